This is an optimization exercise on Yosys and OpenROAD, whose aim is small area and few clock cycles per item, not a production implementation.
RTL that was checked went through simulation tests only; none was proved equivalent to the original.
The runs stand in the order in which they began. Some may have run side by side, so a run need not build on the results above it, and the first need not be the original design.
Not every run is shown, and edits may drop behaviour that the tests do not exercise.
For run 1, only the layout was checked, not whether the RTL still works.
No activity file was given, so power comes from the tool's default toggle rates.

`flow/config.mk`:
```
export PLATFORM = sky130hd
export DESIGN_NAME = sorted_priority_queue_core
export DESIGN_NICKNAME = sorted_priority_queue_core
export VERILOG_FILES = /design/flow/design.v
export SDC_FILE = /design/flow/constraint.sdc
export NUM_CORES = 4
export LEC_CHECK = 0
export CAP_MARGIN = 20
export CORE_MARGIN = 2
export CORE_UTILIZATION = 40
export SLEW_MARGIN = 20
```
`flow/constraint.sdc`:
```
create_clock -name core_clock -period 5.5 [get_ports {clock}]
set_input_delay 1.1000 -clock core_clock [delete_from_list [all_inputs] [get_ports {clock}]]
set_output_delay 1.1000 -clock core_clock [all_outputs]
set_load 0.01 [all_outputs]
```
`flow/design.v`:
```
`default_nettype none
package spq_pkg;
   localparam int DEPTH   = 16;
   localparam int KEY_W   = 32;
   localparam int PAY_W   = 32;
   localparam int IDX_W   = $clog2(DEPTH);
   localparam int CNT_W   = $clog2(DEPTH + 1);
   localparam int OP_W    = 3;
   localparam int STAT_W  = 2;
   typedef enum logic [OP_W-1:0] {
      OP_INSERT    = 3'd0,
      OP_POP_FRONT = 3'd1,
      OP_POP_BACK  = 3'd2,
      OP_REMOVE    = 3'd3,
      OP_FIND      = 3'd4
   } op_type;
   typedef enum logic [STAT_W-1:0] {
      ST_OK    = 2'd0,
      ST_EMPTY = 2'd1,
      ST_FULL  = 2'd2,
      ST_RANGE = 2'd3
   } status_type;
   typedef struct packed {
      logic             ins_en;
      logic             del_en;
      logic [IDX_W-1:0] del_pos;
   } cell_ctrl_type;
   typedef struct packed {
      logic after;
      logic equal;
   } cell_flag_type;
endpackage
`default_nettype wire
`default_nettype none
module spq_cell (
   input  wire logic                        clock,
   input  wire logic [spq_pkg::IDX_W-1:0]   cell_index,
   input  wire logic [spq_pkg::CNT_W-1:0]   occupancy,
   input  wire logic                        sort_descending,
   input  wire spq_pkg::cell_ctrl_type      ctrl,
   input  wire logic                        left_after,
   input  wire logic [spq_pkg::KEY_W-1:0]   new_key,
   input  wire logic [spq_pkg::PAY_W-1:0]   new_payload,
   input  wire logic [spq_pkg::KEY_W-1:0]   left_key,
   input  wire logic [spq_pkg::PAY_W-1:0]   left_payload,
   input  wire logic [spq_pkg::KEY_W-1:0]   right_key,
   input  wire logic [spq_pkg::PAY_W-1:0]   right_payload,
   output spq_pkg::cell_flag_type           flags,
   output logic [spq_pkg::KEY_W-1:0]        key_q,
   output logic [spq_pkg::PAY_W-1:0]        payload_q
);
   logic [spq_pkg::KEY_W-1:0] key_ff;
   logic [spq_pkg::KEY_W-1:0] key_in;
   logic [spq_pkg::PAY_W-1:0] payload_ff;
   logic [spq_pkg::PAY_W-1:0] payload_in;
   logic                      occupied;
   assign occupied = ({1'b0, cell_index} < occupancy);
   always_comb begin
      flags.after = occupied &&
                    (sort_descending ? (new_key < key_ff) : (new_key > key_ff));
      flags.equal = (key_ff == new_key);
   end
   always_comb begin
      key_in     = key_ff;
      payload_in = payload_ff;
      if (ctrl.ins_en) begin
         if (!left_after) begin
            key_in     = left_key;
            payload_in = left_payload;
         end else if (!flags.after) begin
            key_in     = new_key;
            payload_in = new_payload;
         end
      end else if (ctrl.del_en && (cell_index >= ctrl.del_pos)) begin
         key_in     = right_key;
         payload_in = right_payload;
      end
   end
   always_ff @(posedge clock) begin
      key_ff     <= key_in;
      payload_ff <= payload_in;
   end
   assign key_q     = key_ff;
   assign payload_q = payload_ff;
endmodule
`default_nettype wire
`default_nettype none
module sorted_priority_queue_core (
   input  wire logic                         clock,
   input  wire logic                         reset,
   input  wire logic                         csr_wr_en,
   input  wire logic                         csr_wr_data,
   input  wire logic                         req_valid,
   output logic                              req_ready,
   input  wire logic [spq_pkg::OP_W-1:0]     req_operation,
   input  wire logic [spq_pkg::KEY_W-1:0]    req_key,
   input  wire logic [spq_pkg::PAY_W-1:0]    req_payload,
   input  wire logic [spq_pkg::IDX_W-1:0]    req_position,
   input  wire logic [spq_pkg::CNT_W-1:0]    req_range_end,
   output logic                              rsp_valid,
   input  wire logic                         rsp_ready,
   output logic [spq_pkg::STAT_W-1:0]        rsp_status,
   output logic [spq_pkg::CNT_W-1:0]         rsp_index_out,
   output logic                              rsp_found,
   output logic [spq_pkg::CNT_W-1:0]         rsp_count,
   output logic                              rsp_is_empty,
   output logic [spq_pkg::KEY_W-1:0]         rsp_front_key,
   output logic [spq_pkg::PAY_W-1:0]         rsp_front_payload
);
   localparam int DEPTH = spq_pkg::DEPTH;
   logic                           sort_desc_ff;
   logic [spq_pkg::CNT_W-1:0]      occupancy_ff;
   logic [spq_pkg::CNT_W-1:0]      occupancy_in;
   logic                           rsp_valid_ff;
   logic                           rsp_valid_in;
   logic [spq_pkg::STAT_W-1:0]     status_ff;
   logic [spq_pkg::STAT_W-1:0]     status_in;
   logic [spq_pkg::CNT_W-1:0]      index_ff;
   logic [spq_pkg::CNT_W-1:0]      index_in;
   logic                           found_ff;
   logic                           found_in;
   spq_pkg::cell_ctrl_type         ctrl;
   logic [spq_pkg::KEY_W-1:0]      key_q     [DEPTH];
   logic [spq_pkg::PAY_W-1:0]      payload_q [DEPTH];
   logic [DEPTH-1:0]               after_vec;
   logic [DEPTH-1:0]               equal_vec;
   logic                           accept;
   logic                           is_empty;
   logic                           is_full;
   logic [spq_pkg::CNT_W-1:0]      ins_idx;
   logic [spq_pkg::CNT_W-1:0]      find_idx;
   logic                           find_hit;
   logic                           find_bad;
   assign accept   = req_valid && req_ready;
   assign req_ready = !rsp_valid_ff || rsp_ready;
   assign is_empty = (occupancy_ff == '0);
   assign is_full  = (occupancy_ff == spq_pkg::CNT_W'(DEPTH));
   for (genvar g = 0; g < DEPTH; g++) begin : g_cell
      logic                      left_after;
      logic [spq_pkg::KEY_W-1:0] left_key;
      logic [spq_pkg::PAY_W-1:0] left_payload;
      logic [spq_pkg::KEY_W-1:0] right_key;
      logic [spq_pkg::PAY_W-1:0] right_payload;
      spq_pkg::cell_flag_type    cell_flags;
      if (g == 0) begin : g_head
         assign left_after   = 1'b1;
         assign left_key     = req_key;
         assign left_payload = req_payload;
      end else begin : g_body
         assign left_after   = after_vec[g-1];
         assign left_key     = key_q[g-1];
         assign left_payload = payload_q[g-1];
      end
      if (g == DEPTH - 1) begin : g_tail
         assign right_key     = key_q[g];
         assign right_payload = payload_q[g];
      end else begin : g_inner
         assign right_key     = key_q[g+1];
         assign right_payload = payload_q[g+1];
      end
      spq_cell u_cell (
         .clock           (clock),
         .cell_index      (spq_pkg::IDX_W'(g)),
         .occupancy       (occupancy_ff),
         .sort_descending (sort_desc_ff),
         .ctrl            (ctrl),
         .left_after      (left_after),
         .new_key         (req_key),
         .new_payload     (req_payload),
         .left_key        (left_key),
         .left_payload    (left_payload),
         .right_key       (right_key),
         .right_payload   (right_payload),
         .flags           (cell_flags),
         .key_q           (key_q[g]),
         .payload_q       (payload_q[g])
      );
      assign after_vec[g] = cell_flags.after;
      assign equal_vec[g] = cell_flags.equal;
   end
   always_comb begin
      ins_idx = spq_pkg::CNT_W'(DEPTH);
      for (int i = DEPTH - 1; i >= 0; i--) begin
         if (!after_vec[i]) begin
            ins_idx = spq_pkg::CNT_W'(i);
         end
      end
   end
   always_comb begin
      find_idx = req_range_end;
      find_hit = 1'b0;
      for (int i = DEPTH - 1; i >= 0; i--) begin
         if (equal_vec[i] &&
             (spq_pkg::CNT_W'(i) >= {1'b0, req_position}) &&
             (spq_pkg::CNT_W'(i) < req_range_end)) begin
            find_idx = spq_pkg::CNT_W'(i);
            find_hit = 1'b1;
         end
      end
   end
   assign find_bad = ({1'b0, req_position} > req_range_end) ||
                     (req_range_end > occupancy_ff);
   always_comb begin
      ctrl         = '0;
      occupancy_in = occupancy_ff;
      status_in    = spq_pkg::ST_OK;
      index_in     = '0;
      found_in     = 1'b0;
      unique case (req_operation)
         spq_pkg::OP_INSERT: begin
            if (is_full) begin
               status_in = spq_pkg::ST_FULL;
            end else begin
               ctrl.ins_en  = accept;
               occupancy_in = occupancy_ff + spq_pkg::CNT_W'(1);
               index_in     = ins_idx;
            end
         end
         spq_pkg::OP_POP_FRONT: begin
            if (is_empty) begin
               status_in = spq_pkg::ST_EMPTY;
            end else begin
               ctrl.del_en  = accept;
               occupancy_in = occupancy_ff - spq_pkg::CNT_W'(1);
            end
         end
         spq_pkg::OP_POP_BACK: begin
            if (is_empty) begin
               status_in = spq_pkg::ST_EMPTY;
            end else begin
               occupancy_in = occupancy_ff - spq_pkg::CNT_W'(1);
            end
         end
         spq_pkg::OP_REMOVE: begin
            if (is_empty) begin
               status_in = spq_pkg::ST_EMPTY;
            end else if ({1'b0, req_position} >= occupancy_ff) begin
               status_in = spq_pkg::ST_RANGE;
            end else begin
               ctrl.del_en  = accept;
               ctrl.del_pos = req_position;
               occupancy_in = occupancy_ff - spq_pkg::CNT_W'(1);
               index_in     = {1'b0, req_position};
            end
         end
         spq_pkg::OP_FIND: begin
            if (find_bad) begin
               status_in = spq_pkg::ST_RANGE;
               index_in  = req_range_end;
            end else begin
               index_in = find_idx;
               found_in = find_hit;
            end
         end
         default: begin
         end
      endcase
   end
   always_comb begin
      rsp_valid_in = rsp_valid_ff;
      if (accept) begin
         rsp_valid_in = 1'b1;
      end else if (rsp_ready) begin
         rsp_valid_in = 1'b0;
      end
   end
   always_ff @(posedge clock) begin
      if (reset) begin
         sort_desc_ff <= 1'b0;
         occupancy_ff <= '0;
         rsp_valid_ff <= 1'b0;
      end else begin
         if (csr_wr_en) begin
            sort_desc_ff <= csr_wr_data;
         end
         if (accept) begin
            occupancy_ff <= occupancy_in;
         end
         rsp_valid_ff <= rsp_valid_in;
      end
   end
   always_ff @(posedge clock) begin
      if (accept) begin
         status_ff <= status_in;
         index_ff  <= index_in;
         found_ff  <= found_in;
      end
   end
   assign rsp_valid         = rsp_valid_ff;
   assign rsp_status        = status_ff;
   assign rsp_index_out     = index_ff;
   assign rsp_found         = found_ff;
   assign rsp_count         = occupancy_ff;
   assign rsp_is_empty      = is_empty;
   assign rsp_front_key     = is_empty ? '0 : key_q[0];
   assign rsp_front_payload = is_empty ? '0 : payload_q[0];
endmodule
`default_nettype wire
```
`flow/run.sh`:
```
#!/bin/bash
# synth_recipe.tcl (not shown) runs the flow's synth.tcl, then flattens the netlist and writes it again
# the make line also repeats each setting of config.mk as NAME=value (left out here)
make -C /OpenROAD-flow-scripts/flow DESIGN_CONFIG=/design/flow/config.mk WORK_HOME=/design/flow/orfs CLKGATE_MAP_FILE= SYNTH_SCRIPT=/design/flow/synth_recipe.tcl finish
```
==> results of run 1 <==
==> layout make-up <==
cell class,count,area [um^2],share of cell area
Tap cell,2189,2740,0.0356
Clock inverter,70,846,0.0110
Clock buffer,148,3150,0.0409
Timing Repair Buffer,478,5470,0.0710
Inverter,538,2020,0.0263
Antenna cell,2,5.00,0.0000650
Multi-Input combinational cell,4786,31600,0.411
Sequential cell,1039,31100,0.404
==> kinds of logic after synthesis <==
group	Yosys count	share of synthesized area
buffers and inverters	974	0.0583
adder cells (fa/ha/maj)	528	0.0996
AO/OA/AOI/OAI	1689	0.141
AND/OR/NAND/NOR	1814	0.117
multiplexers	752	0.115
XOR/XNOR	3	0.000396
flip-flops	1039	0.470
==> routing by layer <==
metal,track usage,share of wire
met1,0.353,0.44
met2,0.406,0.46
met3,0.0316,0.063
met4,0.0913,0.037
met5,0,0.00021
==> flip-flops by register name, indices dropped and copies added, names as in the netlist <==
name / cells
g_cell.u_cell.payload_ff: 512
index_ff: 5
rsp_valid_ff: 1
sort_desc_ff: 1
g_cell.u_cell.key_ff: 512
occupancy_ff: 5
found_ff: 1
status_ff: 2
==> power by group through the flow <==
stage / Combinational [W] / Clock, W / Sequential (W)
2_1_floorplan: 0.00144 / 0 / 0.00924
3_3_place_gp: 0.00257 / 0 / 0.00928
3_5_place_dp: 0.00262 / 0 / 0.00929
4_1_cts: 0.00263 / 0.00840 / 0.00912
5_1_grt: 0.00288 / 0.00867 / 0.00914
6_report: 0.00264 / 0.00824 / 0.00912
==> metrics by stage <==
step	total power, W	hold slack [ns]
2_1_floorplan	0.0107	0.496
3_3_place_gp	0.0118	0.503
3_5_place_dp	0.0119	0.514
4_1_cts	0.0202	0.533
5_1_grt	0.0207	0.556
6_report	0.0200	0.528
==> path summary, 6_finish.rpt <==
path                                                      to  slack, ns  depth (start not counted)
hold reg to reg   g_cell[14].u_cell.payload_ff[12]$_DFFE_PP_       0.53                          2
hold / removal    g_cell[14].u_cell.payload_ff[12]$_DFFE_PP_       0.53                          2
setup / recovery       g_cell[3].u_cell.key_ff[16]$_DFFE_PP_       0.43                         12
setup reg to reg       g_cell[3].u_cell.key_ff[16]$_DFFE_PP_       0.74                         12
==> cell usage in the layout (no fill, tap or decap), drive strengths merged, types with 9 or more instances in the layout <==
cell type      count
a211oi            60
a21o              83
a21oi            392
a221oi            11
a31oi             15
and2              10
and3              10
and4              13
buf              317
bufinv            15
clkbuf           148
clkdlybuf4s50    161
clkinv            52
edfxtp          1032
ha               528
inv              540
mux2              69
mux2i            683
nand2           1102
nand2b            10
nand3             53
nand4            112
nor2             347
nor2b             65
nor3              34
nor4              20
o211ai            22
o21a              23
o21ai            994
o21bai             9
or3                9
==> worst max-delay path, delay by kind of cell <==
kind | cells | cell delay, ns
buf+inv | 2 | 0.78
compound gates | 3 | 0.73
fa+ha+maj | 1 | 0.33
simple gates | 5 | 2.04
mux | 1 | 0.42
==> impl_results.md, run 1 <==
* Final slew viol count at 0
* NetSw at 0.00526 W
* Worst Hold Launch: g_cell[15].u_cell.payload_ff[12]$_DFFE_PP_
* Worst Path Arrival at 5.48 ns
* Synth cell count leaders: 1102 x nand2_1, 1032 x edfxtp_1, 958 x o21ai_0, 683 x mux2i_1, 535 x inv_1
* Max cap viols at 0
* Final WS setup at 0.434 ns
* Clock tree sinks at 1039
* Port Buf Inserts at 161
* Crit-path max FO at 32
* Crit-path max cell delay at 0.74 ns
* Crit Path Class: in2reg
* Nets@finish at 7570
* Pin count of the biggest net entering global routing at 305
* Ys async rst share at 0
* Synthesized area at 66300 um^2
* Final hold viol count at 0
* Slew margin rel. at 0.116
* Post-route antenna net violation count at 0
* I/O pin total at 162
* Slew at the pin with the worst max-slew slack at 1.33 ns
* Overall routed net length at 219000 um
* Vias in the first global route at 51300
* Logic pwr share at 0.132
* GRT Total Usage at 0.254
* Library cells used by synthesis at 80
* CP startpoint: req_key[30]
* Hold Crit Class: reg2reg
* CTS Buf Count at 117
* DPL Wire Length at 155000 um
* Cells along the critical path: clkdlybuf4s50_1, ha_1, nand3_1, or4_1, nor4_2, o311ai_1, nor4b_2, mux2i_1, a21oi_4, and2_1, o21ai_4, buf_12
* Leak Pwr at 33.3 nW
* Non-filler instance count after layout at 9250
* Filler cell count at 15400
* 1st-iter DRT viols at 4792
* Postcts setup bufs at 0
* Clock power frac at 0.412
* Area Growth Syn to Fin at 16.1%
* Dominant cells by area after synthesis: edfxtp_1 47%, mux2i_1 10%, ha_1 10%, o21ai_0 7.2%, nand2_1 6.2%
* Cell chosen for the clock root: clkbuf_16
* WL/cell at 23.7 um
* Cts hold-fix bufs at 0
* Mapped Cells at 6799
* Synth top area share at 0.467
* Die Y at 411 um
* CTS clk-pin slew, worst paths at 0.06 ns
* R2r startpoint: g_cell[2].u_cell.key_ff[30]$_DFFE_PP_
* Placed cells at 9030
* Die X at 411 um
* Post-CTS sizing at 0
* Global route total overflow at 0
* Clock Latency Late Sink at 0.78 ns
* Clock buffer depth at 3
* GP Congestion at 0.952
* Final core occ at 0.467
* Pwr/cell area at 260 nW/um^2
* Primary FF master, synth: edfxtp_1
* Tmin final at 5.07 ns
* Endpoint kind of the worst setup timing path: flip-flop
* Part of the power in registers at 0.456
* Core ar. at 165000 um^2
* Worst Skew at 0.0484 ns
* Final Cell Area at 77000 um^2
* CP max stage cell: or4_1
* Count leader, synth: nand2_1
* Post-Syn Area per Cell at 9.75 um^2
* Vias per inst at 5.67
* Row Count at 149
* Pre-Repair DR Iteration Count at 7
* Net switching fraction of the power at 0.263
* Yosys top cell by area: edfxtp_1
* Die area at 169000 um^2
* Clock tree from TritonCTS: built
* VDD IR max at 0.000288 V
* Startpoint types: input pin
* CP required at 5.91 ns
* Pre-CTS setup slack at -0.327 ns
* Vias at 52500
* Synth Warn # at 4
* CTS H-Tree Depth at 3
* Setup TNS at 0 ns
* Cell Int Power at 0.0147 W
* Register area share after synthesis at 0.470
* Fraction of layout cells with a size suffix above 1 at 0.0861
* Area of placed instances at 73000 um^2
* Post-synth EDFFs at 1032
* DRC Markers at 0
* RSZ-0062 raised after global routing: false
* Initial antenna violation count at 8
* Max frequency at 197 MHz
* Starting Density at 0.402
* Yosys reg bits at 1039
* Status: no timing/DRC/antenna violations
* First-pass GRT wire length at 326000 um
* Period Utilization, post-route at 0.921
* Final setup vio count at 0
==> run 2, diff against run 1 <==
==> flow/design.v (replaced) <==
`default_nettype none
package spq_pkg;
   localparam int DEPTH   = 16;
   localparam int KEY_W   = 32;
   localparam int PAY_W   = 32;
   localparam int IDX_W   = $clog2(DEPTH);
   localparam int CNT_W   = $clog2(DEPTH + 1);
   localparam int OP_W    = 3;
   localparam int STAT_W  = 2;
   typedef enum logic [OP_W-1:0] {
      OP_INSERT    = 3'd0,
      OP_POP_FRONT = 3'd1,
      OP_POP_BACK  = 3'd2,
      OP_REMOVE    = 3'd3,
      OP_FIND      = 3'd4
   } op_type;
   typedef enum logic [STAT_W-1:0] {
      ST_OK    = 2'd0,
      ST_EMPTY = 2'd1,
      ST_FULL  = 2'd2,
      ST_RANGE = 2'd3
   } status_type;
   typedef struct packed {
      logic             ins_en;
      logic             del_en;
      logic [IDX_W-1:0] del_pos;
   } cell_ctrl_type;
   typedef struct packed {
      logic after;
      logic equal;
   } cell_flag_type;
endpackage
`default_nettype wire
`default_nettype none
module spq_cell (
   input  wire logic                        clock,
   input  wire logic                        sel_hold,
   input  wire logic                        sel_left,
   input  wire logic                        sel_right,
   input  wire logic                        sel_new,
   input  wire logic [spq_pkg::KEY_W-1:0]   new_key,
   input  wire logic [spq_pkg::PAY_W-1:0]   new_payload,
   input  wire logic [spq_pkg::KEY_W-1:0]   left_key,
   input  wire logic [spq_pkg::PAY_W-1:0]   left_payload,
   input  wire logic [spq_pkg::KEY_W-1:0]   right_key,
   input  wire logic [spq_pkg::PAY_W-1:0]   right_payload,
   output logic                             new_gt,     
   output logic                             new_eq,     
   output logic [spq_pkg::KEY_W-1:0]        key_q,
   output logic [spq_pkg::PAY_W-1:0]        payload_q
);
   localparam int W = spq_pkg::KEY_W;
   logic [W-1:0] key_ff;
   logic [spq_pkg::PAY_W-1:0] payload_ff;
   logic [W-1:0]   g0, e0;
   logic [W/2-1:0] g1, e1;
   logic [W/4-1:0] g2, e2;
   logic [W/8-1:0] g3, e3;
   logic [1:0]     g4, e4;
   always_comb begin
      g0 = new_key & ~key_ff;
      e0 = ~(new_key ^ key_ff);
      for (int i = 0; i < W/2; i++) begin
         g1[i] = g0[2*i+1] | (e0[2*i+1] & g0[2*i]);
         e1[i] = e0[2*i+1] & e0[2*i];
      end
      for (int i = 0; i < W/4; i++) begin
         g2[i] = g1[2*i+1] | (e1[2*i+1] & g1[2*i]);
         e2[i] = e1[2*i+1] & e1[2*i];
      end
      for (int i = 0; i < W/8; i++) begin
         g3[i] = g2[2*i+1] | (e2[2*i+1] & g2[2*i]);
         e3[i] = e2[2*i+1] & e2[2*i];
      end
      for (int i = 0; i < 2; i++) begin
         g4[i] = g3[2*i+1] | (e3[2*i+1] & g3[2*i]);
         e4[i] = e3[2*i+1] & e3[2*i];
      end
      new_gt = g4[1] | (e4[1] & g4[0]);
      new_eq = e4[1] & e4[0];
   end
   always_ff @(posedge clock) begin
      key_ff     <= ({W{sel_hold}}  & key_ff)   | ({W{sel_left}} & left_key) |
                    ({W{sel_right}} & right_key) | ({W{sel_new}}  & new_key);
      payload_ff <= ({spq_pkg::PAY_W{sel_hold}}  & payload_ff)    |
                    ({spq_pkg::PAY_W{sel_left}}  & left_payload)  |
                    ({spq_pkg::PAY_W{sel_right}} & right_payload) |
                    ({spq_pkg::PAY_W{sel_new}}   & new_payload);
   end
   assign key_q     = key_ff;
   assign payload_q = payload_ff;
endmodule
`default_nettype wire
`default_nettype none
module sorted_priority_queue_core (
   input  wire logic                         clock,
   input  wire logic                         reset,
   input  wire logic                         csr_wr_en,
   input  wire logic                         csr_wr_data,
   input  wire logic                         req_valid,
   output logic                              req_ready,
   input  wire logic [spq_pkg::OP_W-1:0]     req_operation,
   input  wire logic [spq_pkg::KEY_W-1:0]    req_key,
   input  wire logic [spq_pkg::PAY_W-1:0]    req_payload,
   input  wire logic [spq_pkg::IDX_W-1:0]    req_position,
   input  wire logic [spq_pkg::CNT_W-1:0]    req_range_end,
   output logic                              rsp_valid,
   input  wire logic                         rsp_ready,
   output logic [spq_pkg::STAT_W-1:0]        rsp_status,
   output logic [spq_pkg::CNT_W-1:0]         rsp_index_out,
   output logic                              rsp_found,
   output logic [spq_pkg::CNT_W-1:0]         rsp_count,
   output logic                              rsp_is_empty,
   output logic [spq_pkg::KEY_W-1:0]         rsp_front_key,
   output logic [spq_pkg::PAY_W-1:0]         rsp_front_payload
);
   localparam int DEPTH = spq_pkg::DEPTH;
   localparam int CW    = spq_pkg::CNT_W;
   logic                           sort_desc_ff;
   logic [CW-1:0]                  occupancy_ff;
   logic [CW-1:0]                  occupancy_in;
   logic                           rsp_valid_ff;
   logic [spq_pkg::STAT_W-1:0]     status_ff;
   logic [spq_pkg::STAT_W-1:0]     status_in;
   logic [CW-1:0]                  index_ff;
   logic [CW-1:0]                  index_in;
   logic                           found_ff;
   logic                           found_in;
   logic [spq_pkg::KEY_W-1:0]      key_q     [DEPTH];
   logic [spq_pkg::PAY_W-1:0]      payload_q [DEPTH];
   logic [DEPTH-1:0]               gt_vec, eq_vec;
   logic [DEPTH-1:0]               occ_vec;      
   logic [DEPTH-1:0]               after_vec;    
   logic [DEPTH-1:0]               pos_ge;       
   logic [DEPTH-1:0]               end_gt;       
   logic [DEPTH-1:0]               hit_vec;
   logic [DEPTH-1:0]               del_ge;       
   logic                           accept;
   logic                           is_empty;
   logic                           is_full;
   logic                           do_ins;       
   logic                           do_del;       
   logic                           do_clear;     
   logic [CW-1:0]                  ins_idx;
   logic [CW-1:0]                  find_idx;
   logic                           find_hit;
   logic                           find_bad;
   assign accept    = req_valid && req_ready;
   assign req_ready = !rsp_valid_ff || rsp_ready;
   assign is_empty  = (occupancy_ff == '0);
   assign is_full   = occupancy_ff[CW-1];
   always_comb begin
      for (int i = 0; i < DEPTH; i++) begin
         occ_vec[i] = (CW'(i) < occupancy_ff);
         pos_ge[i]  = (spq_pkg::IDX_W'(i) >= req_position);
         end_gt[i]  = (CW'(i) < req_range_end);
         del_ge[i]  = pos_ge[i] | (req_operation == spq_pkg::OP_POP_FRONT);
         after_vec[i] = occ_vec[i] &
                        (sort_desc_ff ? !(gt_vec[i] | eq_vec[i]) : gt_vec[i]);
      end
   end
   always_comb begin
      ins_idx = '0;
      for (int i = 0; i < DEPTH; i++) ins_idx = ins_idx + CW'(after_vec[i]);
   end
   assign hit_vec = eq_vec & pos_ge & end_gt;
   always_comb begin
      find_idx = req_range_end;
      find_hit = 1'b0;
      for (int i = DEPTH - 1; i >= 0; i--) begin
         if (hit_vec[i]) begin
            find_idx = CW'(i);
            find_hit = 1'b1;
         end
      end
   end
   assign find_bad = ({1'b0, req_position} > req_range_end) ||
                     (req_range_end > occupancy_ff);
   always_comb begin
      do_ins       = 1'b0;
      do_del       = 1'b0;
      do_clear     = 1'b0;
      occupancy_in = occupancy_ff;
      status_in    = spq_pkg::ST_OK;
      index_in     = '0;
      found_in     = 1'b0;
      case (req_operation)
         spq_pkg::OP_INSERT: begin
            if (is_full) begin
               status_in = spq_pkg::ST_FULL;
            end else begin
               do_ins       = 1'b1;
               occupancy_in = occupancy_ff + CW'(1);
               index_in     = ins_idx;
            end
         end
         spq_pkg::OP_POP_FRONT: begin
            if (is_empty) begin
               status_in = spq_pkg::ST_EMPTY;
            end else begin
               do_del       = 1'b1;
               do_clear     = (occupancy_ff == CW'(1));
               occupancy_in = occupancy_ff - CW'(1);
            end
         end
         spq_pkg::OP_POP_BACK: begin
            if (is_empty) begin
               status_in = spq_pkg::ST_EMPTY;
            end else begin
               do_clear     = (occupancy_ff == CW'(1));
               occupancy_in = occupancy_ff - CW'(1);
            end
         end
         spq_pkg::OP_REMOVE: begin
            if (is_empty) begin
               status_in = spq_pkg::ST_EMPTY;
            end else if ({1'b0, req_position} >= occupancy_ff) begin
               status_in = spq_pkg::ST_RANGE;
            end else begin
               do_del       = 1'b1;
               do_clear     = (occupancy_ff == CW'(1));
               occupancy_in = occupancy_ff - CW'(1);
               index_in     = {1'b0, req_position};
            end
         end
         spq_pkg::OP_FIND: begin
            if (find_bad) begin
               status_in = spq_pkg::ST_RANGE;
               index_in  = req_range_end;
            end else begin
               index_in = find_idx;
               found_in = find_hit;
            end
         end
         default: begin
         end
      endcase
   end
   for (genvar g = 0; g < DEPTH; g++) begin : g_cell
      logic s_hold, s_left, s_right, s_new;
      logic [spq_pkg::KEY_W-1:0] lk, rk;
      logic [spq_pkg::PAY_W-1:0] lp, rp;
      if (g == 0) begin : g_head
         assign s_new   = accept & do_ins & !after_vec[0];
         assign s_left  = 1'b0;
         assign s_right = accept & do_del & del_ge[0] & !do_clear;
         assign s_hold  = !(accept & (do_clear | (do_ins & !after_vec[0]) | (do_del & del_ge[0]))) & !reset;
         assign lk = '0;
         assign lp = '0;
      end else begin : g_body
         assign s_new   = accept & do_ins & after_vec[g-1] & !after_vec[g];
         assign s_left  = accept & do_ins & !after_vec[g-1];
         if (g == DEPTH - 1) begin : g_tail
            assign s_right = 1'b0;
         end else begin : g_inner
            assign s_right = accept & do_del & del_ge[g];
         end
         assign s_hold  = !(s_new | s_left | s_right);
         assign lk = key_q[g-1];
         assign lp = payload_q[g-1];
      end
      if (g == DEPTH - 1) begin : g_rlast
         assign rk = '0;
         assign rp = '0;
      end else begin : g_rnext
         assign rk = key_q[g+1];
         assign rp = payload_q[g+1];
      end
      spq_cell u_cell (
         .clock         (clock),
         .sel_hold      (s_hold),
         .sel_left      (s_left),
         .sel_right     (s_right),
         .sel_new       (s_new),
         .new_key       (req_key),
         .new_payload   (req_payload),
         .left_key      (lk),
         .left_payload  (lp),
         .right_key     (rk),
         .right_payload (rp),
         .new_gt        (gt_vec[g]),
         .new_eq        (eq_vec[g]),
         .key_q         (key_q[g]),
         .payload_q     (payload_q[g])
      );
   end
   always_ff @(posedge clock) begin
      if (reset) begin
         sort_desc_ff <= 1'b0;
         occupancy_ff <= '0;
         rsp_valid_ff <= 1'b0;
      end else begin
         if (csr_wr_en) begin
            sort_desc_ff <= csr_wr_data;
         end
         if (accept) begin
            occupancy_ff <= occupancy_in;
         end
         if (accept) begin
            rsp_valid_ff <= 1'b1;
         end else if (rsp_ready) begin
            rsp_valid_ff <= 1'b0;
         end
      end
   end
   always_ff @(posedge clock) begin
      if (accept) begin
         status_ff <= status_in;
         index_ff  <= index_in;
         found_ff  <= found_in;
      end
   end
   assign rsp_valid         = rsp_valid_ff;
   assign rsp_status        = status_ff;
   assign rsp_index_out     = index_ff;
   assign rsp_found         = found_ff;
   assign rsp_count         = occupancy_ff;
   assign rsp_is_empty      = is_empty;
   assign rsp_front_key     = key_q[0];
   assign rsp_front_payload = payload_q[0];
endmodule
`default_nettype wire
==> impl_results.md, run 2 <==
* Library cells used by synthesis at 92
* Ys async rst share at 0
* Hold Crit Class: reg2reg
* Filler cell count at 13100
* Setup TNS at -0.796 ns
* Area Growth Syn to Fin at 27.2%
* Final WS setup at -0.301 ns
* Vias per inst at 6.65
* Final Cell Area at 73500 um^2
* Worst Path Arrival at 6.34 ns
* Initial antenna violation count at 6
* Mapped Cells at 6011
* GRT Total Usage at 0.337
* Final Power at 0.0230 W
* Tmin final at 5.80 ns
* Count leader, synth: dfxtp_1
* CP max stage cell: fa_1
* Final slew viol count at 0
* Vias at 57600
* Synthesized area at 57800 um^2
* Clock buffer depth at 3
* Final setup vio count at 5
* Xor and xnor area share after synthesis at 0.000606
* Largest regs: g_cell.u_cell.key_ff x512, g_cell.u_cell.payload_ff x512
* Endpoint kind of the worst setup timing path: flip-flop
* Crit-path max FO at 8
* Die area at 148000 um^2
* SO Viols: negative setup slack
* Crit-path max cell delay at 0.54 ns
* Period Utilization, post-route at 1.05
* Compound-Gate Fraction of Synth Area at 0.366
* Cells along the critical path: dlygate4sd2_1, buf_12, buf_4, ha_4, nand4_1, buf_4, nor3_2, a22oi_1, o211ai_1, buf_4, o311a_4, fa_1, inv_2, fa_1, fa_1, fa_1, inv_2, ha_4, fa_2, xor2_2, a222oi_1, o31ai_1
* Cell chosen for the clock root: clkbuf_16
* Die Y at 384 um
* Primary FF master, synth: dfxtp_1
* Register area share after synthesis at 0.361
* Synth cell count leaders: 1031 x dfxtp_1, 832 x a22o_1, 775 x a221o_1, 621 x inv_1, 533 x ha_1
* DRC Markers at 0
* Post-synth EDFFs at 8
* Startpoint types: input pin
* Dominant cells by area after synthesis: dfxtp_1 36%, a221o_1 13%, a22o_1 13%, ha_1 12%, inv_1 4.0%
* Synth Warn # at 4
* RSZ-0062 raised after global routing: true
* Pwr/cell area at 313 nW/um^2
* Max frequency at 172 MHz
* Commonest cells after routing, fill and taps aside: 1031 x dfxtp_1, 832 x a22o_1, 794 x buf_4, 775 x a221o_1, 617 x inv_1
* I/O pin total at 162
* Starting Density at 0.403
* Clock tree from TritonCTS: built
* Leak Pwr at 29.4 nW
* Cts hold-fix bufs at 0
* Worst Path Buf+Inv at 7
* Multi-input gate area at 33900 um^2
* CP delay by family, top: adder cells
* Yosys top cell by area: dfxtp_1
* Total area of sequential cells at 20900 um^2
* Yosys reg bits at 1039
* Most common cell after layout, fill and taps aside: dfxtp_1
* Slew at the pin with the worst max-slew slack at 1.21 ns
* Post-Syn Area per Cell at 9.62 um^2
* GP Congestion at 1.02
* Status: complete, but fails checks
* Global route total overflow at 0
* Area share of fa/ha/maj cells after synthesis at 0.119
* Pin count of the biggest net entering global routing at 65
* Core ar. at 143000 um^2
* Main combinational cell family by area after synthesis: compound AO/OA/AOI/OAI gates
* Pre-Repair DR Iteration Count at 9
* Vias in the first global route at 55300
* Top cell by count, worst path: fa_1
* Post-route antenna net violation count at 0
* Port Buf Inserts at 161
* 1st-iter DRT viols at 7157
* Slew margin rel. at 0.194
* Final hold viol count at 0
* DPL Wire Length at 181000 um
* Simple-Gate Fraction of Synth Area at 0.0584
* Worst Skew at 0.0613 ns
* Row Count at 139
* Mux share of post-synthesis cell area at 0.0121
* Nets@finish at 7277
* Clock Latency Late Sink at 0.80 ns
* CP required at 6.04 ns
* Clock tree sinks at 1039
* Overall routed net length at 257000 um
* Max cap viols at 0
* First-pass GRT wire length at 375000 um
* Die X at 384 um
* Synth top area share at 0.357
* VDD IR max at 0.000265 V
* Area of placed instances at 67700 um^2
* CTS clk-pin slew, worst paths at 0.07 ns
* CTS Buf Count at 118
* WL/cell at 29.7 um
* Crit Path Class: in2reg
* CTS H-Tree Depth at 3
* Fraction of layout cells with a size suffix above 1 at 0.208
run 2: cell types whose count changed after synthesis, moves of 741 or more:
cell and change:
a22o_1 +829, edfxtp_1 -1024, nand2_1 -912, a221o_1 +773, dfxtp_1 +1024, o21ai_0 -741
run 2: repair_timing:
| action | CTS | global route |
|---|---|---|
| pin swaps | 65 | 68 |
| hold endpoints to repair | 0 | 0 |
| endpoints found under the setup margin | 5 | 6 |
| gates resized for setup | 231 | 132 |
| setup buffers | 64 | 20 |
| gates cloned | 3 | 1 |
run 2: worst min-delay path: stages, from the launching register on:
cell,delay (ns)
dfxtp_1,0.32
nand2_1,0.04
o21ai_0,0.05
run 2: layout make-up:
cell class | count | share of cell area
clock inverter | 47 | 0.00752
multi-input combinational | 3783 | 0.461
sequential | 1039 | 0.284
antenna | 3 | 0.000102
inverter | 622 | 0.0317
timing repair buffer | 1088 | 0.135
clock buffer | 175 | 0.0474
tap | 1903 | 0.0324
run 2: worst paths after layout:
kind                                                  from                                       end  slack, ns  cells past startpoint
hold reg to reg   g_cell[15].u_cell.payload_ff[10]$_DFF_P_  g_cell[15].u_cell.payload_ff[10]$_DFF_P_       0.45                      2
hold / removal    g_cell[15].u_cell.payload_ff[10]$_DFF_P_  g_cell[15].u_cell.payload_ff[10]$_DFF_P_       0.45                      2
setup / recovery                               req_key[22]                     index_ff[2]$_DFFE_PP_      -0.30                     22
setup reg to reg       g_cell[0].u_cell.key_ff[24]$_DFF_P_                     index_ff[2]$_DFFE_PP_      -0.26                     20
run 2: routing by layer:
metal	wire [um]	vias to the layer above	part of all wire	track usage
met3	25400	667	0.099	0.0728
met2	114000	3196	0.44	0.524
li1	-	25000	-	-
met1	106000	28700	0.41	0.446
met5	31	-	0.00012	0
met4	12400	6	0.048	0.151
run 2: cells by family (layout without fill, tap and decap cells):
logic type | Yosys count | count (layout)
AND/OR/NAND/NOR | 643 | 643
multiplexers | 70 | 70
flip-flops | 1039 | 1039
adder cells (fa/ha/maj) | 543 | 543
AO/OA/AOI/OAI | 2523 | 2523
other | 0 | 3
buffers and inverters | 1189 | 1932
XOR/XNOR | 4 | 4
run 2: stage by stage:
step / hold slack, ns / util / setup slack (ns) / cells
2_1_floorplan: 0.426 / - / -0.299 / 6011
3_3_place_gp: 0.435 / 0.472 / -1.74 / 8360
3_5_place_dp: 0.446 / 0.472 / -1.80 / 8360
4_1_cts: 0.460 / 0.508 / -0.265 / 8647
5_1_grt: 0.482 / 0.512 / -0.441 / 8657
6_report: 0.455 / 0.513 / -0.301 / 8660
run 2: report_power, final:
group	switching (W)	total (W)	internal [W]
Sequential	0.000935	0.00953	0.00859
Clock	0.00356	0.00825	0.00469
Combinational	0.00278	0.00527	0.00249
Testbench counts for the RTL of run 2, summed over its fixed seeds: cycles 12,008, items 12,000.
==> run 3, diff against run 2 <==
--- a/flow/design.v
+++ b/flow/design.v
@@ -34,22 +34,37 @@
 `default_nettype none
-module spq_cell (
-   input  wire logic                        clock,
-   input  wire logic                        sel_hold,
-   input  wire logic                        sel_left,
-   input  wire logic                        sel_right,
-   input  wire logic                        sel_new,
-   input  wire logic [spq_pkg::KEY_W-1:0]   new_key,
-   input  wire logic [spq_pkg::PAY_W-1:0]   new_payload,
-   input  wire logic [spq_pkg::KEY_W-1:0]   left_key,
-   input  wire logic [spq_pkg::PAY_W-1:0]   left_payload,
-   input  wire logic [spq_pkg::KEY_W-1:0]   right_key,
-   input  wire logic [spq_pkg::PAY_W-1:0]   right_payload,
-   output logic                             new_gt,     
-   output logic                             new_eq,     
-   output logic [spq_pkg::KEY_W-1:0]        key_q,
-   output logic [spq_pkg::PAY_W-1:0]        payload_q
+module spq_aoi222 (
+   input  wire logic a1, a2, b1, b2, c1, c2,
+   output logic      y
+);
+   assign y = ~((a1 & a2) | (b1 & b2) | (c1 & c2));
+endmodule
+module spq_bit (
+   input  wire logic clock,
+   input  wire logic sel_hold,
+   input  wire logic sel_left,
+   input  wire logic sel_right,
+   input  wire logic sel_new_n,
+   input  wire logic lq,
+   input  wire logic rq,
+   input  wire logic nd_n,
+   output logic      q
+);
+   logic x;
+   spq_aoi222 u_aoi (
+      .a1 (sel_hold),  .a2 (q),
+      .b1 (sel_left),  .b2 (lq),
+      .c1 (sel_right), .c2 (rq),
+      .y  (x)
+   );
+   always_ff @(posedge clock) begin
+      q <= ~(x & (sel_new_n | nd_n));
+   end
+endmodule
+module spq_cmp (
+   input  wire logic [spq_pkg::KEY_W-1:0] new_key,
+   input  wire logic [spq_pkg::KEY_W-1:0] key_n,
+   output logic                           new_gt,
+   output logic                           new_eq
 );
    localparam int W = spq_pkg::KEY_W;
-   logic [W-1:0] key_ff;
-   logic [spq_pkg::PAY_W-1:0] payload_ff;
    logic [W-1:0]   g0, e0;
@@ -60,4 +75,4 @@
    always_comb begin
-      g0 = new_key & ~key_ff;
-      e0 = ~(new_key ^ key_ff);
+      g0 = new_key & key_n;
+      e0 = new_key ^ key_n;
       for (int i = 0; i < W/2; i++) begin
@@ -81,12 +96,52 @@
    end
-   always_ff @(posedge clock) begin
-      key_ff     <= ({W{sel_hold}}  & key_ff)   | ({W{sel_left}} & left_key) |
-                    ({W{sel_right}} & right_key) | ({W{sel_new}}  & new_key);
-      payload_ff <= ({spq_pkg::PAY_W{sel_hold}}  & payload_ff)    |
-                    ({spq_pkg::PAY_W{sel_left}}  & left_payload)  |
-                    ({spq_pkg::PAY_W{sel_right}} & right_payload) |
-                    ({spq_pkg::PAY_W{sel_new}}   & new_payload);
+endmodule
+module spq_cell (
+   input  wire logic                        clock,
+   input  wire logic                        sel_hold,
+   input  wire logic                        sel_left,
+   input  wire logic                        sel_right,
+   input  wire logic                        sel_new_n,
+   input  wire logic [spq_pkg::KEY_W-1:0]   new_key,        
+   input  wire logic [spq_pkg::PAY_W-1:0]   new_payload_n,  
+   input  wire logic [spq_pkg::KEY_W-1:0]   left_key_n,
+   input  wire logic [spq_pkg::PAY_W-1:0]   left_payload,
+   input  wire logic [spq_pkg::KEY_W-1:0]   right_key_n,
+   input  wire logic [spq_pkg::PAY_W-1:0]   right_payload,
+   output logic                             new_gt,     
+   output logic                             new_eq,     
+   output logic [spq_pkg::KEY_W-1:0]        key_nq,
+   output logic [spq_pkg::PAY_W-1:0]        payload_q
+);
+   for (genvar b = 0; b < spq_pkg::KEY_W; b++) begin : g_key
+      spq_bit u_bit (
+         .clock     (clock),
+         .sel_hold  (sel_hold),
+         .sel_left  (sel_left),
+         .sel_right (sel_right),
+         .sel_new_n (sel_new_n),
+         .lq        (left_key_n[b]),
+         .rq        (right_key_n[b]),
+         .nd_n      (new_key[b]),
+         .q         (key_nq[b])
+      );
    end
-   assign key_q     = key_ff;
-   assign payload_q = payload_ff;
+   for (genvar b = 0; b < spq_pkg::PAY_W; b++) begin : g_pay
+      spq_bit u_bit (
+         .clock     (clock),
+         .sel_hold  (sel_hold),
+         .sel_left  (sel_left),
+         .sel_right (sel_right),
+         .sel_new_n (sel_new_n),
+         .lq        (left_payload[b]),
+         .rq        (right_payload[b]),
+         .nd_n      (new_payload_n[b]),
+         .q         (payload_q[b])
+      );
+   end
+   spq_cmp u_cmp (
+      .new_key (new_key),
+      .key_n   (key_nq),
+      .new_gt  (new_gt),
+      .new_eq  (new_eq)
+   );
 endmodule
@@ -128,3 +183,4 @@
    logic                           found_in;
-   logic [spq_pkg::KEY_W-1:0]      key_q     [DEPTH];
+   logic [spq_pkg::KEY_W-1:0]      key_nq    [DEPTH];    
+   logic [spq_pkg::PAY_W-1:0]      req_payload_n;
    logic [spq_pkg::PAY_W-1:0]      payload_q [DEPTH];
@@ -148,2 +204,3 @@
    assign accept    = req_valid && req_ready;
+   assign req_payload_n = ~req_payload;
    assign req_ready = !rsp_valid_ff || rsp_ready;
@@ -163,3 +220,8 @@
       ins_idx = '0;
-      for (int i = 0; i < DEPTH; i++) ins_idx = ins_idx + CW'(after_vec[i]);
+      ins_idx[4] = after_vec[15];
+      for (int b = 0; b < 4; b++) begin
+         for (int i = (1 << b) - 1; i < DEPTH; i += (2 << b)) begin
+            ins_idx[b] = ins_idx[b] | (after_vec[i] & ((i + (1 << b) >= DEPTH) ? 1'b1 : !after_vec[i + (1 << b)]));
+         end
+      end
    end
@@ -240,2 +302,3 @@
       logic s_hold, s_left, s_right, s_new;
+      logic s_new_n;
       logic [spq_pkg::KEY_W-1:0] lk, rk;
@@ -247,3 +310,3 @@
          assign s_hold  = !(accept & (do_clear | (do_ins & !after_vec[0]) | (do_del & del_ge[0]))) & !reset;
-         assign lk = '0;
+         assign lk = '1;
          assign lp = '0;
@@ -258,3 +321,3 @@
          assign s_hold  = !(s_new | s_left | s_right);
-         assign lk = key_q[g-1];
+         assign lk = key_nq[g-1];
          assign lp = payload_q[g-1];
@@ -262,8 +325,9 @@
       if (g == DEPTH - 1) begin : g_rlast
-         assign rk = '0;
+         assign rk = '1;
          assign rp = '0;
       end else begin : g_rnext
-         assign rk = key_q[g+1];
+         assign rk = key_nq[g+1];
          assign rp = payload_q[g+1];
       end
+      assign s_new_n = !s_new;
       spq_cell u_cell (
@@ -273,8 +337,8 @@
          .sel_right     (s_right),
-         .sel_new       (s_new),
+         .sel_new_n     (s_new_n),
          .new_key       (req_key),
-         .new_payload   (req_payload),
-         .left_key      (lk),
+         .new_payload_n (req_payload_n),
+         .left_key_n    (lk),
          .left_payload  (lp),
-         .right_key     (rk),
+         .right_key_n   (rk),
          .right_payload (rp),
@@ -282,3 +346,3 @@
          .new_eq        (eq_vec[g]),
-         .key_q         (key_q[g]),
+         .key_nq        (key_nq[g]),
          .payload_q     (payload_q[g])
@@ -318,3 +382,3 @@
    assign rsp_is_empty      = is_empty;
-   assign rsp_front_key     = key_q[0];
+   assign rsp_front_key     = ~key_nq[0] & {spq_pkg::KEY_W{!is_empty}};
    assign rsp_front_payload = payload_q[0];
--- a/flow/config.mk
+++ b/flow/config.mk
@@ -11 +11,3 @@
 export SLEW_MARGIN = 20
+export SYNTH_HIERARCHICAL = 1
+export SYNTH_MINIMUM_KEEP_SIZE = 0
==> impl_results.md, run 3 <==
* Overall routed net length at 198000 um
* Setup TNS at 0 ns
* GP Congestion at 0.954
* Synth Warn # at 11
* VDD IR max at 0.000257 V
* Clock buffer depth at 3
* 1st-iter DRT viols at 9762
* Pwr/cell area at 326 nW/um^2
* Crit Path Class: in2reg
* Worst Skew at 0.0542 ns
* Slew at the pin with the worst max-slew slack at 1.16 ns
* Non-filler instance count after layout at 7286
* Fin Hold WS at 0.503 ns
* Crit-path max FO at 21
* Capturing point of the worst reg2reg path: g_cell[2].u_cell.g_pay[17].u_bit.q$_DFF_P_
* Vias in the first global route at 47100
* Die X at 356 um
* Commonest cells after routing, fill and taps aside: 1031 x dfxtp_1, 1027 x o21ai_1, 1024 x a222oi_1, 525 x ha_1, 256 x conb_1
* Final setup vio count at 0
* Placed cells at 7082
* Cell chosen for the clock root: clkbuf_16
* Initial antenna violation count at 5
* Final hold viol count at 0
* Period Utilization, post-route at 0.914
* Pre-CTS setup slack at -0.123 ns
* Leak Pwr at 24.4 nW
* Postcts setup bufs at 0
* Slew margin rel. at 0.224
* Pin count of the biggest net entering global routing at 66
* Final WS setup at 0.472 ns
* Tmin final at 5.03 ns
* Core ar. at 123000 um^2
* WL/cell at 27.1 um
* Area Growth Syn to Fin at 24.7%
* Cts hold-fix bufs at 0
* I/O pin total at 162
* Vias per inst at 6.88
* DRC Markers at 0
* Pre-Repair DR Iteration Count at 14
* Startpoint types: input pin
* Worst Path Buf+Inv at 4
* Most common cell after layout, fill and taps aside: dfxtp_1
* Port Buf Inserts at 161
* GRT Total Usage at 0.298
* Die area at 127000 um^2
* CTS Buf Count at 113
* Status: no timing/DRC/antenna violations
* Largest regs: g_cell.u_cell.g_key.u_bit.q x512, g_cell.u_cell.g_pay.u_bit.q x512
* Post-CTS sizing at 0
* Synthesized area at 49700 um^2
* R2r startpoint: g_cell[1].u_cell.g_key[25].u_bit.q$_DFF_P_
* Endpoint kind of the worst setup timing path: flip-flop
* Post-route antenna net violation count at 0
* CP required at 6.15 ns
* Nets@finish at 6170
* WHS Path Cells at 2
* R2R cell count at 14
* WHS Endpoint: g_cell[14].u_cell.g_pay[21].u_bit.q$_DFF_P_
* Global route total overflow at 0
* First-pass GRT wire length at 296000 um
* Fraction of layout cells with a size suffix above 1 at 0.0942
* Starting Density at 0.402
* Final slew viol count at 0
* Clock Latency Late Sink at 0.73 ns
* CTS clk-pin slew, worst paths at 0.06 ns
* Mapped Cells at 4796
* RSZ-0062 raised after global routing: false
* Die Y at 356 um
* CP delay by family, top: compound AO/OA/AOI/OAI gates
* CP max stage cell: a211oi_4
* Clock tree sinks at 1039
* Post-Syn Area per Cell at 10.4 um^2
* Clock tree from TritonCTS: built
* Max cap viols at 0
* Row Count at 129
* Hold Crit Class: reg2reg
* DPL Wire Length at 131000 um
* Cells along the critical path: clkdlybuf4s50_1, buf_12, ha_1, a21o_1, a221o_1, a221oi_1, o21ai_0, a21o_1, or3b_1, a22oi_1, buf_4, nor2_4, a211oi_4, buf_12, a222oi_1, o21ai_1
* Worst Path Arrival at 5.68 ns
* Worst Hold Launch: g_cell[15].u_cell.g_pay[21].u_bit.q$_DFF_P_
* Filler cell count at 11300
* Vias at 50100
* Max frequency at 199 MHz
* CTS H-Tree Depth at 3
* Worst R2R Setup Slack at 1.24 ns
* Crit-path max cell delay at 0.57 ns
==> run 3: changes by cell type in the layout (fill, tap and decap cells not counted), sizes merged, moves of 29 or more <==
| cell | delta |
|---|---|
| a221o | -744 |
| and4 | +40 |
| nand4 | -66 |
| a21oi | -38 |
| a22o | -831 |
| conb | +256 |
| o21ai | +815 |
| nand3 | -29 |
| inv | -570 |
| a222oi | +893 |
| clkdlybuf4s50 | +32 |
| buf | -675 |
| mux2i | -63 |
==> run 3: area by class of cell <==
type	count	area, um^2	share of cell area
multi-input cells	3924	29900	0.483
flip-flops and latches	1039	20900	0.337
repair buffers	431	5140	0.0829
clock buffers	173	3370	0.0545
well taps	1637	2050	0.0331
clock inverters	30	398	0.00642
inverters	51	191	0.00309
diodes	1	2.50	0.0000404
==> run 3: where the power goes <==
group / total [W] / switching (W) / internal (W)
registers: 0.00914 / 0.000818 / 0.00832
logic: 0.00324 / 0.00166 / 0.00158
clock network: 0.00781 / 0.00328 / 0.00453
==> run 3: worst max-delay path by stage <==
stage,from,slack [ns],endpoint,depth (start not counted)
2_1_floorplan,req_key[13],-1.75,g_cell[5].u_cell.g_key[0].u_bit.q$_DFF_P_,12
3_5_place_dp,req_key[25],-0.12,g_cell[2].u_cell.g_pay[31].u_bit.q$_DFF_P_,16
5_1_grt,req_key[27],0.36,g_cell[2].u_cell.g_pay[9].u_bit.q$_DFF_P_,16
4_1_cts,req_key[25],0.60,g_cell[2].u_cell.g_pay[19].u_bit.q$_DFF_P_,16
6_report,req_key[25],0.47,g_cell[2].u_cell.g_pay[17].u_bit.q$_DFF_P_,16
3_3_place_gp,req_key[25],-0.09,g_cell[2].u_cell.g_pay[19].u_bit.q$_DFF_P_,16
==> run 3: worst min-delay path: cells and delay by family (launching register included) <==
family         cells  cell delay, ns
AO/OA/AOI/OAI      2            0.15
flip-flops         1            0.33
==> run 3: per-layer routing <==
layer / GRT usage / wire [um] / vias up
met5: 0 / 20 / -
met4: 0.0939 / 5390 / 2
met3: 0.0616 / 22100 / 363
met2: 0.475 / 87900 / 2724
met1: 0.403 / 82100 / 24400
li1: - / - / 22700
==> run 3: through the flow <==
step           total power [W]  cell area (um^2)   util
6_report                0.0202             62000  0.502
3_3_place_gp            0.0123             58200  0.471
2_1_floorplan           0.0110             50800      -
4_1_cts                 0.0202             62000  0.502
3_5_place_dp            0.0124             58200  0.471
5_1_grt                 0.0210             62000  0.502
Testbench counts for the RTL of run 3, summed over its fixed seeds: cycles 12,008, items 12,000.
==> run 4, diff against run 3 <==
--- a/flow/design.v
+++ b/flow/design.v
@@ -40,2 +40,15 @@
 endmodule
+module spq_bit3 (
+   input  wire logic clock,
+   input  wire logic sel_hold,
+   input  wire logic sel_nbr,
+   input  wire logic sel_new_n,
+   input  wire logic nq,
+   input  wire logic nd_n,
+   output logic      q
+);
+   always_ff @(posedge clock) begin
+      q <= (sel_hold & q) | (sel_nbr & nq) | ~(sel_new_n | nd_n);
+   end
+endmodule
 module spq_bit (
@@ -97,3 +110,5 @@
 endmodule
-module spq_cell (
+module spq_cell #(
+   parameter int EDGE = 0
+) (
    input  wire logic                        clock,
@@ -114,27 +129,58 @@
 );
-   for (genvar b = 0; b < spq_pkg::KEY_W; b++) begin : g_key
-      spq_bit u_bit (
-         .clock     (clock),
-         .sel_hold  (sel_hold),
-         .sel_left  (sel_left),
-         .sel_right (sel_right),
-         .sel_new_n (sel_new_n),
-         .lq        (left_key_n[b]),
-         .rq        (right_key_n[b]),
-         .nd_n      (new_key[b]),
-         .q         (key_nq[b])
-      );
-   end
-   for (genvar b = 0; b < spq_pkg::PAY_W; b++) begin : g_pay
-      spq_bit u_bit (
-         .clock     (clock),
-         .sel_hold  (sel_hold),
-         .sel_left  (sel_left),
-         .sel_right (sel_right),
-         .sel_new_n (sel_new_n),
-         .lq        (left_payload[b]),
-         .rq        (right_payload[b]),
-         .nd_n      (new_payload_n[b]),
-         .q         (payload_q[b])
-      );
+   if (EDGE == 0) begin : g_inner
+      for (genvar b = 0; b < spq_pkg::KEY_W; b++) begin : g_key
+         spq_bit u_bit (
+            .clock     (clock),
+            .sel_hold  (sel_hold),
+            .sel_left  (sel_left),
+            .sel_right (sel_right),
+            .sel_new_n (sel_new_n),
+            .lq        (left_key_n[b]),
+            .rq        (right_key_n[b]),
+            .nd_n      (new_key[b]),
+            .q         (key_nq[b])
+         );
+      end
+      for (genvar b = 0; b < spq_pkg::PAY_W; b++) begin : g_pay
+         spq_bit u_bit (
+            .clock     (clock),
+            .sel_hold  (sel_hold),
+            .sel_left  (sel_left),
+            .sel_right (sel_right),
+            .sel_new_n (sel_new_n),
+            .lq        (left_payload[b]),
+            .rq        (right_payload[b]),
+            .nd_n      (new_payload_n[b]),
+            .q         (payload_q[b])
+         );
+      end
+   end else begin : g_end
+      logic                      sel_nbr;
+      logic [spq_pkg::KEY_W-1:0] nbr_key_n;
+      logic [spq_pkg::PAY_W-1:0] nbr_payload;
+      assign sel_nbr     = (EDGE == 1) ? sel_right     : sel_left;
+      assign nbr_key_n   = (EDGE == 1) ? right_key_n   : left_key_n;
+      assign nbr_payload = (EDGE == 1) ? right_payload : left_payload;
+      for (genvar b = 0; b < spq_pkg::KEY_W; b++) begin : g_key
+         spq_bit3 u_bit (
+            .clock     (clock),
+            .sel_hold  (sel_hold),
+            .sel_nbr   (sel_nbr),
+            .sel_new_n (sel_new_n),
+            .nq        (nbr_key_n[b]),
+            .nd_n      (new_key[b]),
+            .q         (key_nq[b])
+         );
+      end
+      for (genvar b = 0; b < spq_pkg::PAY_W; b++) begin : g_pay
+         spq_bit3 u_bit (
+            .clock     (clock),
+            .sel_hold  (sel_hold),
+            .sel_nbr   (sel_nbr),
+            .sel_new_n (sel_new_n),
+            .nq        (nbr_payload[b]),
+            .nd_n      (new_payload_n[b]),
+            .q         (payload_q[b])
+         );
+      end
    end
@@ -332,3 +378,5 @@
       assign s_new_n = !s_new;
-      spq_cell u_cell (
+      spq_cell #(
+         .EDGE ((g == 0) ? 1 : ((g == DEPTH - 1) ? 2 : 0))
+      ) u_cell (
          .clock         (clock),
==> flow/flow/run.sh (new file) <==
#!/bin/bash
# The standard layout, with a small plain buffer (instead of the library's
# default pick, a delay buffer) on every input and output port.
set -uo pipefail
export BUFFER_PORTS_ARGS="-buffer_cell sky130_fd_sc_hd__buf_2"
bash standard.sh > standard.log 2>&1
==> flow/standard.sh (new file) <==
#!/bin/bash
# synth_recipe.tcl (not shown) runs the flow's synth.tcl, then flattens the netlist and writes it again
# the make line also repeats each setting of config.mk as NAME=value (left out here)
make -C /OpenROAD-flow-scripts/flow DESIGN_CONFIG=/design/flow/config.mk WORK_HOME=/design/flow/orfs CLKGATE_MAP_FILE= SYNTH_SCRIPT=/design/flow/synth_recipe.tcl "${@:-finish}"
--- a/flow/config.mk
+++ b/flow/config.mk
@@ -10,2 +10,4 @@
 export CORE_UTILIZATION = 40
+export CTS_CLUSTER_DIAMETER = 100
+export CTS_CLUSTER_SIZE = 24
 export SLEW_MARGIN = 20
removed: flow/run.sh
==> impl_results.md, run 4 <==
* Status: no timing/DRC/antenna violations
* Post-route antenna net violation count at 0
* Max frequency at 215 MHz
* CTS H-Tree Depth at 2
* Row Count at 128
* Crit-path max FO at 35
* Overall routed net length at 180000 um
* Leak Pwr at 21.4 nW
* Cell chosen for the clock root: clkbuf_16
* Setup TNS at 0 ns
* Mapped Cells at 4762
* Worst Skew at 0.0532 ns
* Port Buf Inserts at 161
* Vias per inst at 7.03
* Pre-CTS setup slack at 0.230 ns
* Most common cell after layout, fill and taps aside: dfxtp_1
* Die area at 126000 um^2
* Commonest cells after routing, fill and taps aside: 1031 x dfxtp_1, 1025 x o21ai_1, 896 x a222oi_1, 525 x ha_1, 163 x a21oi_1
* Cells along the critical path: buf_2, buf_12, ha_1, a21oi_1, o21ai_0, a221oi_1, buf_4, o21ai_0, a21o_1, or3b_4, a22oi_2, nor2_4, a2111oi_4, buf_12, a22oi_1, o21ai_1
* Pre-Repair DR Iteration Count at 14
* Final hold viol count at 0
* Period Utilization, post-route at 0.844
* Placed cells at 6687
* Post-Syn Area per Cell at 10.3 um^2
* CTS clk-pin slew, worst paths at 0.10 ns
* Final core occ at 0.456
* Post-CTS sizing at 0
* Crit-path max cell delay at 0.60 ns
* Synthesized area at 49200 um^2
* Slew at the pin with the worst max-slew slack at 1.15 ns
* CP delay by family, top: compound AO/OA/AOI/OAI gates
* Synth Warn # at 12
* Final setup vio count at 0
* Hold Crit Class: reg2reg
* Slew margin rel. at 0.235
* Fraction of layout cells with a size suffix above 1 at 0.0939
* Core ar. at 122000 um^2
* Area Growth Syn to Fin at 13.0%
* Clock Latency Late Sink at 0.72 ns
* Largest regs: g_cell.u_cell.g_inner.g_key.u_bit.q x448, g_cell.u_cell.g_inner.g_pay.u_bit.q x448
* Nets@finish at 5724
* Pin count of the biggest net entering global routing at 65
* Final slew viol count at 0
* Postcts setup bufs at 0
* Tmin final at 4.64 ns
* Worst Path Arrival at 5.27 ns
* DPL Wire Length at 118000 um
* CP required at 6.13 ns
* DRC Markers at 0
* Fin Hold WS at 0.509 ns
* Starting Density at 0.404
* Clock tree from TritonCTS: built
* Clock buffer depth at 3
* Vias in the first global route at 45300
* Pwr/cell area at 266 nW/um^2
* Die Y at 355 um
* WL/cell at 26.6 um
* VDD IR max at 0.000242 V
* GRT Total Usage at 0.272
* CP max stage cell: a2111oi_4
* GP Congestion at 0.905
* Max cap viols at 0
* Crit Path Class: in2reg
* Endpoint kind of the worst setup timing path: flip-flop
* Die X at 355 um
* Non-filler instance count after layout at 6750
* CTS Buf Count at 50
* Vias at 47500
* 1st-iter DRT viols at 8697
* Startpoint types: input pin
* Final WS setup at 0.857 ns
* RSZ-0062 raised after global routing: false
* First-pass GRT wire length at 275000 um
* I/O pin total at 162
* Cts hold-fix bufs at 0
* Worst Path Buf+Inv at 4
* Initial antenna violation count at 0
* Global route total overflow at 0
* Clock tree sinks at 1039
-- run 4: cell types whose count changed in the layout (fill, tap and decap cells not counted), moves of 84 or more --
cell | before | now
a22oi_1 | 4 | 131
buf_12 | 120 | 36
clkdlybuf4s50_1 | 161 | 0
buf_2 | 0 | 161
a222oi_1 | 1024 | 896
conb_1 | 256 | 0
-- run 4: worst min-delay path, stage by stage (launching register included) --
cell,delay (ns)
dfxtp_1,0.34
a22oi_1,0.08
o21ai_1,0.06
-- run 4: metrics by stage --
step                cell area [um^2]  power, W
floorplan                      49400   0.00949
global placement               54100    0.0104
detailed placement             54100    0.0105
CTS                            55600    0.0148
global route                   55600    0.0154
finish                         55600    0.0148
-- run 4: layout make-up --
type | instances | area [um^2]
timing repair buffer | 331 | 2530
inverter | 51 | 191
antenna | 1 | 2.50
sequential | 1039 | 20900
fill | 11600 | 66300
clock buffer | 54 | 1310
tap | 1625 | 2030
clock inverter | 8 | 173
multi-input combinational | 3641 | 28500
-- run 4: final timing paths --
kind,end,depth (start not counted),slack [ns],from
max,g_cell[0].u_cell.g_end.g_pay[25].u_bit.q$_DFF_P_,16,0.86,req_key[19]
min,g_cell[15].u_cell.g_end.g_pay[20].u_bit.q$_DFF_P_,2,0.51,g_cell[15].u_cell.g_end.g_pay[20].u_bit.q$_DFF_P_
max reg2reg,g_cell[0].u_cell.g_end.g_pay[25].u_bit.q$_DFF_P_,13,1.19,g_cell[0].u_cell.g_end.g_key[25].u_bit.q$_DFF_P_
min reg2reg,g_cell[15].u_cell.g_end.g_pay[20].u_bit.q$_DFF_P_,2,0.51,g_cell[15].u_cell.g_end.g_pay[20].u_bit.q$_DFF_P_
-- run 4: report_power, final --
| group | leakage [nW] | switching [W] | internal (W) |
|---|---|---|---|
| combinational | 12.3 | 0.00129 | 0.000799 |
| sequential | 8.40 | 0.000357 | 0.00788 |
| clock | 0.719 | 0.00260 | 0.00187 |
-- run 4: per-layer routing --
metal / track usage / up-vias / wire (um)
met5: 0 / - / 0
met4: 0.0861 / 0 / 5040
met3: 0.0477 / 274 / 16600
met2: 0.450 / 2258 / 82200
met1: 0.361 / 23300 / 75700
li1: - / 21600 / -
Testbench counts for the RTL of run 4, summed over its fixed seeds: cycles 12,008, items 12,000.
==> run 5, diff against run 4 <==
==> flow/run.sh (new file) <==
#!/bin/bash
# synth_recipe.tcl (not shown) runs the flow's synth.tcl, then flattens the netlist and writes it again
# the make line also repeats each setting of config.mk as NAME=value (left out here)
make -C /OpenROAD-flow-scripts/flow DESIGN_CONFIG=/design/flow/config.mk WORK_HOME=/design/flow/orfs CLKGATE_MAP_FILE= SYNTH_SCRIPT=/design/flow/synth_recipe.tcl finish
--- a/flow/config.mk
+++ b/flow/config.mk
@@ -7,3 +7,3 @@
 export LEC_CHECK = 0
-export CAP_MARGIN = 20
+export CAP_MARGIN = 5
 export CORE_MARGIN = 2
@@ -12,3 +12,3 @@
 export CTS_CLUSTER_SIZE = 24
-export SLEW_MARGIN = 20
+export SLEW_MARGIN = 5
 export SYNTH_HIERARCHICAL = 1
removed: flow/flow/run.sh
removed: flow/standard.sh
==> impl_results.md, run 5 <==
* Pre-CTS setup slack at 0.129 ns
* Final hold viol count at 0
* Max frequency at 201 MHz
* Largest regs: g_cell.u_cell.g_inner.g_key.u_bit.q x448, g_cell.u_cell.g_inner.g_pay.u_bit.q x448
* Final slew viol count at 0
* Die area at 126000 um^2
* Overall routed net length at 175000 um
* Multi-input gate area at 28500 um^2
* Postcts setup bufs at 0
* I/O pin total at 162
* Pre-Repair DR Iteration Count at 13
* Commonest cells after routing, fill and taps aside: 1031 x dfxtp_1, 1025 x o21ai_1, 896 x a222oi_1, 525 x ha_1, 163 x a21oi_1
* CTS clk-pin slew, worst paths at 0.09 ns
* Port Buf Inserts at 161
* CP required at 4.40 ns
* Crit-path max FO at 34
* Mapped Cells at 4762
* Vias at 47200
* Post-Syn Area per Cell at 10.3 um^2
* Clock tree sinks at 1039
* Slew margin rel. at 0.278
* 1st-iter DRT viols at 7997
* Worst Skew at 0.0633 ns
* Endpoint kind of the worst setup timing path: primary output
* Cts hold-fix bufs at 0
* Synthesized area at 49200 um^2
* Tmin final at 4.97 ns
* Clock tree from TritonCTS: built
* Core ar. at 122000 um^2
* Crit Path Class: reg2out
* Vias per inst at 6.99
* Setup TNS at 0 ns
* Cell chosen for the clock root: clkbuf_16
* Initial antenna violation count at 5
* Final core occ at 0.467
* Synth Warn # at 12
* Clock Latency Late Sink at 0.71 ns
* WL/cell at 26.0 um
* Leak Pwr at 21.5 nW
* Pin count of the biggest net entering global routing at 65
* Global route total overflow at 0
* Hold Crit Class: reg2reg
* Fraction of layout cells with a size suffix above 1 at 0.0635
* Nets@finish at 5725
* Final Cell Area at 57000 um^2
* CTS H-Tree Depth at 2
* Post-route antenna net violation count at 0
* Post-CTS sizing at 0
* Area Growth Syn to Fin at 15.8%
* Filler cell count at 11400
* Period Utilization, post-route at 0.904
* Final WS setup at 0.525 ns
* VDD IR max at 0.000259 V
* Row Count at 128
* Pwr/cell area at 263 nW/um^2
* Status: no timing/DRC/antenna violations
* DRC Markers at 0
* Slew at the pin with the worst max-slew slack at 1.08 ns
* GP Congestion at 0.890
* Most common cell after layout, fill and taps aside: dfxtp_1
* DPL Wire Length at 117000 um
* Worst Path Arrival at 3.87 ns
* Total area of sequential cells at 20900 um^2
* Vias in the first global route at 44900
* CTS Buf Count at 52
* Final Power at 0.0150 W
* Die Y at 355 um
* First-pass GRT wire length at 271000 um
* GRT Total Usage at 0.266
* Final setup vio count at 0
* Clock buffer depth at 3
* Area of placed instances at 55400 um^2
* RSZ-0062 raised after global routing: false
* Startpoint types: flip-flop
* Starting Density at 0.404
* Die X at 355 um
* Max cap viols at 0
==> run 5: changes by cell type in the layout (fill, tap and decap cells not counted), moves of 3 or more <==
| cell | delta |
|---|---|
| clkdlybuf4s50_1 | +161 |
| buf_4 | -40 |
| clkinv_8 | +3 |
| buf_2 | -161 |
| buf_12 | +39 |
==> run 5: area by class of cell <==
| type | instances | share of cell area |
|---|---|---|
| Antenna cell | 1 | 0.0000439 |
| Clock buffer | 58 | 0.0243 |
| Clock inverter | 11 | 0.00318 |
| Inverter | 51 | 0.00336 |
| Multi-Input combinational cell | 3641 | 0.500 |
| Sequential cell | 1039 | 0.366 |
| Tap cell | 1625 | 0.0357 |
| Timing Repair Buffer | 330 | 0.0670 |
==> run 5: stage by stage <==
step	cells	hold WS [ns]
4_1_cts	6755	0.508
3_5_place_dp	6686	0.491
5_1_grt	6755	0.532
3_3_place_gp	6686	0.479
6_report	6756	0.508
2_1_floorplan	4762	0.468
==> run 5: report_power, final <==
group / switching, W / internal [W] / total [W]
logic: 0.00129 / 0.000930 / 0.00222
registers: 0.000358 / 0.00788 / 0.00824
clock network: 0.00264 / 0.00189 / 0.00453
total: 0.00429 / 0.0107 / 0.0150
==> run 5: path summary, 6_finish.rpt <==
kind | slack, ns | endpoint | cells after the start | from
setup / recovery | 0.53 | rsp_front_key[26] | 6 | occupancy_ff[1]$_SDFFE_PP0P_
hold / removal | 0.51 | g_cell[15].u_cell.g_end.g_pay[31].u_bit.q$_DFF_P_ | 2 | g_cell[15].u_cell.g_end.g_pay[31].u_bit.q$_DFF_P_
setup reg to reg | 1.38 | g_cell[0].u_cell.g_end.g_pay[21].u_bit.q$_DFF_P_ | 13 | g_cell[0].u_cell.g_end.g_key[25].u_bit.q$_DFF_P_
hold reg to reg | 0.51 | g_cell[15].u_cell.g_end.g_pay[31].u_bit.q$_DFF_P_ | 2 | g_cell[15].u_cell.g_end.g_pay[31].u_bit.q$_DFF_P_
==> run 5: routing by layer <==
metal,GRT usage,wire [um],vias up
met5,0,0,-
met4,0.0969,5720,0
met3,0.0454,14600,317
met2,0.446,81300,2116
met1,0.344,73800,23100
li1,-,-,21700
==> run 5: worst max-delay path, stage by stage (launching register included) <==
cell,delay [ns]
dfxtp_1,0.78
inv_1,0.41
ha_1,0.35
and2_2,0.23
buf_4,0.26
nor2_1,0.48
clkdlybuf4s50_1,0.65
==> run 6, diff against run 5 <==
==> flow/flow/run.sh (new file) <==
#!/bin/bash
# The standard layout, with a small plain buffer (instead of the library's
# default pick, a delay buffer) on every input and output port, and with
# ORFS's power recovery after global routing, which downsizes cells on paths
# with positive slack.
set -uo pipefail
export BUFFER_PORTS_ARGS="-buffer_cell sky130_fd_sc_hd__buf_2"
export RECOVER_POWER=100
bash standard.sh > standard.log 2>&1
==> flow/standard.sh (new file) <==
#!/bin/bash
# synth_recipe.tcl (not shown) runs the flow's synth.tcl, then flattens the netlist and writes it again
# the make line also repeats each setting of config.mk as NAME=value (left out here)
make -C /OpenROAD-flow-scripts/flow DESIGN_CONFIG=/design/flow/config.mk WORK_HOME=/design/flow/orfs CLKGATE_MAP_FILE= SYNTH_SCRIPT=/design/flow/synth_recipe.tcl "${@:-finish}"
--- a/flow/config.mk
+++ b/flow/config.mk
@@ -7,3 +7,3 @@
 export LEC_CHECK = 0
-export CAP_MARGIN = 5
+export CAP_MARGIN = 20
 export CORE_MARGIN = 2
@@ -12,3 +12,3 @@
 export CTS_CLUSTER_SIZE = 24
-export SLEW_MARGIN = 5
+export SLEW_MARGIN = 20
 export SYNTH_HIERARCHICAL = 1
removed: flow/run.sh
==> impl_results.md, run 6 <==
* Die X at 355 um
* Die Y at 355 um
* Port Buf Inserts at 161
* WL/cell at 26.6 um
* Max frequency at 200 MHz
* Hold Crit Class: reg2reg
* Final slew viol count at 0
* 1st-iter DRT viols at 8668
* Starting Density at 0.404
* RSZ-0062 raised after global routing: false
* Final setup vio count at 0
* Vias at 47600
* Clock tree from TritonCTS: built
* Row Count at 128
* Final Power at 0.0147 W
* Clock buffer depth at 3
* Initial antenna violation count at 0
* Period Utilization, post-route at 0.911
* Clock Latency Late Sink at 0.71 ns
* Crit Path Class: in2reg
* CTS H-Tree Depth at 2
* Post-Syn Area per Cell at 10.3 um^2
* Largest regs: g_cell.u_cell.g_inner.g_key.u_bit.q x448, g_cell.u_cell.g_inner.g_pay.u_bit.q x448
* Slew margin rel. at 0.0766
* GRT Total Usage at 0.272
* VDD IR max at 0.000240 V
* Endpoint kind of the worst setup timing path: flip-flop
* Overall routed net length at 180000 um
* Tmin final at 5.01 ns
* Slew at the pin with the worst max-slew slack at 1.39 ns
* Core ar. at 122000 um^2
* Die area at 126000 um^2
* Pre-Repair DR Iteration Count at 13
* CP required at 6.13 ns
* GP Congestion at 0.905
* CP startpoint: req_key[14]
* Postcts setup bufs at 0
* Mapped Cells at 4762
* DRC Markers at 0
* Leak Pwr at 21.1 nW
* Fin Hold WS at 0.504 ns
* DPL Wire Length at 118000 um
* Pwr/cell area at 266 nW/um^2
* I/O pin total at 162
* Global route total overflow at 0
* Post-CTS sizing at 0
* Fraction of layout cells with a size suffix above 1 at 0.0744
* Worst Path Arrival at 5.64 ns
* Worst Hold Launch: g_cell[15].u_cell.g_end.g_pay[26].u_bit.q$_DFF_P_
* Post-route antenna net violation count at 0
* Startpoint types: input pin
* Cts hold-fix bufs at 0
* Final hold viol count at 0
* Max cap viols at 0
* CTS clk-pin slew, worst paths at 0.10 ns
* Most common cell after layout, fill and taps aside: o21ai_0
* CTS Buf Count at 50
* Status: no timing/DRC/antenna violations
* Vias per inst at 7.05
* Commonest cells after routing, fill and taps aside: 1040 x o21ai_0, 1031 x dfxtp_1, 896 x a222oi_1, 525 x ha_1, 163 x a21oi_1
* Area Growth Syn to Fin at 12.5%
* Vias in the first global route at 45300
* Nets@finish at 5724
* Synth Warn # at 12
* Crit-path max FO at 35
* First-pass GRT wire length at 275000 um
* Worst Skew at 0.0515 ns
* R2r startpoint: occupancy_ff[4]$_SDFFE_PP0P_
* Clock tree sinks at 1039
* Cell chosen for the clock root: clkbuf_16
* Pin count of the biggest net entering global routing at 65
* Synthesized area at 49200 um^2
run 6: worst max-delay path, cell delays in order:
cell and delay [ns]:
clkbuf_1 0.77, ha_1 0.39, nand4_1 0.18, nor4_1 0.13, a221o_1 0.37, a211o_1 0.25
a21o_1 0.24, or3b_4 0.39, a22oi_1 0.49, nor2_4 0.14, a2111oi_4 0.60, buf_12 0.27
a22oi_1 0.14, o21ai_0 0.11
run 6: layout make-up:
| cell class | instances | area [um^2] |
|---|---|---|
| fill | 11700 | 66500 |
| multi-input combinational | 3641 | 28400 |
| sequential | 1039 | 20900 |
| timing repair buffer | 331 | 2400 |
| tap | 1625 | 2030 |
| clock buffer | 54 | 1310 |
| inverter | 51 | 191 |
| clock inverter | 8 | 173 |
| antenna | 1 | 2.50 |
run 6: per-stage QoR:
step / area [um^2] / setup slack (ns) / setup TNS [ns] / util / instances
floorplan: 49400 / -1.49 / -1375.14 / - / 4762
global placement: 54100 / 0.219 / 0 / 0.444 / 6687
detailed placement: 54100 / 0.230 / 0 / 0.444 / 6687
CTS: 55600 / 0.943 / 0 / 0.456 / 6749
global route: 55400 / 0.371 / 0 / 0.454 / 6749
finish: 55400 / 0.489 / 0 / 0.454 / 6750
run 6: per-layer routing:
| layer | track usage | share of wire | vias up |
|---|---|---|---|
| li1 | - | - | 21600 |
| met1 | 0.361 | 0.42 | 23500 |
| met2 | 0.450 | 0.46 | 2196 |
| met3 | 0.0477 | 0.092 | 279 |
| met4 | 0.0861 | 0.028 | 0 |
| met5 | 0 | 0 | - |
run 6: power breakdown:
group / internal (W) / leakage (nW) / switching, W / total (W)
Sequential: 0.00788 / 8.40 / 0.000358 / 0.00824
Combinational: 0.000753 / 12.0 / 0.00127 / 0.00202
Clock: 0.00187 / 0.719 / 0.00260 / 0.00447
run 6: final timing paths:
path | cells past startpoint | slack [ns] | end
worst min register to register | 2 | 0.50 | g_cell[15].u_cell.g_end.g_pay[26].u_bit.q$_DFF_P_
worst max-delay path | 14 | 0.49 | g_cell[0].u_cell.g_end.g_pay[25].u_bit.q$_DFF_P_
worst max register to register | 11 | 0.92 | g_cell[13].u_cell.g_inner.g_pay[6].u_bit.q$_DFF_P_
worst min-delay path | 2 | 0.50 | g_cell[15].u_cell.g_end.g_pay[26].u_bit.q$_DFF_P_
==> run 7, diff against run 6 <==
--- a/flow/config.mk
+++ b/flow/config.mk
@@ -9,5 +9,6 @@
 export CORE_MARGIN = 2
-export CORE_UTILIZATION = 40
+export CORE_UTILIZATION = 55
 export CTS_CLUSTER_DIAMETER = 100
 export CTS_CLUSTER_SIZE = 24
+export PLACE_DENSITY = 0.7
 export SLEW_MARGIN = 20
==> impl_results.md, run 7 <==
* Pre-Repair DR Iteration Count at 13
* WL/cell at 27.2 um
* Synthesized area at 49200 um^2
* Cts hold-fix bufs at 0
* Final setup vio count at 0
* Clock Latency Late Sink at 0.68 ns
* Worst Skew at 0.0551 ns
* NetSw at 0.00415 W
* Area Growth Syn to Fin at 11.1%
* Postcts setup bufs at 0
* Overall routed net length at 171000 um
* VDD IR max at 0.000254 V
* Post-route antenna net violation count at 0
* R2r startpoint: occupancy_ff[2]$_SDFFE_PP0P_
* Post-CTS sizing at 0
* Tmin final at 5.00 ns
* Pwr/cell area at 265 nW/um^2
* Logic pwr share at 0.138
* Pre-CTS setup slack at 0.359 ns
* Final hold viol count at 0
* First-pass GRT wire length at 263000 um
* Vias in the first global route at 45100
* Final slew viol count at 0
* DRC Markers at 0
* Leak Pwr at 21.1 nW
* Commonest cells after routing, fill and taps aside: 1031 x dfxtp_1, 1024 x o21ai_0, 896 x a222oi_1, 525 x ha_1, 163 x a21oi_1
* 1st-iter DRT viols at 8687
* Clock power frac at 0.294
* Vias at 48200
* Startpoint types: input pin
* WHS Path Cells at 2
* Starting Density at 0.556
* Max frequency at 200 MHz
* Worst Hold Launch: g_cell[15].u_cell.g_end.g_pay[30].u_bit.q$_DFF_P_
* Hold Crit Class: reg2reg
* Clock tree sinks at 1039
* WHS Endpoint: g_cell[14].u_cell.g_inner.g_pay[30].u_bit.q$_DFF_P_
* Vias per inst at 7.66
* Net switching fraction of the power at 0.287
* Slew margin rel. at 0.128
* Slew at the pin with the worst max-slew slack at 1.31 ns
* Max cap viols at 0
* Setup TNS at 0 ns
* Clock tree from TritonCTS: built
* DPL Wire Length at 111000 um
* Worst R2R Setup Slack at 0.57 ns
* Die Y at 303 um
* Cell chosen for the clock root: clkbuf_16
* Cell Int Power at 0.0103 W
* GP Congestion at 0.933
* Period Utilization, post-route at 0.909
* Final WS setup at 0.499 ns
* Final Cell Area at 54700 um^2
* Port Buf Inserts at 161
* Status: no timing/DRC/antenna violations
* Global route total overflow at 0
* Synth Warn # at 12
* Capturing point of the worst reg2reg path: g_cell[6].u_cell.g_inner.g_pay[7].u_bit.q$_DFF_P_
* Crit Path Class: in2reg
* Final core occ at 0.618
* Core ar. at 88500 um^2
* Mapped Cells at 4762
* Die X at 303 um
* RSZ-0062 raised after global routing: false
* Area of placed instances at 53500 um^2
* Crit-path max FO at 38
* Pin count of the biggest net entering global routing at 66
* Nets@finish at 5724
* Post-Syn Area per Cell at 10.3 um^2
* Initial antenna violation count at 2
* GRT Total Usage at 0.357
* I/O pin total at 162
* Most common cell after layout, fill and taps aside: dfxtp_1
* Worst Path Arrival at 5.56 ns
* Endpoint kind of the worst setup timing path: flip-flop
* Fraction of layout cells with a size suffix above 1 at 0.0728
* Final Power at 0.0145 W
* Part of the power in registers at 0.568
* CTS Buf Count at 50
* CTS clk-pin slew, worst paths at 0.10 ns
* R2R cell count at 11
* Die area at 91900 um^2
* Largest regs: g_cell.u_cell.g_inner.g_key.u_bit.q x448, g_cell.u_cell.g_inner.g_pay.u_bit.q x448
* CP required at 6.06 ns
* Row Count at 109
* Clock buffer depth at 3
* CTS H-Tree Depth at 2
run 7: area by class of cell:
cell class                      instances  area (um^2)
Fill cell                            7537        33900
Multi-Input combinational cell       3641        28400
Sequential cell                      1039        20900
Timing Repair Buffer                  331         2380
Tap cell                             1165         1460
Clock buffer                           53         1280
Inverter                               51          191
Clock inverter                          7          104
Antenna cell                            1         2.50
run 7: routing by layer:
| metal | wire, um | vias up | track usage |
|---|---|---|---|
| met4 | 7660 | 4 | 0.163 |
| met5 | 122 | - | 0 |
| met2 | 77200 | 2651 | 0.579 |
| li1 | - | 21600 | - |
| met3 | 17500 | 434 | 0.0609 |
| met1 | 68600 | 23500 | 0.465 |
run 7: worst max path at each step:
| stage | from | endpoint | slack [ns] | cells after the start |
|---|---|---|---|---|
| global placement | req_key[27] | g_cell[5].u_cell.g_inner.g_pay[22].u_bit.q$_DFF_P_ | 0.41 | 16 |
| global route | req_key[19] | g_cell[0].u_cell.g_end.g_key[13].u_bit.q$_DFF_P_ | 0.39 | 15 |
| detailed placement | req_key[13] | g_cell[5].u_cell.g_inner.g_pay[22].u_bit.q$_DFF_P_ | 0.36 | 16 |
| CTS | req_key[27] | g_cell[0].u_cell.g_end.g_pay[0].u_bit.q$_DFF_P_ | 1.04 | 14 |
| finish | req_key[27] | g_cell[0].u_cell.g_end.g_key[13].u_bit.q$_DFF_P_ | 0.50 | 14 |
| floorplan | req_key[13] | g_cell[11].u_cell.g_inner.g_key[0].u_bit.q$_DFF_P_ | -1.49 | 12 |
run 7: worst max-delay path, stage by stage:
cell and delay (ns):
buf_2 0.34, ha_1 0.31, and2_0 0.16, a221o_1 0.31, a221oi_1 0.30, o21ai_0 0.29
a21o_1 0.31, or3b_2 0.47, a22oi_2 0.41, nor2_4 0.11, clkbuf_2 0.62, inv_2 0.31
buf_12 0.24, o21ai_0 0.12
run 7: metrics by stage:
| stage | instances | hold WS, ns |
|---|---|---|
| floorplan | 4762 | 0.468 |
| global placement | 6227 | 0.479 |
| detailed placement | 6227 | 0.489 |
| CTS | 6287 | 0.510 |
| global route | 6288 | 0.527 |
| finish | 6288 | 0.502 |
run 7: power by group through the flow:
| stage | Sequential, W | Clock (W) | Combinational (W) |
|---|---|---|---|
| floorplan | 0.00828 | 0 | 0.00121 |
| global placement | 0.00837 | 0 | 0.00197 |
| detailed placement | 0.00838 | 0 | 0.00203 |
| CTS | 0.00821 | 0.00429 | 0.00204 |
| global route | 0.00827 | 0.00453 | 0.00219 |
| finish | 0.00822 | 0.00425 | 0.00200 |
==> run 8, diff against run 7 <==
==> flow/run.sh (new file) <==
#!/bin/bash
# synth_recipe.tcl (not shown) runs the flow's synth.tcl, then flattens the netlist and writes it again
# the make line also repeats each setting of config.mk as NAME=value (left out here)
make -C /OpenROAD-flow-scripts/flow DESIGN_CONFIG=/design/flow/config.mk WORK_HOME=/design/flow/orfs CLKGATE_MAP_FILE= SYNTH_SCRIPT=/design/flow/synth_recipe.tcl finish
--- a/flow/config.mk
+++ b/flow/config.mk
@@ -7,3 +7,3 @@
 export LEC_CHECK = 0
-export CAP_MARGIN = 20
+export CAP_MARGIN = 5
 export CORE_MARGIN = 2
@@ -13,3 +13,3 @@
 export PLACE_DENSITY = 0.7
-export SLEW_MARGIN = 20
+export SLEW_MARGIN = 5
 export SYNTH_HIERARCHICAL = 1
removed: flow/flow/run.sh
removed: flow/standard.sh
==> impl_results.md, run 8 <==
* Status: no timing/DRC/antenna violations
* Slew at the pin with the worst max-slew slack at 1.07 ns
* Slew margin rel. at 0.286
* Vias in the first global route at 45500
* Commonest cells after routing, fill and taps aside: 1031 x dfxtp_1, 1025 x o21ai_1, 896 x a222oi_1, 525 x ha_1, 163 x a21oi_1
* Initial antenna violation count at 0
* Startpoint types: input pin
* 1st-iter DRT viols at 8248
* Synthesized area at 49200 um^2
* Fraction of layout cells with a size suffix above 1 at 0.0590
* GP Congestion at 0.908
* First-pass GRT wire length at 259000 um
* GRT Total Usage at 0.350
* Worst Skew at 0.0476 ns
* Vias per inst at 7.59
* Final Cell Area at 56100 um^2
* Hold Crit Class: reg2reg
* Pre-Repair DR Iteration Count at 14
* Largest regs: g_cell.u_cell.g_inner.g_key.u_bit.q x448, g_cell.u_cell.g_inner.g_pay.u_bit.q x448
* Cells along the critical path: clkdlybuf4s50_1, buf_12, ha_1, a21o_1, a221o_1, a221oi_1, o21ai_0, a21o_1, or3b_4, a22oi_2, nor2_4, a2111oi_4, buf_4, a22oi_1, o21ai_1
* Die area at 91900 um^2
* Nets@finish at 5710
* DRC Markers at 0
* Row Count at 109
* Port Buf Inserts at 161
* Clock Latency Late Sink at 0.67 ns
* Most common cell after layout, fill and taps aside: dfxtp_1
* Post-route antenna net violation count at 0
* CTS clk-pin slew, worst paths at 0.10 ns
* Setup TNS at 0 ns
* Cell chosen for the clock root: clkbuf_16
* Clock tree sinks at 1039
* I/O pin total at 162
* CP required at 6.09 ns
* Post-Syn Area per Cell at 10.3 um^2
* Post-CTS sizing at 0
* Leak Pwr at 21.3 nW
* Area Growth Syn to Fin at 13.9%
* CP startpoint: req_key[25]
* Endpoint kind of the worst setup timing path: flip-flop
* Max cap viols at 0
* Mapped Cells at 4762
* RSZ-0062 raised after global routing: false
* Crit-path max cell delay at 0.54 ns
* Overall routed net length at 167000 um
* Placed cells at 6213
* Clock buffer depth at 3
* R2r startpoint: occupancy_ff[2]$_SDFFE_PP0P_
* Vias at 47600
* CTS H-Tree Depth at 2
* Die X at 303 um
* Synth Warn # at 12
* Pin count of the biggest net entering global routing at 65
* Area of placed instances at 54700 um^2
* CP delay by family, top: compound AO/OA/AOI/OAI gates
* Worst Path Arrival at 5.36 ns
* Crit Path Class: in2reg
* Final Power at 0.0146 W
* Clock tree from TritonCTS: built
* Non-filler instance count after layout at 6271
* CP max stage cell: a2111oi_4
* Worst Path Buf+Inv at 3
* Starting Density at 0.556
* Cts hold-fix bufs at 0
* Crit-path max FO at 32
* Final slew viol count at 0
* Pwr/cell area at 261 nW/um^2
* DPL Wire Length at 110000 um
* Global route total overflow at 0
* Tmin final at 4.77 ns
* CTS Buf Count at 50
* Max frequency at 209 MHz
* Final setup vio count at 0
* Core ar. at 88500 um^2
* Worst Hold Launch: g_cell[15].u_cell.g_end.g_pay[20].u_bit.q$_DFF_P_
* VDD IR max at 0.000265 V
* Period Utilization, post-route at 0.868
* Postcts setup bufs at 0
* Die Y at 303 um
* Final hold viol count at 0
* Final core occ at 0.634
* Top cell by count, worst path: a21o_1
* WL/cell at 26.6 um
run 8: worst min-delay path, stage by stage (launching register included):
cell and delay, ns:
dfxtp_1 0.34, a222oi_1 0.07, o21ai_1 0.07
run 8: final timing paths:
| check | endpoint | slack, ns | cells after the start |
|---|---|---|---|
| min | g_cell[14].u_cell.g_inner.g_pay[20].u_bit.q$_DFF_P_ | 0.50 | 2 |
| max | g_cell[0].u_cell.g_end.g_pay[18].u_bit.q$_DFF_P_ | 0.73 | 15 |
| min reg2reg | g_cell[14].u_cell.g_inner.g_pay[20].u_bit.q$_DFF_P_ | 0.50 | 2 |
| max reg2reg | g_cell[8].u_cell.g_inner.g_pay[16].u_bit.q$_DFF_P_ | 1.26 | 11 |
run 8: layout make-up:
type                       count  area, um^2
antenna                        1        2.50
clock buffer                  51        1250
clock inverter                 6        91.3
fill                        7450       32400
inverter                      51         191
multi-input combinational   3641       28500
sequential                  1039       20900
tap                         1165        1460
timing repair buffer         317        3720
run 8: stage by stage:
stage | worst slack, ns | hold slack (ns)
CTS | 0.746 | 0.509
global placement | 0.0793 | 0.477
finish | 0.725 | 0.503
detailed placement | 0.0739 | 0.488
global route | 0.463 | 0.538
floorplan | -1.49 | 0.468
run 8: layer usage:
| metal | up-vias | GRT usage | part of all wire |
|---|---|---|---|
| li1 | 21600 | - | - |
| met1 | 23100 | 0.441 | 0.40 |
| met2 | 2520 | 0.586 | 0.47 |
| met3 | 408 | 0.0718 | 0.098 |
| met4 | 0 | 0.138 | 0.036 |
| met5 | - | 0 | 0 |
run 8: power by group:
part           internal, W  switching (W)  total [W]
sequential         0.00788       0.000350    0.00823
clock              0.00167        0.00252    0.00419
combinational     0.000927        0.00127    0.00219
total               0.0105        0.00414     0.0146

==> port drivers added, routing unchanged <==
Ports are ideal in the flow. The routed layouts listed here were re-timed in OpenROAD.
Step 1, drivers: a clkbuf_16 drives clock and a buf_2 each remaining input, both assumed.
Step 2 also shifts input and output timing later by t, the mid clock arrival at the registers, as if the neighbouring blocks saw the same clock.
Slacks: ideal / step 1 / step 2; pairs: ideal / step 1.
run | shift t [ns] | setup WS [ns] | hold WS [ns] | clock arrival spread, ns | worst slew at a driven data input, ns
run 1 | 0.840 | 0.434 / 0.494 / -0.346 | 0.528 / 0.528 / 0.528 | 0.048 / 0.048 | 0.16
run 2 | 0.857 | -0.301 / -0.256 / -1.097 | 0.455 / 0.455 / 0.455 | 0.062 / 0.063 | 0.11
run 3 | 0.787 | 0.472 / 0.527 / -0.260 | 0.503 / 0.503 / 0.503 | 0.056 / 0.056 | 0.05
run 4 | 0.760 | 0.857 / 0.838 / 0.135 | 0.509 / 0.509 / 0.509 | 0.054 / 0.053 | 0.08
run 5 | 0.750 | 0.525 / 0.455 / 0.021 | 0.508 / 0.508 / 0.508 | 0.063 / 0.063 | 0.06
run 6 | 0.762 | 0.489 / 0.511 / -0.251 | 0.504 / 0.504 / 0.504 | 0.052 / 0.051 | 0.08
run 7 | 0.726 | 0.499 / 0.549 / -0.177 | 0.502 / 0.502 / 0.502 | 0.056 / 0.057 | 0.05
run 8 | 0.713 | 0.725 / 0.768 / 0.055 | 0.503 / 0.503 / 0.503 | 0.048 / 0.048 | 0.05
With both steps, setup timing fails in run 1, run 3, run 6 and run 7, where it was met with ideal ports. For run 2, which loses most, drivers alone change the setup slack by +0.045 ns; drivers and shift together by -0.796 ns.
